Source: an optimization exercise on an open RTL-to-GDS flow (aim: small area). Production flows keep margins and buffers that such runs may drop.
Function was checked by simulation only, so behaviour that the tests miss may differ from the original.
Order is by start time. A run may have started before the one above it ended, and the first run may already hold edits.
Some runs may be left out. An edit can pass the tests and still lose a function that they never use.
No activity file was given, so power comes from the tool's default toggle rates. The flow treats the clock pin as an ideal source, which a real chip does not have.

File: flow/design.v
package sram_pkg;
  typedef enum logic {
    ST_IDLE  = 1'b0,
    ST_CLEAR = 1'b1
  } clr_state_e;
  localparam int BYTE_W = 8;
  function automatic logic [BYTE_W-1:0] be_merge(
    input logic [BYTE_W-1:0] old_byte,
    input logic [BYTE_W-1:0] new_byte,
    input logic              be
  );
    be_merge = be ? new_byte : old_byte;
  endfunction
endpackage
module sram_clr_seq
#(
  parameter int DEPTH  = 64,
  parameter int ADDR_W = $clog2(DEPTH)
) (
  input  logic              clk,
  input  logic              rst_n,
  input  logic              clr_req,
  output logic              clr_busy,
  output logic              clr_we,
  output logic [ADDR_W-1:0] clr_addr
);
  localparam logic [ADDR_W-1:0] LAST_ADDR = ADDR_W'(DEPTH - 1);
  sram_pkg::clr_state_e state;
  logic [ADDR_W-1:0] clr_ptr;
  always_ff @(posedge clk or negedge rst_n) begin
    if (!rst_n) begin
      state   <= sram_pkg::ST_CLEAR;
      clr_ptr <= '0;
    end else begin
      case (state)
        sram_pkg::ST_CLEAR: begin
          if (clr_ptr == LAST_ADDR) begin
            state   <= sram_pkg::ST_IDLE;
            clr_ptr <= '0;
          end else begin
            clr_ptr <= clr_ptr + ADDR_W'(1);
          end
        end
        default: begin
          if (clr_req) begin
            state   <= sram_pkg::ST_CLEAR;
            clr_ptr <= '0;
          end
        end
      endcase
    end
  end
  assign clr_busy = (state == sram_pkg::ST_CLEAR);
  assign clr_we   = (state == sram_pkg::ST_CLEAR);
  assign clr_addr = clr_ptr;
endmodule
module sram_1r1w_be_clr
#(
  parameter int                DATA_W  = 64,
  parameter int                DEPTH   = 64,
  parameter int                ADDR_W  = $clog2(DEPTH),
  parameter int                RD_LAT  = 1,
  parameter logic [DATA_W-1:0] CLR_VAL = '0
) (
  input  logic                       clk,
  input  logic                       rst_n,
  input  logic                       clr_req,
  output logic                       clr_busy,
  input  logic                       wr_en,
  input  logic [ADDR_W-1:0]          wr_addr,
  input  logic [DATA_W/sram_pkg::BYTE_W-1:0]   wr_be,
  input  logic [DATA_W-1:0]          wr_data,
  input  logic                       rd_en,
  input  logic [ADDR_W-1:0]          rd_addr,
  output logic                       rd_valid,
  output logic [DATA_W-1:0]          rd_data
);
  localparam int                NB      = DATA_W / sram_pkg::BYTE_W;
  localparam logic [ADDR_W:0]   DEPTH_L = (ADDR_W + 1)'(DEPTH);
  logic              clr_we;
  logic [ADDR_W-1:0] clr_addr;
  sram_clr_seq #(
    .DEPTH  (DEPTH),
    .ADDR_W (ADDR_W)
  ) u_clr_seq (
    .clk      (clk),
    .rst_n    (rst_n),
    .clr_req  (clr_req),
    .clr_busy (clr_busy),
    .clr_we   (clr_we),
    .clr_addr (clr_addr)
  );
  logic wr_in_range, rd_in_range, wr_fire, rd_fire, bypass;
  assign wr_in_range = ({1'b0, wr_addr} < DEPTH_L);
  assign rd_in_range = ({1'b0, rd_addr} < DEPTH_L);
  assign wr_fire     = wr_en && !clr_busy && wr_in_range;
  assign rd_fire     = rd_en && !clr_busy;
  assign bypass      = wr_fire && (wr_addr == rd_addr);
  logic [DATA_W-1:0] mem [DEPTH];
  always_ff @(posedge clk) begin
    if (clr_we) begin
      mem[clr_addr] <= CLR_VAL;
    end else if (wr_fire) begin
      for (int i = 0; i < NB; i++) begin
        if (wr_be[i]) mem[wr_addr][i*sram_pkg::BYTE_W +: sram_pkg::BYTE_W] <= wr_data[i*sram_pkg::BYTE_W +: sram_pkg::BYTE_W];
      end
    end
  end
  logic [DATA_W-1:0] rd_word;
  always_comb begin
    rd_word = CLR_VAL;
    if (rd_in_range) begin
      rd_word = mem[rd_addr];
      if (bypass) begin
        for (int i = 0; i < NB; i++) begin
          rd_word[i*sram_pkg::BYTE_W +: sram_pkg::BYTE_W] = sram_pkg::be_merge(mem[rd_addr][i*sram_pkg::BYTE_W +: sram_pkg::BYTE_W],
                                                 wr_data[i*sram_pkg::BYTE_W +: sram_pkg::BYTE_W], wr_be[i]);
        end
      end
    end
  end
  logic              s1_valid;
  logic [DATA_W-1:0] s1_data;
  always_ff @(posedge clk or negedge rst_n) begin
    if (!rst_n) begin
      s1_valid <= 1'b0;
      s1_data  <= '0;
    end else begin
      s1_valid <= rd_fire;
      if (rd_fire) s1_data <= rd_word;
    end
  end
  if (RD_LAT == 2) begin : g_lat2
    logic              s2_valid;
    logic [DATA_W-1:0] s2_data;
    always_ff @(posedge clk or negedge rst_n) begin
      if (!rst_n) begin
        s2_valid <= 1'b0;
        s2_data  <= '0;
      end else begin
        s2_valid <= s1_valid;
        if (s1_valid) s2_data <= s1_data;
      end
    end
    assign rd_valid = s2_valid;
    assign rd_data  = s2_data;
  end else begin : g_lat1
    assign rd_valid = s1_valid;
    assign rd_data  = s1_data;
  end
endmodule
File: flow/run.sh
#!/bin/bash
# synth_recipe.tcl (not shown) runs the flow's synth.tcl, then flattens the netlist and writes it again
# the make line also repeats each setting of config.mk as NAME=value (left out here)
make -C /OpenROAD-flow-scripts/flow DESIGN_CONFIG=/design/flow/config.mk WORK_HOME=/design/flow/orfs CLKGATE_MAP_FILE= SYNTH_SCRIPT=/design/flow/synth_recipe.tcl finish
File: flow/config.mk
export PLATFORM = sky130hd
export DESIGN_NAME = sram_1r1w_be_clr
export DESIGN_NICKNAME = sram_1r1w_be_clr
export VERILOG_FILES = /design/flow/design.v
export SDC_FILE = /design/flow/constraint.sdc
export NUM_CORES = 4
export LEC_CHECK = 0
export CAP_MARGIN = 20
export CORE_MARGIN = 2
export CORE_UTILIZATION = 40
export SLEW_MARGIN = 20
File: flow/constraint.sdc
create_clock -name core_clock -period 5.0 [get_ports {clk}]
set_input_delay 1.0000 -clock core_clock [delete_from_list [all_inputs] [get_ports {clk}]]
set_output_delay 1.0000 -clock core_clock [all_outputs]
set_load 0.01 [all_outputs]
==> results of run 1 <==
path summary, 6_finish.rpt:
kind	start	to	slack, ns	depth (start not counted)
hold reg to reg	s1_data[54]$_DFFE_PN0P_	s1_data[54]$_DFFE_PN0P_	0.49	2
setup reg to reg	u_clr_seq.state$_DFF_PN1_	mem[29][19]$_DFFE_PP_	1.31	10
min in group core_clock	s1_data[54]$_DFFE_PN0P_	s1_data[54]$_DFFE_PN0P_	0.49	2
max in group asynchronous	rst_n	s1_data[4]$_DFFE_PN0P_	3.56	3
hold / removal	rst_n	s1_data[26]$_DFFE_PN0P_	0.41	2
setup / recovery	wr_be[3]	mem[29][19]$_DFFE_PP_	0.54	11
cell families after synthesis:
family | Yosys count | share of synthesized area
compound gates | 1116 | 0.0464
buf+inv | 542 | 0.0139
mux | 1422 | 0.130
flops | 4168 | 0.769
fa+ha+maj | 1 | 0.0000771
simple gates | 1298 | 0.0397
xor+xnor | 8 | 0.000432
timing repair:
action                                 in CTS  in global routing
setup buffers                               0                  0
endpoints found under the hold margin       8                  0
hold buffers                                1                  0
registers in the layout (all words and copies together) (netlist names):
signal             count
s1_valid               1
s1_data               64
u_clr_seq.state        1
mem                 4096
u_clr_seq.clr_ptr      6
critical path: cells and delay by family:
kind / cells / cell delay (ns)
buffers and inverters: 6 / 2.13
AOI/OAI and AO/OA: 1 / 0.15
and+or+nand+nor: 3 / 1.50
muxes: 1 / 0.26
metal layers:
metal  wire (um)  share of wire  track usage
met1      187000           0.39        0.309
met2      222000           0.47        0.358
met3       48100           0.10       0.0534
met4       17900          0.038       0.0810
met5         102        0.00021      0.00106
metrics by stage:
stage	instance area, um^2	hold slack, ns
2_1_floorplan	162000	0.501
3_3_place_gp	176000	0.472
3_5_place_dp	176000	0.481
4_1_cts	190000	0.346
5_1_grt	190000	0.429
6_report	190000	0.411
layout by cell type, fill, tap and decap left out, drive strengths merged, types with 68 or more instances in the layout:
master,n
edfxtp,4096
buf,675
nor2,528
clkbuf,528
mux2i,521
mux4,512
mux2,389
o22ai,384
a22oi,256
clkinv,154
nand2,153
clkdlybuf4s50,151
o21ai,138
nor2b,131
nor3,129
a211oi,128
and2,110
nand4,78
dfrtp,71
nand3,68
layout make-up:
type                            instances  area (um^2)
Antenna cell                           26         65.1
Clock buffer                          528        11100
Clock inverter                        231         2550
Fill cell                           33500       214000
Inverter                                2         10.0
Multi-Input combinational cell       3845        35600
Sequential cell                      4168       125000
Tap cell                             5405         6760
Timing Repair Buffer                  827         8910
power groups by stage:
| stage | clock (mW) | sequential [mW] | combinational [mW] |
|---|---|---|---|
| finish | 31.2 | 40.7 | 6.97 |
| global route | 32.9 | 40.8 | 7.28 |
| CTS | 31.6 | 40.7 | 6.92 |
| detailed placement | 0 | 41.4 | 6.90 |
| global placement | 0 | 41.4 | 6.80 |
| floorplan | 0 | 41.1 | 3.48 |
==> flow_summary.yaml, run 1 <==
cells_and_area:
  layout.cells.non_filler: 15000
  area_growth_pct: 16.9
  nNetsFinal: 9352
  fin_util: 0.470
  drive_gt1_frac: 0.238
worst_setup_path:
  cp-start-kind: "input port"
  worstSetupPathType: "in -> reg"
  critical-path-slowest-cell: "nand4_1"
  end_kind: "flop"
  cp_common_cell: "buf_4"
  path_cells: "clkdlybuf4s50_1 -> buf_4 -> nor4_1 -> a21oi_4 -> buf_12 -> mux2_2 -> buf_12 -> nand4_1 -> buf_4 -> nor2_1 -> buf_4"
  cp.required_ns: 5.67
  arrival_ns: 5.12
  slowest_delay_ns: 0.79
  worst-path-max-fanout: 27
clock_tree:
  cts_tree: "built"
  cts_made_buffers: 418
  cts.reportedPaths.clkPinSlew_ns: 0.06
  clkSinkCount: 4168
  clock_path_buffers: 4
  insertion_delay_ns: 0.99
  cts_resized: 0
  cts-root-buf: "clkbuf_16"
  h-tree-depth: 5
synthesis:
  yosys_register_bits: 4168
  synth-edff-count: 4096
  synth_flop_cell: "edfxtp_1"
  synth_area_per_cell_um2: 19.0
  ys_seq_area_frac: 0.769
  yosys.area.top_type_share: 0.758
  yosys.area.top_type: "edfxtp_1"
  synth.cell_area_um2: 162000
  synthCells: 8555
  syn_nets: 8645
  ys_top_cells_by_count: "edfxtp_1, nor2_1, mux2i_1"
  yosys-top-cells-area: "edfxtp_1, mux4_2, mux2i_1"
  synth_cell_types: 44
  async_flop_share: 0.0173
  ys_warn_count: 2
  yosysMostFrequentCell: "edfxtp_1"
global_route:
  antenna_found_initial: 39
  track_usage: 0.227
  grt_overflow_total: 0
  grt_pass1_vias: 86800
  grt_first_pass_wirelength_um: 662000
  grt_max_degree: 100
sta:
  slew_viol_final: 0
  fin_crit_sh: 0.892
  rsz0062_at_grt: "no"
  tightest_slew_ns: 1.17
  skew_ns: 0.0413
  fmax_ghz: 0.224
  setup_ws_ns: 0.542
  maxSlewHeadroom: 0.219
  final-setup-viol-count: 0
  hold_violations: 0
  post-route-min-period_ns: 4.46
  tns_ns: 0
place:
  dp_hpwl_um: 310000
  gp_congestion: 0.901
  pre_cts_slack_ns: -0.418
  dp.cells: 14200
  portBuffers: 154
drt:
  route.vias.total: 87700
  drc_errors: 0
  first_pass_iters: 8
  routedWlPerCell_um: 31.7
  routed_wl_um: 476000
  vias_per_cell: 5.84
  detail-route-antenna-nets: 0
  drt_iter0_markers: 11900
power_and_ir_drop:
  power.leakage_nw: 64.2
  p_sw_mw: 18.4
  intPower_mw: 60.4
  switching_share: 0.234
  peakVddDrop_v: 0.000327
  pwr-share-clk: 0.396
  comb_power_share: 0.088
  power_mw: 78.8
  power_density_nw_per_um2: 416
  power_frac_seq: 0.516
floorplanning:
  die_h_um: 641
  initial_utilization: 0.402
  pin_count: 155
  core-area_um2: 403000
  fp.dieW_um: 641
  die_area_um2: 411000
  row_count: 233
flow_run:
  maxCapViolCount: 0
min_path:
  hold_class: "in -> async"
status:
  status: "no timing/DRC/antenna violations"
==> run 2: changes to the inputs <==
==> flow/design.v (replaced) <==
package sram_pkg;
  localparam int BYTE_W = 8;
endpackage
module sram_1r1w_be_clr
#(
  parameter int                DATA_W  = 64,
  parameter int                DEPTH   = 64,
  parameter int                ADDR_W  = $clog2(DEPTH),
  parameter int                RD_LAT  = 1,
  parameter logic [DATA_W-1:0] CLR_VAL = '0
) (
  input  logic                       clk,
  input  logic                       rst_n,
  input  logic                       clr_req,
  output logic                       clr_busy,
  input  logic                       wr_en,
  input  logic [ADDR_W-1:0]          wr_addr,
  input  logic [DATA_W/8-1:0]        wr_be,
  input  logic [DATA_W-1:0]          wr_data,
  input  logic                       rd_en,
  input  logic [ADDR_W-1:0]          rd_addr,
  output logic                       rd_valid,
  output logic [DATA_W-1:0]          rd_data
);
  localparam int NB = DATA_W / 8;
  logic              busy;
  logic [ADDR_W-1:0] clr_ptr;
  logic              ph;
  always_ff @(posedge clk or negedge rst_n) begin
    if (!rst_n) begin
      busy    <= 1'b1;
      clr_ptr <= '0;
      ph      <= 1'b0;
    end else begin
      ph <= ~ph;
      if (busy) begin
        clr_ptr <= clr_ptr + ADDR_W'(1);
        if (clr_ptr == ADDR_W'(DEPTH - 1)) busy <= 1'b0;
      end else if (clr_req) begin
        busy <= 1'b1;
      end
    end
  end
  assign clr_busy = busy;
  logic [ADDR_W-1:0] wa;
  logic              we;
  logic [NB-1:0]     wbe;
  logic [DATA_W-1:0] wcol;
  assign wa  = busy ? clr_ptr : wr_addr;
  assign we  = busy | wr_en;
  assign wbe = busy ? {NB{1'b1}} : wr_be;
  for (genvar c = 0; c < DATA_W; c++) begin : g_wcol
    assign wcol[c] = busy ? (CLR_VAL[c] ^ ph) : (wr_be[c/8] ? (wr_data[c] ^ ph) : 1'b1);
  end
  logic [DATA_W-1:0] mem [DEPTH];
  for (genvar r = 0; r < DEPTH; r++) begin : g_row
    logic              keep;
    logic [DATA_W-1:0] q, d;
    assign keep = ~(we && (wa == ADDR_W'(r)));
    for (genvar b = 0; b < NB; b++) begin : g_byte
      logic ld;
      assign ld = ~keep & wbe[b];
      for (genvar i = 0; i < 8; i++) begin : g_bit
        sram_oai22 u_cell (.a1(q[8*b+i]), .a2(ld), .b1(wcol[8*b+i]), .b2(keep), .y(d[8*b+i]));
      end
    end
    always_ff @(posedge clk) q <= d;
    assign mem[r] = q;
  end
  logic [ADDR_W-1:0] ra_q;
  logic              rv_q;
  always_ff @(posedge clk) ra_q <= rd_addr;
  always_ff @(posedge clk or negedge rst_n) begin
    if (!rst_n) rv_q <= 1'b0;
    else        rv_q <= rd_en & ~busy;
  end
  logic [DEPTH-1:0] sel_n;
  for (genvar r = 0; r < DEPTH; r++) begin : g_sel
    assign sel_n[r] = ~(ra_q == ADDR_W'(r));
  end
  for (genvar c = 0; c < DATA_W; c++) begin : g_rcol
    logic [DEPTH/2-1:0] h;    
    for (genvar k = 0; k < DEPTH/2; k++) begin : g_l1
      sram_oai22 u_oai (.a1(mem[2*k][c]), .a2(sel_n[2*k]), .b1(mem[2*k+1][c]), .b2(sel_n[2*k+1]), .y(h[k]));
    end
    sram_rd_or u_or (.h(h), .ph(ph), .y(rd_data[c]));
  end
  assign rd_valid = rv_q;
endmodule
module sram_oai22 (
  input  logic a1, a2, b1, b2,
  output logic y
);
  assign y = ~((a1 | a2) & (b1 | b2));
endmodule
module sram_rd_or #(
  parameter int N = 32
) (
  input  logic [N-1:0] h,
  input  logic         ph,
  output logic         y
);
  assign y = ~(|h) ^ ph;
endmodule
--- a/flow/config.mk
+++ b/flow/config.mk
@@ -7,2 +7,3 @@
 export LEC_CHECK = 0
+export ABC_CLOCK_PERIOD_IN_PS = 5000
 export CAP_MARGIN = 20
@@ -11 +12,2 @@
 export SLEW_MARGIN = 20
+export SYNTH_HIERARCHICAL = 1
==> flow_summary.yaml, run 2 <==
drt:
  routedWlPerCell_um: 36.3
  detail-route-antenna-nets: 0
  drc_errors: 0
  drt_iter0_markers: 18400
  route.vias.total: 133000
  first_pass_iters: 8
  vias_per_cell: 7.29
  routed_wl_um: 661000
synthesis:
  ys_warn_count: 9
  async_flop_share: 0.00219
  synth_flop_cell: "dfxtp_1"
  ys_top_cells_by_count: "o22ai_1, dfxtp_1, nor4_1"
  synthCells: 12100
  yosys-top-cells-area: "dfxtp_1, o22ai_1, nor4_1"
  synth-edff-count: 0
  yosysMostFrequentCell: "o22ai_1"
  ys_seq_area_frac: 0.625
  yosys.area.top_type: "dfxtp_1"
  syn_nets: 12200
  synth_area_per_cell_um2: 10.9
  yosys.area.top_type_share: 0.623
  synth.cell_area_um2: 132000
  synth_cell_types: 39
  yosys_register_bits: 4111
floorplanning:
  row_count: 210
  die_area_um2: 334000
  die_h_um: 578
  fp.dieW_um: 578
  initial_utilization: 0.402
  pin_count: 155
  core-area_um2: 328000
status:
  failed_checks: "negative setup slack"
  status: "finished with violations"
worst_setup_path:
  worstSetupPathType: "reg -> out"
  critical-path-slowest-cell: "nor4_2"
  cp_common_cell: "buf_4"
  arrival_ns: 4.18
  end_kind: "output pin"
  cp-start-kind: "flop"
  path_cells: "buf_6 -> nand2b_4 -> nor2_4 -> nand2_4 -> buf_16 -> buf_8 -> o22ai_1 -> nor4_2 -> nand4_1 -> buf_4 -> nor2_2 -> buf_4 -> xor2_2 -> buf_2"
  slowest_delay_ns: 0.49
  worst-path-max-fanout: 10
  cp.required_ns: 4.00
sta:
  rsz0062_at_grt: "yes"
  tns_ns: -1.89
  post-route-min-period_ns: 5.18
  skew_ns: 0.0548
  setup_ws_ns: -0.179
  slew_viol_final: 0
  fin_crit_sh: 1.04
  fmax_ghz: 0.193
  maxSlewHeadroom: 0.108
  final-setup-viol-count: 31
  tightest_slew_ns: 1.33
  holdWs_ns: 0.358
  hold_violations: 0
global_route:
  grt_max_degree: 82
  grt_overflow_total: 0
  grt_pass1_vias: 127000
  track_usage: 0.372
  antenna_found_initial: 32
  grt_first_pass_wirelength_um: 911000
power_and_ir_drop:
  power_density_nw_per_um2: 696
  power.leakage_nw: 62.3
  power_mw: 118
  peakVddDrop_v: 0.000441
cells_and_area:
  nFillCells: 28000
  largest_reg_flops: 4096
  drive_gt1_frac: 0.177
  top_regs: "g_row.q (4096), clr_ptr (6), ra_q (6)"
  nNetsFinal: 13600
  final_common_cell: "o22ai_1"
  regMostFlops: "g_row.q"
  area_growth_pct: 28.8
  final_area_um2: 170000
  final_cell_mix: "o22ai_1, dfxtp_1, buf_4"
clock_tree:
  clock_path_buffers: 4
  h-tree-depth: 5
  cts_made_buffers: 411
  cts_tree: "built"
  insertion_delay_ns: 1.01
  ctsHoldBuffers: 0
  cts.reportedPaths.clkPinSlew_ns: 0.07
  clkSinkCount: 4111
  cts-root-buf: "clkbuf_16"
flow_run:
  maxCapViolCount: 0
place:
  placed_area_um2: 148000
  pre_cts_slack_ns: -0.166
  gp_congestion: 0.965
  portBuffers: 154
  dp_hpwl_um: 396000
min_path:
  hold_class: "in -> async"
-- run 2: worst max-delay path, delay by kind of cell, from the launching register on --
kind                   cells  cell delay [ns]
AO/OA/AOI/OAI              1             0.11
XOR/XNOR                   1             0.16
buffers and inverters      6             1.10
flip-flops                 1             0.38
AND/OR/NAND/NOR            6             1.44
-- run 2: per-stage QoR --
step / utilization / instances
after floorplan: - / 12100
after global placement: 0.452 / 17200
after detailed placement: 0.452 / 17200
after CTS: 0.513 / 18100
after global routing: 0.518 / 18200
final: 0.518 / 18200
-- run 2: per-module statistics from Yosys, one instance, submodules excluded --
| module | copies in the design | flip-flops and latches | cells inside |
|---|---|---|---|
| sram_oai22 | 6144 | 0 | 1 |
| sram_1r1w_be_clr | 1 | 4111 | 5202 |
| sram_rd_or | 64 | 0 | 12 |
-- run 2: logic make-up after synthesis --
kind of cell,Yosys count,share of synthesized area
simple gates,1409,0.0621
flops,4111,0.625
xor+xnor,69,0.00459
buf+inv,202,0.00735
fa+ha+maj,1,0.0000949
mux,65,0.00495
compound gates,6257,0.296
-- run 2: path summary, 6_finish.rpt --
kind	depth (start not counted)	to	from	slack (ns)
setup / recovery	14	rd_data[12]	ra_q[1]$_DFF_P_	-0.18
hold / removal	1	rv_q$_DFF_PN0_	rst_n	0.36
setup reg to reg	4	g_row[16].q[26]$_DFF_P_	busy$_DFF_PN1_	0.93
hold reg to reg	1	g_row[28].q[23]$_DFF_P_	g_row[28].q[23]$_DFF_P_	0.44
max in group asynchronous	1	ph$_DFF_PN0_	rst_n	4.28
min in group core_clock	1	g_row[28].q[23]$_DFF_P_	g_row[28].q[23]$_DFF_P_	0.44
-- run 2: power breakdown --
group / internal [mW] / switching [mW] / leakage, nW
Sequential: 49.6 / 9.01 / 35.3
Combinational: 11.4 / 15.8 / 20.0
Clock: 18.7 / 13.6 / 6.98
Total: 79.8 / 38.4 / 62.3
-- run 2: cell type report --
cell class              instances  area, um^2  area share
clock inverters               155        2100      0.0124
repair buffers               1165       14400      0.0848
diodes                         25        62.6    0.000369
flip-flops and latches       4111       82400       0.485
multi-input cells            7801       53300       0.314
well taps                    4346        5440      0.0320
inverters                       2        7.51   0.0000442
clock buffers                 595       12100      0.0711
-- run 2: what timing repair did --
action                                 in CTS  in global routing
setup buffers                             108                 47
setup endpoints to repair                  64                 62
pin swaps                                 247                156
cloned                                     58                 17
resized for setup                         731                182
endpoints found under the hold margin       0                  0
-- run 2: metal layers --
layer  track usage  wire length (um)
met5             0               295
met4         0.323             70100
met3         0.117             84100
met1         0.438            231000
met2         0.550            276000
==> run 3: changes to the inputs <==
--- a/flow/config.mk
+++ b/flow/config.mk
@@ -11,2 +11,4 @@
 export CORE_UTILIZATION = 40
+export CTS_BUF_LIST = sky130_fd_sc_hd__clkbuf_4 sky130_fd_sc_hd__clkbuf_8
+export CTS_CLUSTER_SIZE = 30
 export SLEW_MARGIN = 20
==> flow_summary.yaml, run 3 <==
worst_setup_path:
  cp.depth: 15
  end_kind: "output pin"
  worst-path-max-fanout: 7
  timing.rr.start: "busy$_DFF_PN1_"
  r2r_slack_ns: 0.81
  cp-startpoint: "ra_q[3]$_DFF_P_"
  path_cells: "buf_8 -> nand2_8 -> nor3_4 -> buf_12 -> nand2_8 -> buf_12 -> buf_16 -> o22ai_1 -> nor4_2 -> nand4_1 -> buf_4 -> nor2_4 -> buf_6 -> xor2_2 -> buf_2"
  crit_buf_inv: 7
  slowest_delay_ns: 0.40
  cp-start-kind: "flop"
  arrival_ns: 4.56
  critical-path-slowest-cell: "nand4_1"
  critical-path-top-delay-family: "simple AND/OR/NAND/NOR gates"
  r2r-end: "g_row[34].q[21]$_DFF_P_"
  endpoint: "rd_data[25]"
  worstSetupPathType: "reg -> out"
  cp.required_ns: 4.00
  worstRegToRegCells: 5
flow_run:
  maxCapViolCount: 0
sta:
  final-setup-viol-count: 64
  rsz0062_at_grt: "yes"
  maxSlewHeadroom: 0.0986
  skew_ns: 0.0964
  fin_crit_sh: 1.11
  slew_viol_final: 0
  setup_ws_ns: -0.563
  post-route-min-period_ns: 5.56
  tightest_slew_ns: 1.35
  fmax_ghz: 0.180
  hold_violations: 0
clock_tree:
  cts_made_buffers: 652
  cts.reportedPaths.clkPinSlew_ns: 0.08
  cts_tree: "built"
  clkSinkCount: 4111
  insertion_delay_ns: 1.34
  h-tree-depth: 6
  cts-root-buf: "clkbuf_8"
  ctsHoldBuffers: 0
  clock_path_buffers: 4
floorplanning:
  core-area_um2: 328000
  fp.dieW_um: 578
  pin_count: 155
  row_count: 210
  die_h_um: 578
  initial_utilization: 0.402
  die_area_um2: 334000
synthesis:
  yosysMostFrequentCell: "o22ai_1"
  yosys_register_bits: 4111
  yosys.area.top_type_share: 0.623
  synth_xor_area_frac: 0.00459
  synthCells: 12100
  yosys-top-cells-area: "dfxtp_1, o22ai_1, nor4_1"
  synth-edff-count: 0
  synth-compound-area-share: 0.296
  yosys.area_share.simple: 0.0621
  async_flop_share: 0.00219
  synth_area_per_cell_um2: 10.9
  ys_seq_area_frac: 0.625
  ys_top_cells_by_count: "o22ai_1, dfxtp_1, nor4_1"
  synth_flop_cell: "dfxtp_1"
  synth_fa_ha_area_frac: 0.0000949
  ys_warn_count: 9
  syn_nets: 12200
  yosys-mux-area-fraction: 0.00495
  synth_comb_area_leader: "compound AO/OA/AOI/OAI gates"
  synth.cell_area_um2: 132000
  yosys.area.top_type: "dfxtp_1"
  synth_cell_types: 39
cells_and_area:
  regMostFlops: "g_row.q"
  final_cell_mix: "o22ai_1, dfxtp_1, clkbuf_8"
  final_common_cell: "o22ai_1"
  area_growth_pct: 34.4
  fin_util: 0.540
  top_regs: "g_row.q (4096), clr_ptr (6), ra_q (6)"
  largest_reg_flops: 4096
  drive_gt1_frac: 0.240
  nNetsFinal: 14100
drt:
  routed_wl_um: 704000
  drc_errors: 0
  first_pass_iters: 9
  routedWlPerCell_um: 37.3
  drt_iter0_markers: 20200
  vias_per_cell: 7.31
  route.vias.total: 138000
  detail-route-antenna-nets: 0
place:
  dp_hpwl_um: 396000
  pre_cts_slack_ns: -0.166
  gp_congestion: 0.965
  portBuffers: 154
global_route:
  grt_first_pass_wirelength_um: 956000
  grt_max_degree: 82
  antenna_found_initial: 46
  grt_pass1_vias: 132000
  track_usage: 0.393
  grt_overflow_total: 0
min_path:
  hold_class: "in -> async"
power_and_ir_drop:
  power_density_nw_per_um2: 670
  power_mw: 119
  peakVddDrop_v: 0.000439
  power.leakage_nw: 65.5
status:
  failed_checks: "negative setup slack"
  status: "finished with violations"
run 3: cell counts after synthesis:
Identical to the previous run, type by type.
run 3: timing repair:
item / CTS / global route
setup buffers: 251 / 142
setup endpoints to repair: 64 / 64
hold endpoints to repair: 0 / 0
pin swaps: 374 / 185
gates cloned: 102 / 19
resized for setup: 1278 / 303
run 3: worst min-delay path by stage:
stage	startpoint	slack, ns	cells past startpoint	end
after global routing	rst_n	0.08	1	ph$_DFF_PN0_
after floorplan	g_row[11].q[0]$_DFF_P_	0.42	1	g_row[11].q[0]$_DFF_P_
after CTS	rst_n	0.04	1	rv_q$_DFF_PN0_
final	rst_n	0.05	1	rv_q$_DFF_PN0_
after global placement	g_row[37].q[4]$_DFF_P_	0.43	1	g_row[37].q[4]$_DFF_P_
after detailed placement	g_row[19].q[16]$_DFF_P_	0.44	1	g_row[19].q[16]$_DFF_P_
run 3: final cells by class:
type | instances | area, um^2
clock inverter | 121 | 1390
multi-input combinational | 7801 | 56000
fill | 27300 | 151000
clock buffer | 1048 | 13100
antenna | 39 | 97.6
inverter | 2 | 7.51
sequential | 4111 | 82400
tap | 4346 | 5440
timing repair buffer | 1427 | 18700
run 3: worst reg2reg max path: cells and delay by family (launching register included):
family / cells / cell delay, ns
simple gates: 3 / 2.35
compound gates: 1 / 0.24
flops: 1 / 1.03
buf+inv: 1 / 0.39
run 3: power breakdown:
part	leakage, nW	internal (mW)	switching, mW	total, mW
logic	22.6	11.7	16.2	27.9
registers	35.3	49.6	9.59	59.2
clock network	7.69	17.3	14.3	31.6
run 3: stage by stage:
stage               cell area (um^2)  TNS (ns)  instances  hold slack (ns)
floorplan                     132000         0      12100            0.422
global placement              148000     -1.85      17200            0.429
detailed placement            148000     -1.04      17200            0.438
CTS                           173000     -9.65      18700           0.0374
global route                  177000    -18.53      18900           0.0846
finish                        177000    -23.18      18900           0.0539
run 3: per-module statistics from Yosys, one instance, submodules excluded:
module            times used  area, um^2
sram_1r1w_be_clr           1       88200
sram_rd_or                64        81.3
sram_oai22              6144        6.26
run 3: layer usage:
metal | vias to the layer above | track usage | share of wire
met5 | - | 0.000567 | 0.00025
met1 | 67200 | 0.452 | 0.34
met4 | 12 | 0.360 | 0.11
met3 | 3504 | 0.136 | 0.14
met2 | 11700 | 0.574 | 0.41
li1 | 55600 | - | -
run 3: cell families (layout without fill, tap and decap cells):
logic type,count (synthesis),count (layout)
AO/OA/AOI/OAI,6257,6257
flip-flops,4111,4111
multiplexers,65,65
other,0,39
AND/OR/NAND/NOR,1409,1409
buffers and inverters,202,2598
XOR/XNOR,69,69
adder cells (fa/ha/maj),1,1
==> run 4: changes to the inputs <==
--- a/flow/design.v
+++ b/flow/design.v
@@ -69,5 +69,5 @@
   end
-  logic [ADDR_W-1:0] ra_q;
   logic              rv_q;
-  always_ff @(posedge clk) ra_q <= rd_addr;
+  logic [DATA_W-1:0] rd_q;
+  logic [NB-1:0]     byp;
   always_ff @(posedge clk or negedge rst_n) begin
@@ -76,6 +76,10 @@
   end
+  for (genvar b = 0; b < NB; b++) begin : g_byp
+    assign byp[b] = wr_en & ~busy & (wr_addr == rd_addr) & wr_be[b];
+  end
   logic [DEPTH-1:0] sel_n;
   for (genvar r = 0; r < DEPTH; r++) begin : g_sel
-    assign sel_n[r] = ~(ra_q == ADDR_W'(r));
+    assign sel_n[r] = ~(rd_addr == ADDR_W'(r));
   end
+  logic [DATA_W-1:0] rd_word;
   for (genvar c = 0; c < DATA_W; c++) begin : g_rcol
@@ -85,5 +89,7 @@
     end
-    sram_rd_or u_or (.h(h), .ph(ph), .y(rd_data[c]));
+    sram_rd_col u_col (.h(h), .ph(ph), .byp(byp[c/8]), .wd(wr_data[c]), .y(rd_word[c]));
   end
+  always_ff @(posedge clk) rd_q <= rd_word;
   assign rd_valid = rv_q;
+  assign rd_data  = rd_q;
 endmodule
@@ -95,3 +101,3 @@
 endmodule
-module sram_rd_or #(
+module sram_rd_col #(
   parameter int N = 32
@@ -100,5 +106,7 @@
   input  logic         ph,
+  input  logic         byp,
+  input  logic         wd,
   output logic         y
 );
-  assign y = ~(|h) ^ ph;
+  assign y = byp ? wd : (~(|h) ^ ph);
 endmodule
--- a/flow/config.mk
+++ b/flow/config.mk
@@ -10,5 +10,3 @@
 export CORE_MARGIN = 2
-export CORE_UTILIZATION = 40
-export CTS_BUF_LIST = sky130_fd_sc_hd__clkbuf_4 sky130_fd_sc_hd__clkbuf_8
-export CTS_CLUSTER_SIZE = 30
+export CORE_UTILIZATION = 55
 export SLEW_MARGIN = 20
==> flow_summary.yaml, run 4 <==
status:
  status: "no timing/DRC/antenna violations"
floorplanning:
  row_count: 181
  die_area_um2: 248000
  initial_utilization: 0.552
  fp.dieW_um: 498
  pin_count: 155
  core-area_um2: 243000
  die_h_um: 498
synthesis:
  yosys_register_bits: 4169
  synth_area_per_cell_um2: 10.8
  synth_flop_cell: "dfxtp_1"
  synth_fa_ha_area_frac: 0.0000933
  ys_top_cells_by_count: "o22ai_1, dfxtp_1, nor4_1"
  synth-compound-area-share: 0.294
  yosysMostFrequentCell: "o22ai_1"
  yosys.area.top_type: "dfxtp_1"
  syn_nets: 12500
  synth-edff-count: 0
  yosys-mux-area-fraction: 0.00486
  ys_warn_count: 9
  synth.cell_area_um2: 134000
  synth_cell_types: 44
  async_flop_share: 0.00216
  synthCells: 12400
  yosys.area_share.simple: 0.0705
  yosys.area.top_type_share: 0.621
  synth_comb_area_leader: "compound AO/OA/AOI/OAI gates"
  ys_seq_area_frac: 0.623
  yosys-top-cells-area: "dfxtp_1, o22ai_1, nor4_1"
  synth_xor_area_frac: 0.000588
place:
  gp_congestion: 1.03
  portBuffers: 154
  placed_area_um2: 149000
  dp.cells: 16300
  dp_hpwl_um: 413000
  pre_cts_slack_ns: -0.368
worst_setup_path:
  critical-path-slowest-cell: "clkdlybuf4s50_1"
  path_cells: "clkdlybuf4s50_1 -> nand2b_1 -> nor2_1 -> nand2_4 -> o22ai_1 -> nor4_1 -> nand4_1 -> or4_1 -> nand3_1"
  critical-path-top-delay-family: "simple AND/OR/NAND/NOR gates"
  cp.required_ns: 5.93
  worstSetupPathType: "in -> reg"
  r2r_slack_ns: 0.54
  cp-startpoint: "rd_addr[0]"
  timing.rr.start: "busy$_DFF_PN1_"
  arrival_ns: 5.68
  end_kind: "flop"
  crit_buf_inv: 1
  cp-start-kind: "input port"
  slowest_delay_ns: 0.86
  worst-path-max-fanout: 33
cells_and_area:
  regMostFlops: "g_row.q"
  largest_reg_flops: 4096
  layout.cells.non_filler: 17100
  seq_area_um2: 83500
  area_growth_pct: 22.1
  top_regs: "g_row.q (4096), rd_q (64), clr_ptr (6)"
  nNetsFinal: 13600
  final_common_cell: "o22ai_1"
  multiInputGateArea_um2: 51900
  final_cell_mix: "o22ai_1, dfxtp_1, buf_4"
  nFillCells: 18500
  drive_gt1_frac: 0.133
  final_area_um2: 164000
clock_tree:
  clkSinkCount: 4169
  post_cts_buffers: 0
  cts_made_buffers: 418
  cts_tree: "built"
  ctsHoldBuffers: 0
  cts_resized: 0
  h-tree-depth: 5
  cts.reportedPaths.clkPinSlew_ns: 0.07
  clock_path_buffers: 4
  cts-root-buf: "clkbuf_16"
  insertion_delay_ns: 1.02
sta:
  slew_viol_final: 0
  fmax_ghz: 0.211
  rsz0062_at_grt: "no"
  skew_ns: 0.0780
  final-setup-viol-count: 0
  fin_crit_sh: 0.950
  hold_violations: 0
  post-route-min-period_ns: 4.75
  maxSlewHeadroom: 0.104
  setup_ws_ns: 0.250
  tightest_slew_ns: 1.33
  holdWs_ns: 0.397
drt:
  drt_iter0_markers: 19900
  detail-route-antenna-nets: 0
  drc_errors: 0
  routedWlPerCell_um: 36.7
  route.vias.total: 134000
  vias_per_cell: 7.85
  routed_wl_um: 628000
  first_pass_iters: 9
global_route:
  track_usage: 0.483
  grt_pass1_vias: 127000
  grt_overflow_total: 0
  grt_max_degree: 113
  grt_first_pass_wirelength_um: 887000
  antenna_found_initial: 42
power_and_ir_drop:
  peakVddDrop_v: 0.000485
  power.leakage_nw: 60.1
  power_density_nw_per_um2: 725
  power_mw: 119
min_path:
  hold_class: "in -> async"
flow_run:
  maxCapViolCount: 0
-- run 4: changes by cell type in the layout (fill, tap and decap cells not counted), sizes merged, moves of 64 or more --
cell,change
or4,+64
clkbuf,-465
buf,-533
o21ai,+64
nand2,+65
nor2b,+64
nand3,+64
-- run 4: cell families after synthesis --
group	after synthesis
xor gates and xnor gates	9
AOI/OAI and AO/OA	6323
muxes	65
DFF	4169
and+or+nand+nor	1612
adders and majority gates	1
buffers and inverters	214
-- run 4: layout make-up --
type / instances / share of cell area
Inverter: 12 / 0.000275
Clock inverter: 138 / 0.0103
Clock buffer: 603 / 0.0756
Sequential cell: 4169 / 0.510
Tap cell: 3202 / 0.0245
Timing Repair Buffer: 921 / 0.0613
Antenna cell: 34 / 0.000520
Multi-Input combinational cell: 8010 / 0.317
-- run 4: per-layer routing --
metal / wire length, um / part of all wire / vias to the layer above / global-route usage
met3: 88600 / 0.14 / 2713 / 0.165
met4: 57800 / 0.092 / 28 / 0.374
li1: - / - / 55000 / -
met1: 227000 / 0.36 / 65400 / 0.607
met2: 255000 / 0.41 / 11000 / 0.678
met5: 217 / 0.00035 / - / 0
-- run 4: worst paths after layout --
kind	endpoint	depth (start not counted)
worst max-delay path	rd_q[16]$_DFF_P_	9
worst min-delay path	rv_q$_DFF_PN0_	1
worst max register to register	g_row[18].q[32]$_DFF_P_	6
worst min register to register	g_row[10].q[11]$_DFF_P_	1
max in group asynchronous	ph$_DFF_PN0_	1
min in group core_clock	g_row[10].q[11]$_DFF_P_	1
-- run 4: worst reg2reg max path, cell delays in order, from the launching register on --
cell     delay [ns]
dfstp_2        1.04
and3b_1        1.07
nor2_4         0.40
buf_12         0.32
buf_4          0.25
nor3_1         0.97
o22ai_1        0.22
-- run 4: power breakdown --
group | switching (mW) | total, mW | leakage, nW | internal (mW)
clock | 13.3 | 32.1 | 6.95 | 18.9
sequential | 9.49 | 59.8 | 35.7 | 50.3
combinational | 15.4 | 26.7 | 17.4 | 11.2
-- run 4: through the flow --
| step | TNS, ns | util |
|---|---|---|
| final | 0 | 0.674 |
| after CTS | 0 | 0.672 |
| after floorplan | 0 | - |
| after global routing | 0 | 0.674 |
| after global placement | -2.72 | 0.612 |
| after detailed placement | -2.29 | 0.614 |
-- run 4: modules after synthesis (local to each module, per instance) --
module | cells | copies in the design
sram_1r1w_be_clr | 5289 | 1
sram_oai22 | 1 | 6144
sram_rd_col | 15 | 64
==> run 5: changes to the inputs <==
--- a/flow/design.v
+++ b/flow/design.v
@@ -46,7 +46,12 @@
   logic              we;
-  logic [NB-1:0]     wbe;
+  logic [NB-1:0]     wbe_n;
   logic [DATA_W-1:0] wcol;
-  assign wa  = busy ? clr_ptr : wr_addr;
-  assign we  = busy | wr_en;
-  assign wbe = busy ? {NB{1'b1}} : wr_be;
+  logic [7:0]        whi, wlo;
+  assign wa    = busy ? clr_ptr : wr_addr;
+  assign we    = busy | wr_en;
+  assign wbe_n = ~(wr_be | {NB{busy}});
+  for (genvar i = 0; i < 8; i++) begin : g_wdec
+    assign whi[i] = we & (wa[5:3] == 3'(i));
+    assign wlo[i] = (wa[2:0] == 3'(i));
+  end
   for (genvar c = 0; c < DATA_W; c++) begin : g_wcol
@@ -58,6 +63,6 @@
     logic [DATA_W-1:0] q, d;
-    assign keep = ~(we && (wa == ADDR_W'(r)));
+    sram_nand2 u_keep (.a(whi[r/8]), .b(wlo[r%8]), .y(keep));
     for (genvar b = 0; b < NB; b++) begin : g_byte
       logic ld;
-      assign ld = ~keep & wbe[b];
+      sram_nor2 u_ld (.a(keep), .b(wbe_n[b]), .y(ld));
       for (genvar i = 0; i < 8; i++) begin : g_bit
@@ -79,5 +84,10 @@
   end
+  logic [7:0]       rhi, rlo;
   logic [DEPTH-1:0] sel_n;
+  for (genvar i = 0; i < 8; i++) begin : g_rdec
+    assign rhi[i] = (rd_addr[5:3] == 3'(i));
+    assign rlo[i] = (rd_addr[2:0] == 3'(i));
+  end
   for (genvar r = 0; r < DEPTH; r++) begin : g_sel
-    assign sel_n[r] = ~(rd_addr == ADDR_W'(r));
+    sram_nand2 u_sel (.a(rhi[r/8]), .b(rlo[r%8]), .y(sel_n[r]));
   end
@@ -94,2 +104,14 @@
   assign rd_data  = rd_q;
+endmodule
+module sram_nand2 (
+  input  logic a, b,
+  output logic y
+);
+  assign y = ~(a & b);
+endmodule
+module sram_nor2 (
+  input  logic a, b,
+  output logic y
+);
+  assign y = ~(a | b);
 endmodule
==> flow/flow/run.sh (new file) <==
#!/bin/bash
# Layout flow: the standard ORFS flow (standard.sh, unchanged synthesis),
# with these changes to how the layout is built:
#  - clock tree synthesis with larger sink clusters and no dummy loads;
#  - port buffers of the smallest buffer cell.
# Each run's full output goes to a log file in the work folder; ORFS also keeps
# its per-step logs under orfs/logs/.
set -euo pipefail
export CTS_ARGS="-sink_clustering_enable -repair_clock_nets -dont_use_dummy_load -sink_clustering_size 28 -sink_clustering_max_diameter 100"
export BUFFER_PORTS_ARGS="-buffer_cell sky130_fd_sc_hd__buf_2"
bash standard.sh synth > flow_synth.log 2>&1
bash standard.sh > flow_layout.log 2>&1
==> flow/standard.sh (new file) <==
#!/bin/bash
# synth_recipe.tcl (not shown) runs the flow's synth.tcl, then flattens the netlist and writes it again
# the make line also repeats each setting of config.mk as NAME=value (left out here)
make -C /OpenROAD-flow-scripts/flow DESIGN_CONFIG=/design/flow/config.mk WORK_HOME=/design/flow/orfs CLKGATE_MAP_FILE= SYNTH_SCRIPT=/design/flow/synth_recipe.tcl "${@:-finish}"
removed: flow/run.sh
==> flow_summary.yaml, run 5 <==
cells_and_area:
  final_cell_mix: "o22ai_1, dfxtp_1, buf_4"
  nFillCells: 19700
  top_regs: "g_row.q (4096), rd_q (64), clr_ptr (6)"
  drive_gt1_frac: 0.0972
  area_growth_pct: 12.5
  final_common_cell: "o22ai_1"
  nNetsFinal: 13200
  largest_reg_flops: 4096
  final_area_um2: 149000
  regMostFlops: "g_row.q"
power_and_ir_drop:
  power.leakage_nw: 56.2
  peakVddDrop_v: 0.000391
  power_density_nw_per_um2: 641
clock_tree:
  cts_tree: "built"
  post_cts_buffers: 0
  insertion_delay_ns: 0.87
  cts_resized: 0
  cts.reportedPaths.clkPinSlew_ns: 0.10
  clkSinkCount: 4169
  cts_made_buffers: 167
  ctsHoldBuffers: 1
  clock_path_buffers: 3
  h-tree-depth: 4
  cts-root-buf: "clkbuf_16"
drt:
  drt_iter0_markers: 17900
  drc_errors: 0
  routedWlPerCell_um: 35.2
  routed_wl_um: 575000
  route.vias.total: 126000
  vias_per_cell: 7.71
  detail-route-antenna-nets: 0
  first_pass_iters: 7
global_route:
  antenna_found_initial: 31
  grt_pass1_vias: 118000
  grt_first_pass_wirelength_um: 815000
  grt_overflow_total: 0
  grt_max_degree: 98
  track_usage: 0.449
worst_setup_path:
  arrival_ns: 5.13
  critical-path-top-delay-family: "simple AND/OR/NAND/NOR gates"
  cp.depth: 10
  worstSetupPathType: "in -> reg"
  cp_common_cell: "buf_4"
  r2r-end: "g_row[31].q[55]$_DFF_P_"
  slowest_delay_ns: 1.09
  path_cells: "buf_2 -> nor3b_2 -> buf_4 -> nand2_4 -> buf_4 -> o22ai_1 -> nor4_1 -> nand4_1 -> or4_1 -> nand3_1"
  r2r_slack_ns: 1.19
  end_kind: "flop"
  worstRegToRegCells: 8
  critical-path-slowest-cell: "nor4_1"
  worst-path-max-fanout: 28
  timing.rr.start: "busy$_DFF_PN1_"
  crit_buf_inv: 3
  endpoint: "rd_q[7]$_DFF_P_"
  cp-start-kind: "input port"
  cp-startpoint: "rd_addr[2]"
  cp.required_ns: 5.81
synthesis:
  synth_cell_types: 40
  synth_area_per_cell_um2: 10.9
  synth_fa_ha_area_frac: 0.0000945
  yosys-mux-area-fraction: 0.00501
  ys_top_cells_by_count: "o22ai_1, dfxtp_1, nor2_1"
  synthCells: 12200
  yosys.area.top_type: "dfxtp_1"
  synth-compound-area-share: 0.296
  async_flop_share: 0.00216
  yosys.area.top_type_share: 0.629
  synth.cell_area_um2: 132000
  yosys_register_bits: 4169
  synth_flop_cell: "dfxtp_1"
  yosysMostFrequentCell: "o22ai_1"
  syn_nets: 12300
  synth-edff-count: 0
  synth_comb_area_leader: "compound AO/OA/AOI/OAI gates"
  yosys.area_share.simple: 0.0653
  yosys-top-cells-area: "dfxtp_1, o22ai_1, nor4_1"
  synth_xor_area_frac: 0.000841
  ys_warn_count: 9
  ys_seq_area_frac: 0.631
min_path:
  hold_class: "in -> reg"
sta:
  maxSlewHeadroom: 0.135
  fin_crit_sh: 0.863
  tns_ns: 0
  final-setup-viol-count: 0
  skew_ns: 0.0565
  fmax_ghz: 0.232
  holdWs_ns: 0.338
  post-route-min-period_ns: 4.32
  hold_violations: 0
  slew_viol_final: 0
  tightest_slew_ns: 1.29
  rsz0062_at_grt: "no"
floorplanning:
  pin_count: 155
  fp.dieW_um: 495
  row_count: 180
  die_area_um2: 245000
  initial_utilization: 0.552
  core-area_um2: 240000
  die_h_um: 495
place:
  gp_congestion: 0.983
  dp_hpwl_um: 385000
  placed_area_um2: 145000
  portBuffers: 154
status:
  status: "no timing/DRC/antenna violations"
flow_run:
  maxCapViolCount: 0
run 5: cell count changes after synthesis, moves of 5 or more:
cell	previous run	this run
nor2_1	113	543
nor3_1	422	12
buf_2	110	17
clkbuf_1	79	1
nand2_1	136	210
or3_1	60	0
a21oi_1	104	65
nor4_1	457	448
nand2b_1	9	1
buf_6	2	8
nor3b_1	2	7
run 5: final cells by class:
cell class                      instances  area, um^2  share of cell area
Antenna cell                           16        40.0            0.000269
Tap cell                             3185        3990              0.0268
Timing Repair Buffer                  818        6760              0.0454
Multi-Input combinational cell       7979       50400               0.339
Inverter                                8        30.0            0.000202
Clock buffer                          167        4180              0.0281
Sequential cell                      4169       83500               0.561
run 5: where the power goes:
group          internal (mW)  leakage [nW]  switching, mW
Clock                   6.03          2.06           10.1
Sequential              50.1          35.8           9.03
Combinational           9.74          18.3           10.5
run 5: worst min path at each step:
| stage | from | cells after the start | endpoint | slack [ns] |
|---|---|---|---|---|
| final | rd_en | 2 | rv_q$_DFF_PN0_ | 0.34 |
| after global routing | rd_en | 2 | rv_q$_DFF_PN0_ | 0.33 |
| after CTS | rd_en | 2 | rv_q$_DFF_PN0_ | 0.31 |
| after detailed placement | g_row[1].q[28]$_DFF_P_ | 1 | g_row[1].q[28]$_DFF_P_ | 0.44 |
| after global placement | g_row[8].q[28]$_DFF_P_ | 1 | g_row[8].q[28]$_DFF_P_ | 0.43 |
| after floorplan | g_row[11].q[0]$_DFF_P_ | 1 | g_row[11].q[0]$_DFF_P_ | 0.42 |
run 5: per-layer routing:
| metal | up-vias | wire [um] | global-route usage |
|---|---|---|---|
| li1 | 53300 | - | - |
| met1 | 62300 | 215000 | 0.577 |
| met2 | 8625 | 240000 | 0.648 |
| met3 | 1778 | 69100 | 0.117 |
| met4 | 22 | 50800 | 0.336 |
| met5 | - | 144 | 0 |
run 5: cells by family (layout without fill, tap and decap cells):
family,Yosys count,count (layout)
AND/OR/NAND/NOR,1617,1617
other,0,16
multiplexers,66,66
flip-flops,4169,4169
adder cells (fa/ha/maj),1,1
AO/OA/AOI/OAI,6284,6284
XOR/XNOR,11,11
buffers and inverters,47,993
run 5: Yosys stat by module (local to each module, per instance):
module	times used	flops+latches	cells	cell area, um^2
sram_oai22	6144	0	1	6.26
sram_nor2	512	0	1	3.75
sram_1r1w_be_clr	1	4169	4451	85400
sram_rd_col	64	0	15	96.3
sram_nand2	128	0	1	3.75
run 5: stage by stage:
stage	setup WS [ns]	cells	util	total power, mW
finish	0.683	16300	0.621	95.5
global route	0.892	16300	0.621	99.5
detailed placement	0.0698	16200	0.603	79.2
CTS	0.980	16300	0.621	94.5
global placement	0.0638	16200	0.603	77.4
floorplan	0.173	12200	-	70.7
==> run 6: changes to the inputs <==
--- a/flow/config.mk
+++ b/flow/config.mk
@@ -8,6 +8,6 @@
 export ABC_CLOCK_PERIOD_IN_PS = 5000
-export CAP_MARGIN = 20
+export CAP_MARGIN = 5
 export CORE_MARGIN = 2
-export CORE_UTILIZATION = 55
-export SLEW_MARGIN = 20
+export CORE_UTILIZATION = 60
+export SLEW_MARGIN = 5
 export SYNTH_HIERARCHICAL = 1
==> flow_summary.yaml, run 6 <==
status:
  status: "no timing/DRC/antenna violations"
global_route:
  grt_overflow_total: 0
  grt_pass1_vias: 120000
  grt_first_pass_wirelength_um: 801000
  track_usage: 0.479
  antenna_found_initial: 43
  grt_max_degree: 65
worst_setup_path:
  cp_common_cell: "buf_4"
  end_kind: "flop"
  cp-start-kind: "input port"
  worst-path-max-fanout: 30
  critical-path-slowest-cell: "nor4_1"
  cp.required_ns: 5.82
  path_cells: "buf_2 -> nor3b_2 -> buf_4 -> nand2_4 -> buf_4 -> o22ai_1 -> nor4_1 -> nand4_1 -> or4_1 -> nand3_1"
  worstRegToRegCells: 7
  arrival_ns: 5.03
  worstSetupPathType: "in -> reg"
  slowest_delay_ns: 0.85
drt:
  drc_errors: 0
  routed_wl_um: 563000
  vias_per_cell: 7.98
  detail-route-antenna-nets: 0
  first_pass_iters: 9
  wl_met2_um: 231000
  top_layer: "met5"
  drt-met1-wl_um: 200000
  route.vias.total: 128000
  routedWlPerCell_um: 35.2
  drt_iter0_markers: 19000
  met3WireLength_um: 76800
cells_and_area:
  final_cell_mix: "o22ai_1, dfxtp_1, buf_4"
  regMostFlops: "g_row.q"
  drive_gt1_frac: 0.0941
  largest_reg_flops: 4096
  top_regs: "g_row.q (4096), rd_q (64), clr_ptr (6)"
  final_area_um2: 148000
  layout.cells.non_filler: 16000
  nFillCells: 17000
  fin_util: 0.675
  area_growth_pct: 11.9
  final_common_cell: "o22ai_1"
  nNetsFinal: 13200
synthesis:
  syn_nets: 12300
  synth_area_per_cell_um2: 10.9
  ys_warn_count: 9
  yosysMostFrequentCell: "o22ai_1"
  async_flop_share: 0.00216
  yosys-top-cells-area: "dfxtp_1, o22ai_1, nor4_1"
  synth_cell_types: 40
  ys_seq_area_frac: 0.631
  ys_top_cells_by_count: "o22ai_1, dfxtp_1, nor2_1"
  yosys.area.top_type_share: 0.629
  yosys_register_bits: 4169
  synth_flop_cell: "dfxtp_1"
  synth-edff-count: 0
  synthCells: 12200
  yosys.area.top_type: "dfxtp_1"
  synth.cell_area_um2: 132000
clock_tree:
  clkSinkCount: 4169
  clock_path_buffers: 3
  h-tree-depth: 4
  cts_tree: "built"
  ctsHoldBuffers: 0
  insertion_delay_ns: 0.89
  post_cts_buffers: 0
  cts_made_buffers: 167
  cts.reportedPaths.clkPinSlew_ns: 0.11
  cts-root-buf: "clkbuf_16"
  cts_resized: 0
sta:
  skew_ns: 0.0508
  tns_ns: 0
  slew_viol_final: 0
  setup_ws_ns: 0.795
  hold_violations: 0
  final-setup-viol-count: 0
  rsz0062_at_grt: "no"
  maxSlewHeadroom: 0.152
  post-route-min-period_ns: 4.20
  fmax_ghz: 0.238
  tightest_slew_ns: 1.27
  fin_crit_sh: 0.841
place:
  portBuffers: 154
  placed_area_um2: 144000
  dp.cells: 15800
  dp_hpwl_um: 372000
  pre_cts_slack_ns: 0.263
  gp_congestion: 1.00
floorplanning:
  initial_utilization: 0.603
  die_h_um: 474
  fp.dieW_um: 474
  pin_count: 155
  core-area_um2: 220000
  die_area_um2: 224000
  row_count: 172
flow_run:
  maxCapViolCount: 0
power_and_ir_drop:
  peakVddDrop_v: 0.000433
  switching_share: 0.312
  power.leakage_nw: 55.9
  intPower_mw: 65.8
  p_sw_mw: 29.8
  power_density_nw_per_um2: 646
  pwr-share-clk: 0.169
  power_frac_seq: 0.619
  comb_power_share: 0.212
min_path:
  hold_class: "in -> async"
[run 6: worst max-delay path: cells and delay by family]
kind / cells / cell delay (ns)
buffers and inverters: 3 / 0.82
AO/OA/AOI/OAI: 1 / 0.12
AND/OR/NAND/NOR: 6 / 3.06
[run 6: modules after synthesis, one instance, submodules excluded]
module,cells,times used
sram_nor2,1,512
sram_oai22,1,6144
sram_1r1w_be_clr,4451,1
sram_nand2,1,128
sram_rd_col,15,64
[run 6: cell type report]
class	count	area, um^2	area share
Sequential cell	4169	83500	0.564
Tap cell	2871	3590	0.0242
Multi-Input combinational cell	7979	50400	0.341
Antenna cell	19	47.5	0.000321
Inverter	8	30.0	0.000203
Timing Repair Buffer	772	6340	0.0428
Clock buffer	167	4180	0.0282
[run 6: through the flow]
step                hold WS (ns)  power, mW
floorplan                  0.422       70.7
global placement           0.429       77.1
detailed placement         0.438       79.1
CTS                      0.00411       94.4
global route              0.0135       99.4
finish                    0.0255       95.6
[run 6: worst paths after layout]
check	from	end	slack [ns]
hold reg to reg	g_row[26].q[62]$_DFF_P_	g_row[26].q[62]$_DFF_P_	0.45
max in group asynchronous	rst_n	busy$_DFF_PN1_	4.66
setup / recovery	rd_addr[2]	rd_q[0]$_DFF_P_	0.80
min in group core_clock	rd_en	rv_q$_DFF_PN0_	0.36
setup reg to reg	busy$_DFF_PN1_	g_row[6].q[1]$_DFF_P_	0.99
hold / removal	rst_n	ph$_DFF_PN0_	0.03
[run 6: cell families after synthesis]
kind of cell | Yosys count | synth area share
compound gates | 6284 | 0.296
flops | 4169 | 0.631
simple gates | 1617 | 0.0653
mux | 66 | 0.00501
buf+inv | 47 | 0.00209
xor+xnor | 11 | 0.000841
fa+ha+maj | 1 | 0.0000945
[run 6: metal layers]
| metal | track usage | up-vias |
|---|---|---|
| li1 | - | 53200 |
| met1 | 0.601 | 62100 |
| met2 | 0.688 | 10000 |
| met3 | 0.141 | 2281 |
| met4 | 0.384 | 18 |
| met5 | 0 | - |
[run 6: power groups by stage]
stage	registers, mW	clock network, mW	logic, mW
4_1_cts	58.8	16.0	19.5
3_3_place_gp	58.7	0	18.4
5_1_grt	60.8	17.1	21.5
3_5_place_dp	59.5	0	19.6
6_report	59.2	16.1	20.3
2_1_floorplan	57.2	0	13.5
==> run 7: changes to the inputs <==
--- a/flow/config.mk
+++ b/flow/config.mk
@@ -8,6 +8,7 @@
 export ABC_CLOCK_PERIOD_IN_PS = 5000
-export CAP_MARGIN = 5
+export CAP_MARGIN = 20
 export CORE_MARGIN = 2
-export CORE_UTILIZATION = 60
-export SLEW_MARGIN = 5
+export CORE_UTILIZATION = 68
+export PLACE_DENSITY = 0.78
+export SLEW_MARGIN = 20
 export SYNTH_HIERARCHICAL = 1
==> flow_summary.yaml, run 7 <==
place:
  portBuffers: 154
  placed_area_um2: 143000
  dp_hpwl_um: 356000
  gp_congestion: 1.04
synthesis:
  ys_warn_count: 9
  yosys.area.top_type: "dfxtp_1"
  async_flop_share: 0.00216
  ys_top_cells_by_count: "o22ai_1, dfxtp_1, nor2_1"
  synth-edff-count: 0
  synth_area_per_cell_um2: 10.9
  synth_flop_cell: "dfxtp_1"
  ys_seq_area_frac: 0.631
  synth_cell_types: 40
  synthCells: 12200
  syn_nets: 12300
  yosys_register_bits: 4169
  yosys.area.top_type_share: 0.629
  yosysMostFrequentCell: "o22ai_1"
  synth.cell_area_um2: 132000
  yosys-top-cells-area: "dfxtp_1, o22ai_1, nor4_1"
global_route:
  antenna_found_initial: 31
  grt_pass1_vias: 123000
  grt_max_degree: 195
  grt_overflow_total: 0
  track_usage: 0.526
  grt_first_pass_wirelength_um: 785000
power_and_ir_drop:
  power.leakage_nw: 55.6
  intPower_mw: 65.7
  power_density_nw_per_um2: 650
  power_mw: 95.8
  p_sw_mw: 30.0
  pwr-share-clk: 0.166
  comb_power_share: 0.212
  power_frac_seq: 0.622
  peakVddDrop_v: 0.000431
  switching_share: 0.313
worst_setup_path:
  cp.required_ns: 5.70
  worstSetupPathType: "reg -> reg"
  cp-start-kind: "flop"
  end_kind: "flop"
  crit_buf_inv: 2
  worst-path-max-fanout: 43
  slowest_delay_ns: 0.82
  critical-path-slowest-cell: "nor2_1"
  path_cells: "buf_4 -> a31oi_1 -> nor2_1 -> buf_4 -> nand2_4 -> nor2_1 -> o22ai_1"
  critical-path-top-delay-family: "simple AND/OR/NAND/NOR gates"
  arrival_ns: 4.79
drt:
  detail-route-antenna-nets: 0
  drc_errors: 0
  route.vias.total: 130000
  first_pass_iters: 12
  routed_wl_um: 546000
  drt_iter0_markers: 22300
  vias_per_cell: 8.29
  routedWlPerCell_um: 35.0
floorplanning:
  core-area_um2: 193000
  pin_count: 155
  row_count: 161
  die_h_um: 445
  die_area_um2: 198000
  initial_utilization: 0.686
  fp.dieW_um: 445
cells_and_area:
  final_area_um2: 147000
  nFillCells: 13200
  regMostFlops: "g_row.q"
  top_regs: "g_row.q (4096), rd_q (64), clr_ptr (6)"
  largest_reg_flops: 4096
  final_common_cell: "o22ai_1"
  drive_gt1_frac: 0.0919
  nNetsFinal: 13200
  final_cell_mix: "o22ai_1, dfxtp_1, nor2_1"
  seq_area_um2: 83500
  area_growth_pct: 11.3
  multiInputGateArea_um2: 50400
clock_tree:
  h-tree-depth: 4
  cts.reportedPaths.clkPinSlew_ns: 0.11
  cts_made_buffers: 166
  cts_resized: 0
  insertion_delay_ns: 0.91
  clock_path_buffers: 3
  cts-root-buf: "clkbuf_16"
  cts_tree: "built"
  clkSinkCount: 4169
flow_run:
  maxCapViolCount: 0
sta:
  fin_crit_sh: 0.818
  post-route-min-period_ns: 4.09
  final-setup-viol-count: 0
  tns_ns: 0
  tightest_slew_ns: 1.25
  hold_violations: 0
  skew_ns: 0.0419
  maxSlewHeadroom: 0.165
  slew_viol_final: 0
  rsz0062_at_grt: "no"
  fmax_ghz: 0.244
  holdWs_ns: 0.366
min_path:
  hold_class: "in -> reg"
status:
  status: "no timing/DRC/antenna violations"
==> run 7: cell count changes in the layout (fill, tap and decap cells not counted), sizes merged <==
cell         delta
clkbuf          -1
dlygate4sd3     +1
buf            -33
diode          +11
==> run 7: through the flow <==
step | std cells | worst slack, ns | utilization
2_1_floorplan | 12200 | 0.173 | -
3_3_place_gp | 15400 | 0.534 | 0.741
3_5_place_dp | 15400 | 0.484 | 0.741
4_1_cts | 15600 | 1.21 | 0.763
5_1_grt | 15600 | 0.967 | 0.763
6_report | 15600 | 0.909 | 0.763
==> run 7: repair_timing <==
action | in CTS | in global routing
hold endpoints to repair | 8 | 0
setup buffers | 0 | 0
setup endpoints to repair | 0 | 0
hold buffers | 1 | 0
==> run 7: worst paths after layout <==
| check | end | slack (ns) | cells after the start | from |
|---|---|---|---|---|
| setup / recovery | g_row[47].q[61]$_DFF_P_ | 0.91 | 7 | busy$_DFF_PN1_ |
| hold / removal | rd_q[57]$_DFF_P_ | 0.37 | 3 | wr_data[57] |
| setup reg to reg | g_row[47].q[61]$_DFF_P_ | 0.91 | 7 | busy$_DFF_PN1_ |
| hold reg to reg | g_row[4].q[31]$_DFF_P_ | 0.45 | 1 | g_row[4].q[31]$_DFF_P_ |
| max in group asynchronous | busy$_DFF_PN1_ | 4.20 | 2 | rst_n |
| min in group asynchronous | clr_ptr[4]$_DFFE_PN0P_ | 0.52 | 2 | rst_n |
==> run 7: layout make-up <==
| cell class | count | share of cell area |
|---|---|---|
| inverter | 8 | 0.000204 |
| timing repair buffer | 740 | 0.0407 |
| sequential | 4169 | 0.567 |
| tap | 2526 | 0.0215 |
| antenna | 30 | 0.000510 |
| multi-input combinational | 7979 | 0.342 |
| clock buffer | 166 | 0.0282 |
==> run 7: per-layer routing <==
metal  vias up  global-route usage  share of wire
met5         -             0.00757         0.0010
met4        30               0.452           0.11
met3      3126               0.207           0.16
met2     11900               0.737           0.40
met1     61300               0.628           0.33
li1      53200                   -              -
==> run 7: worst reg2reg max path, stage by stage (launching register included) <==
cell and delay [ns]:
dfstp_2 0.66, buf_4 0.41, a31oi_1 0.29, nor2_1 0.69, buf_4 0.31, nand2_4 0.47
nor2_1 0.86, o22ai_1 0.23
==> run 7: cells by family after synthesis <==
logic type | Yosys count | synth area share
AO/OA/AOI/OAI | 6284 | 0.296
XOR/XNOR | 11 | 0.000841
adder cells (fa/ha/maj) | 1 | 0.0000945
buffers and inverters | 47 | 0.00209
flip-flops | 4169 | 0.631
multiplexers | 66 | 0.00501
AND/OR/NAND/NOR | 1617 | 0.0653
==> run 7: power by group through the flow <==
stage / Combinational (mW) / Sequential, mW / Clock (mW)
2_1_floorplan: 13.5 / 57.2 / 0
3_3_place_gp: 18.1 / 58.8 / 0
3_5_place_dp: 19.4 / 59.7 / 0
4_1_cts: 19.3 / 59.1 / 15.7
5_1_grt: 21.3 / 61.1 / 16.8
6_report: 20.3 / 59.6 / 15.9
==> run 7: per-module statistics from Yosys (local to each module, per instance) <==
module            copies in the design  cells inside  flops+latches  cell area (um^2)
sram_nor2                          512             1              0              3.75
sram_1r1w_be_clr                     1          4451           4169             85400
sram_rd_col                         64            15              0              96.3
sram_oai22                        6144             1              0              6.26
sram_nand2                         128             1              0              3.75
==> run 8: changes to the inputs <==
==> flow/flow/run.sh (replaced) <==
#!/bin/bash
# Layout flow: the standard ORFS flow (standard.sh, unchanged synthesis),
# with these changes to how the layout is built:
#  - clock tree synthesis with larger sink clusters and no dummy loads;
#  - port buffers of a small buffer cell;
#  - power recovery (downsizing gates with slack) after global routing.
# Each run's full output goes to a log file in the work folder; ORFS also keeps
# its per-step logs under orfs/logs/.
set -euo pipefail
export CTS_ARGS="-sink_clustering_enable -repair_clock_nets -dont_use_dummy_load -sink_clustering_size 32 -sink_clustering_max_diameter 100"
export BUFFER_PORTS_ARGS="-buffer_cell sky130_fd_sc_hd__buf_2"
export RECOVER_POWER=100
bash standard.sh synth > flow_synth.log 2>&1
bash standard.sh > flow_layout.log 2>&1
--- a/flow/config.mk
+++ b/flow/config.mk
@@ -10,4 +10,3 @@
 export CORE_MARGIN = 2
-export CORE_UTILIZATION = 68
-export PLACE_DENSITY = 0.78
+export CORE_UTILIZATION = 55
 export SLEW_MARGIN = 20
==> flow_summary.yaml, run 8 <==
status:
  status: "finished with violations"
  failed_checks: "max-capacitance violations, max-slew violations"
synthesis:
  yosys-mux-area-fraction: 0.00501
  synth_fa_ha_area_frac: 0.0000945
  ys_top_cells_by_count: "o22ai_1, dfxtp_1, nor2_1"
  synth_cell_types: 40
  yosysMostFrequentCell: "o22ai_1"
  synth-edff-count: 0
  yosys.area.top_type: "dfxtp_1"
  synth_area_per_cell_um2: 10.9
  syn_nets: 12300
  yosys.area.top_type_share: 0.629
  ys_seq_area_frac: 0.631
  ys_warn_count: 9
  yosys-top-cells-area: "dfxtp_1, o22ai_1, nor4_1"
  async_flop_share: 0.00216
  yosys.area_share.simple: 0.0653
  synth_xor_area_frac: 0.000841
  synth_comb_area_leader: "compound AO/OA/AOI/OAI gates"
  synthCells: 12200
  synth.cell_area_um2: 132000
  synth_flop_cell: "dfxtp_1"
  yosys_register_bits: 4169
  synth-compound-area-share: 0.296
floorplanning:
  fp.dieW_um: 495
  initial_utilization: 0.552
  pin_count: 155
  row_count: 180
  core-area_um2: 240000
  die_h_um: 495
  die_area_um2: 245000
drt:
  route.vias.total: 126000
  routed_wl_um: 575000
  first_pass_iters: 6
  routedWlPerCell_um: 35.2
  drc_errors: 0
  drt_iter0_markers: 17700
  detail-route-antenna-nets: 0
  vias_per_cell: 7.73
min_path:
  hold_class: "in -> reg"
  hold_start: "wr_data[7]"
sta:
  tns_ns: 0
  skew_ns: 0.0549
  hold_violations: 0
  rsz0062_at_grt: "no"
  fin_crit_sh: 0.955
  tightest_slew_ns: 2.14
  post-route-min-period_ns: 4.77
  final-setup-viol-count: 0
  maxSlewHeadroom: -0.428
  fmax_ghz: 0.209
  slew_viol_final: 416
power_and_ir_drop:
  power_frac_seq: 0.625
  power_density_nw_per_um2: 639
  pwr-share-clk: 0.163
  switching_share: 0.311
  intPower_mw: 65.2
  peakVddDrop_v: 0.000409
  p_sw_mw: 29.5
  comb_power_share: 0.213
  power.leakage_nw: 55.6
global_route:
  grt_overflow_total: 0
  antenna_found_initial: 35
  grt_pass1_vias: 118000
  grt_first_pass_wirelength_um: 814000
  grt_max_degree: 98
  track_usage: 0.448
flow_run:
  maxCapViolCount: 13
worst_setup_path:
  cp-startpoint: "rd_addr[2]"
  end_kind: "flop"
  worstSetupPathType: "in -> reg"
  cp.required_ns: 5.82
  arrival_ns: 5.59
  worst-path-max-fanout: 31
  timing.rr.start: "busy$_DFF_PN1_"
  cp-start-kind: "input port"
place:
  portBuffers: 154
  dp.cells: 16200
  dp_hpwl_um: 385000
  gp_congestion: 0.983
clock_tree:
  post_cts_buffers: 0
  h-tree-depth: 4
  clkSinkCount: 4169
  clock_path_buffers: 3
  cts-root-buf: "clkbuf_16"
  cts_resized: 0
  cts_tree: "built"
  cts_made_buffers: 150
  cts.reportedPaths.clkPinSlew_ns: 0.12
  insertion_delay_ns: 0.88
cells_and_area:
  largest_reg_flops: 4096
  area_growth_pct: 11.9
  layout.cells.non_filler: 16300
  final_common_cell: "o22ai_1"
  drive_gt1_frac: 0.0888
  top_regs: "g_row.q (4096), rd_q (64), clr_ptr (6)"
  nNetsFinal: 13200
  final_cell_mix: "o22ai_1, dfxtp_1, nor2_1"
  regMostFlops: "g_row.q"
  fin_util: 0.618
run 8: final timing paths:
| kind | endpoint | slack, ns | cells past startpoint |
|---|---|---|---|
| worst max-delay path | rd_q[49]$_DFF_P_ | 0.23 | 10 |
| worst min-delay path | rd_q[7]$_DFF_P_ | 0.33 | 3 |
| worst max register to register | g_row[20].q[54]$_DFF_P_ | 0.38 | 8 |
| worst min register to register | g_row[25].q[56]$_DFF_P_ | 0.45 | 1 |
| max in group asynchronous | clr_ptr[2]$_DFFE_PN0P_ | 3.83 | 2 |
| min in group asynchronous | clr_ptr[5]$_DFFE_PN0P_ | 0.69 | 2 |
run 8: metal layers:
metal  vias to the layer above  wire (um)  global-route usage
met1                     62300     215000               0.578
li1                      53300          -                   -
met5                         -        160                   0
met3                      1753      69500               0.117
met4                        24      49800               0.324
met2                      8829     240000               0.651
run 8: repair_timing:
action / CTS / global route
hold endpoints to repair: 8 / 0
endpoints found under the setup margin: 0 / 0
hold buffers: 1 / 0
run 8: modules after synthesis, one instance, submodules excluded:
| module | times used | flops+latches |
|---|---|---|
| sram_nand2 | 128 | 0 |
| sram_nor2 | 512 | 0 |
| sram_rd_col | 64 | 0 |
| sram_oai22 | 6144 | 0 |
| sram_1r1w_be_clr | 1 | 4169 |
run 8: critical path: stages:
cell,delay [ns]
clkbuf_1,0.62
nor3b_2,0.32
clkbuf_1,0.28
nand2_4,0.14
clkbuf_2,0.84
o22ai_1,0.23
nor4_1,0.85
nand4_1,0.61
or4_1,0.57
nand3_1,0.10
run 8: through the flow:
step	total power [mW]	worst slack (ns)	hold WS, ns	area (um^2)
6_report	94.7	0.226	0.326	148000
5_1_grt	98.7	0.462	0.304	148000
4_1_cts	93.8	0.999	0.295	148000
3_5_place_dp	79.2	0.0698	0.438	145000
3_3_place_gp	77.4	0.0638	0.430	145000
2_1_floorplan	70.7	0.173	0.422	132000
run 8: power groups by stage:
stage / clock network (mW) / logic, mW / registers, mW
global route: 16.5 / 21.4 / 60.8
finish: 15.4 / 20.1 / 59.1
global placement: 0 / 18.6 / 58.8
detailed placement: 0 / 19.7 / 59.5
CTS: 15.4 / 19.6 / 58.8
floorplan: 0 / 13.5 / 57.2
run 8: kinds of logic after synthesis:
kind of cell,count (synthesis)
simple gates,1617
buf+inv,47
compound gates,6284
fa+ha+maj,1
flops,4169
mux,66
xor+xnor,11
run 8: layout make-up:
cell class                      instances  area [um^2]
Multi-Input combinational cell       7979        50300
Antenna cell                           19         47.5
Inverter                                8         30.0
Fill cell                           19900        91700
Sequential cell                      4169        83500
Timing Repair Buffer                  818         6480
Clock buffer                          150         3750
Tap cell                             3185         3990
==> run 9: changes to the inputs <==
--- a/flow/design.v
+++ b/flow/design.v
@@ -72,3 +72,3 @@
     always_ff @(posedge clk) q <= d;
-    assign mem[r] = q;
+    assign mem[r] = d;
   end
@@ -76,3 +76,2 @@
   logic [DATA_W-1:0] rd_q;
-  logic [NB-1:0]     byp;
   always_ff @(posedge clk or negedge rst_n) begin
@@ -80,5 +79,2 @@
     else        rv_q <= rd_en & ~busy;
-  end
-  for (genvar b = 0; b < NB; b++) begin : g_byp
-    assign byp[b] = wr_en & ~busy & (wr_addr == rd_addr) & wr_be[b];
   end
@@ -99,3 +95,3 @@
     end
-    sram_rd_col u_col (.h(h), .ph(ph), .byp(byp[c/8]), .wd(wr_data[c]), .y(rd_word[c]));
+    sram_rd_col u_col (.h(h), .ph(ph), .y(rd_word[c]));
   end
@@ -128,7 +124,5 @@
   input  logic         ph,
-  input  logic         byp,
-  input  logic         wd,
   output logic         y
 );
-  assign y = byp ? wd : (~(|h) ^ ph);
+  assign y = (|h) ^ ph;
 endmodule
==> flow/flow/run.sh (replaced) <==
#!/bin/bash
# Layout flow: the standard ORFS flow (standard.sh, unchanged synthesis),
# with these changes to how the layout is built:
#  - clock tree synthesis with larger sink clusters and no dummy loads;
#  - port buffers of the smallest buffer cell.
# Each run's full output goes to a log file in the work folder; ORFS also keeps
# its per-step logs under orfs/logs/.
set -euo pipefail
export CTS_ARGS="-sink_clustering_enable -repair_clock_nets -dont_use_dummy_load -sink_clustering_size 28 -sink_clustering_max_diameter 100"
export BUFFER_PORTS_ARGS="-buffer_cell sky130_fd_sc_hd__buf_2"
bash standard.sh synth > flow_synth.log 2>&1
bash standard.sh > flow_layout.log 2>&1
--- a/flow/config.mk
+++ b/flow/config.mk
@@ -8,6 +8,7 @@
 export ABC_CLOCK_PERIOD_IN_PS = 5000
-export CAP_MARGIN = 20
+export CAP_MARGIN = 5
 export CORE_MARGIN = 2
-export CORE_UTILIZATION = 55
-export SLEW_MARGIN = 20
+export CORE_UTILIZATION = 65
+export PLACE_DENSITY = 0.75
+export SLEW_MARGIN = 5
 export SYNTH_HIERARCHICAL = 1
==> flow_summary.yaml, run 9 <==
drt:
  routedWlPerCell_um: 32.6
  first_pass_iters: 9
  vias_per_cell: 7.92
  drc_errors: 0
  routed_wl_um: 508000
  detail-route-antenna-nets: 0
  route.vias.total: 123000
  drt_iter0_markers: 17700
cells_and_area:
  area_growth_pct: 12.7
  largest_reg_flops: 4096
  final_cell_mix: "o22ai_1, dfxtp_1, nor2_1"
  nFillCells: 14100
  regMostFlops: "g_row.q"
  multiInputGateArea_um2: 49100
  nNetsFinal: 13000
  final_common_cell: "o22ai_1"
  drive_gt1_frac: 0.0972
  seq_area_um2: 83500
  fin_util: 0.738
  top_regs: "g_row.q (4096), rd_q (64), clr_ptr (6)"
synthesis:
  synth.cell_area_um2: 131000
  synth_cell_types: 34
  synth-edff-count: 0
  synth_flop_cell: "dfxtp_1"
  yosys.area.top_type_share: 0.635
  synthCells: 12000
  ys_top_cells_by_count: "o22ai_1, dfxtp_1, nor2_1"
  yosys.area.top_type: "dfxtp_1"
  synth_area_per_cell_um2: 11.0
  async_flop_share: 0.00216
  ys_warn_count: 9
  syn_nets: 12100
  yosysMostFrequentCell: "o22ai_1"
  ys_seq_area_frac: 0.636
  yosys-top-cells-area: "dfxtp_1, o22ai_1, nor4_1"
  yosys_register_bits: 4169
worst_setup_path:
  worstSetupPathType: "reg -> reg"
  path_cells: "nand2b_2 -> nor2_2 -> a2bb2oi_4 -> buf_12 -> o22ai_1 -> o22ai_1 -> nor4_1 -> nand4_1 -> nor2_1 -> xnor2_1"
  cp.required_ns: 5.75
  slowest_delay_ns: 0.92
  cp_common_cell: "o22ai_1"
  critical-path-top-delay-family: "simple AND/OR/NAND/NOR gates"
  cp-start-kind: "flop"
  critical-path-slowest-cell: "nor4_1"
  crit_buf_inv: 1
  r2r_slack_ns: -0.16
  end_kind: "flop"
  arrival_ns: 5.91
  worst-path-max-fanout: 64
sta:
  final-setup-viol-count: 2
  holdWs_ns: 0.359
  maxSlewHeadroom: 0.195
  post-route-min-period_ns: 5.16
  fmax_ghz: 0.194
  rsz0062_at_grt: "no"
  setup_ws_ns: -0.159
  tightest_slew_ns: 1.20
  fin_crit_sh: 1.03
  slew_viol_final: 0
  hold_violations: 0
  skew_ns: 0.0415
power_and_ir_drop:
  pwr-share-clk: 0.166
  power_density_nw_per_um2: 649
  switching_share: 0.314
  p_sw_mw: 30.1
  peakVddDrop_v: 0.000511
  intPower_mw: 65.8
  power.leakage_nw: 54.3
  power_mw: 95.9
  power_frac_seq: 0.571
  comb_power_share: 0.264
clock_tree:
  clock_path_buffers: 3
  cts-root-buf: "clkbuf_16"
  cts.reportedPaths.clkPinSlew_ns: 0.11
  clkSinkCount: 4169
  insertion_delay_ns: 0.88
  cts_made_buffers: 166
  h-tree-depth: 4
  cts_tree: "built"
global_route:
  grt_max_degree: 79
  grtUsageMet3: 0.138
  grt_overflow_total: 0
  grt_pass1_vias: 117000
  track_usage: 0.472
  antenna_found_initial: 25
  gr-usage-met2: 0.686
  use_met1: 0.607
  grt-busiest-layer: "met2"
  grt_first_pass_wirelength_um: 737000
floorplanning:
  initial_utilization: 0.655
  core-area_um2: 200000
  fp.dieW_um: 453
  pin_count: 155
  row_count: 164
  die_area_um2: 205000
  die_h_um: 453
place:
  dp_hpwl_um: 340000
  portBuffers: 154
  gp_congestion: 0.998
flow_run:
  maxCapViolCount: 0
status:
  status: "finished with violations"
  failed_checks: "negative setup slack"
min_path:
  hold_class: "in -> reg"
[run 9: per-module statistics from Yosys (local to each module, per instance)]
module,times used,flip-flops and latches,cells,cell area [um^2]
sram_1r1w_be_clr,1,4169,4427,85200
sram_nand2,128,0,1,3.75
sram_nor2,512,0,1,3.75
sram_oai22,6144,0,1,6.26
sram_rd_col,64,0,12,81.3
[run 9: logic make-up after synthesis]
group                      Yosys count  share of synthesized area
DFF                               4169                      0.636
AOI/OAI and AO/OA                 6226                      0.296
muxes                               60                    0.00461
adders and majority gates            1                  0.0000953
and+or+nand+nor                   1407                     0.0562
xor gates and xnor gates            69                    0.00461
buffers and inverters               47                    0.00165
[run 9: cell type report]
| type | instances | area share |
|---|---|---|
| Antenna cell | 20 | 0.000339 |
| Clock buffer | 166 | 0.0281 |
| Inverter | 15 | 0.000381 |
| Multi-Input combinational cell | 7763 | 0.332 |
| Sequential cell | 4169 | 0.565 |
| Tap cell | 2656 | 0.0225 |
| Timing Repair Buffer | 808 | 0.0519 |
[run 9: final timing paths]
kind,from,endpoint,cells past startpoint
min,rd_en,rv_q$_DFF_PN0_,2
max,ph$_DFF_PN0_,rd_q[60]$_DFF_P_,10
min in group asynchronous,rst_n,rv_q$_DFF_PN0_,2
max in group asynchronous,rst_n,busy$_DFF_PN1_,2
max reg2reg,ph$_DFF_PN0_,rd_q[60]$_DFF_P_,10
min reg2reg,g_row[31].q[47]$_DFF_P_,g_row[31].q[47]$_DFF_P_,1
[run 9: power groups by stage]
stage	logic (mW)	registers, mW	clock network (mW)
2_1_floorplan	17.0	53.8	0
3_3_place_gp	22.7	54.6	0
3_5_place_dp	24.2	55.3	0
4_1_cts	24.3	54.6	15.7
5_1_grt	27.0	55.9	16.9
6_report	25.3	54.7	15.9
[run 9: repair_timing]
item,4_1_cts,5_1_grt
pin swaps,2,5
setup buffers,0,0
endpoints found under the hold margin,8,0
hold buffers,1,0
setup endpoints to repair,5,14
gates resized for setup,2,18
[run 9: per-layer routing]
| layer | routed length [um] | vias to the layer above | share of wire |
|---|---|---|---|
| li1 | - | 52200 | - |
| met5 | 68 | - | 0.00013 |
| met2 | 212000 | 9469 | 0.42 |
| met4 | 41500 | 10 | 0.082 |
| met3 | 69500 | 2109 | 0.14 |
| met1 | 186000 | 59700 | 0.36 |
[run 9: stage by stage]
stage	worst slack, ns	setup TNS [ns]	instance area (um^2)	cells
finish	-0.159	-0.227	148000	15600
CTS	0.0157	0	148000	15600
detailed placement	-0.467	-2.68	143000	15400
global route	0.00529	0	148000	15600
floorplan	-0.161	-1.29	131000	12000
global placement	-0.472	-2.92	143000	15400
==> run 10: changes to the inputs <==
--- a/flow/flow/run.sh
+++ b/flow/flow/run.sh
@@ -8,3 +8,3 @@
 set -euo pipefail
-export CTS_ARGS="-sink_clustering_enable -repair_clock_nets -dont_use_dummy_load -sink_clustering_size 28 -sink_clustering_max_diameter 100"
+export CTS_ARGS="-sink_clustering_enable -repair_clock_nets -dont_use_dummy_load -sink_clustering_size 24 -sink_clustering_max_diameter 80 -buf_list {sky130_fd_sc_hd__clkbuf_8 sky130_fd_sc_hd__clkbuf_16}"
 export BUFFER_PORTS_ARGS="-buffer_cell sky130_fd_sc_hd__buf_2"
==> flow_summary.yaml, run 10 <==
clock_tree:
  cts_made_buffers: 192
  clkSinkCount: 4169
  cts.reportedPaths.clkPinSlew_ns: 0.10
  cts-root-buf: "clkbuf_16"
  clock_path_buffers: 3
  insertion_delay_ns: 0.90
  h-tree-depth: 4
  cts_tree: "built"
power_and_ir_drop:
  comb_power_share: 0.261
  intPower_mw: 66.7
  peakVddDrop_v: 0.000491
  power_density_nw_per_um2: 653
  power.leakage_nw: 54.7
  p_sw_mw: 30.3
  switching_share: 0.312
  power_frac_seq: 0.565
  pwr-share-clk: 0.174
synthesis:
  synth_xor_area_frac: 0.00461
  synth_area_per_cell_um2: 11.0
  synth_cell_types: 34
  yosys-mux-area-fraction: 0.00461
  ys_seq_area_frac: 0.636
  ys_top_cells_by_count: "o22ai_1, dfxtp_1, nor2_1"
  synth_comb_area_leader: "compound AO/OA/AOI/OAI gates"
  yosys_register_bits: 4169
  synth_flop_cell: "dfxtp_1"
  yosys-top-cells-area: "dfxtp_1, o22ai_1, nor4_1"
  syn_nets: 12100
  synthCells: 12000
  yosys.area.top_type_share: 0.635
  yosys.area_share.simple: 0.0562
  synth.cell_area_um2: 131000
  async_flop_share: 0.00216
  synth_fa_ha_area_frac: 0.0000954
  synth-compound-area-share: 0.296
  ys_warn_count: 9
  synth-edff-count: 0
  yosys.area.top_type: "dfxtp_1"
  yosysMostFrequentCell: "o22ai_1"
place:
  portBuffers: 154
  dp_hpwl_um: 340000
  pre_cts_slack_ns: -0.467
  placed_area_um2: 143000
  gp_congestion: 0.998
cells_and_area:
  nFillCells: 14000
  area_growth_pct: 13.2
  top_regs: "g_row.q (4096), rd_q (64), clr_ptr (6)"
  final_cell_mix: "o22ai_1, dfxtp_1, nor2_1"
  drive_gt1_frac: 0.0993
  final_area_um2: 149000
  fin_util: 0.742
  largest_reg_flops: 4096
  regMostFlops: "g_row.q"
  nNetsFinal: 13000
  final_common_cell: "o22ai_1"
drt:
  routedWlPerCell_um: 32.6
  route.vias.total: 124000
  drc_errors: 0
  first_pass_iters: 12
  vias_per_cell: 7.91
  drt_iter0_markers: 17700
  detail-route-antenna-nets: 0
  routed_wl_um: 510000
min_path:
  hold_class: "in -> reg"
  min_delay_path_depth: 2
  hold_start: "rd_en"
  hold_end: "rv_q$_DFF_PN0_"
floorplanning:
  die_area_um2: 205000
  row_count: 164
  die_h_um: 453
  pin_count: 155
  fp.dieW_um: 453
  core-area_um2: 200000
  initial_utilization: 0.655
worst_setup_path:
  cp.required_ns: 5.72
  cp-start-kind: "flop"
  arrival_ns: 5.83
  worstRegToRegCells: 11
  r2r_slack_ns: -0.11
  worstSetupPathType: "reg -> reg"
  timing.rr.start: "busy$_DFF_PN1_"
  end_kind: "flop"
  r2r-end: "rd_q[23]$_DFF_P_"
  worst-path-max-fanout: 35
global_route:
  grt_pass1_vias: 117000
  track_usage: 0.472
  grt_first_pass_wirelength_um: 738000
  grt_overflow_total: 0
  antenna_found_initial: 24
  grt_max_degree: 79
sta:
  fin_crit_sh: 1.02
  holdWs_ns: 0.344
  post-route-min-period_ns: 5.11
  maxSlewHeadroom: 0.201
  setup_ws_ns: -0.106
  final-setup-viol-count: 2
  hold_violations: 0
  skew_ns: 0.0492
  fmax_ghz: 0.196
  tightest_slew_ns: 1.19
  slew_viol_final: 0
status:
  status: "finished with violations"
  failed_checks: "negative setup slack"
flow_run:
  maxCapViolCount: 0
-- run 10: cell count changes in the layout (fill, tap and decap cells not counted), sizes merged --
cell,previous run,this run
clkbuf,166,192
-- run 10: worst max-delay path by stage --
stage / start / end / cells after the start
detailed placement: wr_addr[5] / rd_q[23]$_DFF_P_ / 13
floorplan: ph$_DFF_PN0_ / rd_q[56]$_DFF_P_ / 8
CTS: busy$_DFF_PN1_ / rd_q[20]$_DFF_P_ / 13
global placement: wr_addr[5] / rd_q[23]$_DFF_P_ / 13
global route: busy$_DFF_PN1_ / rd_q[21]$_DFF_P_ / 11
finish: busy$_DFF_PN1_ / rd_q[23]$_DFF_P_ / 11
-- run 10: worst max-delay path, stage by stage (launching register included) --
cell,delay (ns)
dfstp_4,0.59
nor3b_1,0.48
a21oi_2,0.15
nor2_1,0.67
nand2_2,0.47
buf_12,0.33
o22ai_1,0.20
o22ai_1,0.15
nor4_2,0.53
nand4_1,0.79
nor2_1,0.44
xnor2_1,0.10
-- run 10: area by class of cell --
| cell class | count | area, um^2 | area share |
|---|---|---|---|
| Sequential cell | 4169 | 83500 | 0.562 |
| Multi-Input combinational cell | 7763 | 49100 | 0.331 |
| Timing Repair Buffer | 808 | 7680 | 0.0517 |
| Clock buffer | 192 | 4800 | 0.0323 |
| Tap cell | 2656 | 3320 | 0.0224 |
| Inverter | 15 | 56.3 | 0.000379 |
| Antenna cell | 20 | 50.0 | 0.000337 |
-- run 10: cell families (layout without fill, tap and decap cells) --
logic type | after synthesis | after routing
adder cells (fa/ha/maj) | 1 | 1
other | 0 | 20
multiplexers | 60 | 60
buffers and inverters | 47 | 1015
XOR/XNOR | 69 | 69
AND/OR/NAND/NOR | 1407 | 1407
AO/OA/AOI/OAI | 6226 | 6226
flip-flops | 4169 | 4169
-- run 10: routing by layer --
| metal | wire length, um | up-vias | global-route usage |
|---|---|---|---|
| li1 | - | 52300 | - |
| met1 | 187000 | 59800 | 0.609 |
| met2 | 213000 | 9392 | 0.688 |
| met3 | 69700 | 2081 | 0.138 |
| met4 | 40500 | 10 | 0.318 |
| met5 | 60 | - | 0 |
-- run 10: per-stage QoR --
stage	instances	power, mW	setup TNS [ns]
2_1_floorplan	12000	70.8	-1.29
3_3_place_gp	15400	77.3	-2.92
3_5_place_dp	15400	79.5	-2.68
4_1_cts	15600	95.7	0
5_1_grt	15600	101	-0.197
6_report	15600	97.0	-0.115
-- run 10: power groups by stage --
stage                     sequential [mW]  combinational (mW)  clock (mW)
after global placement               54.6                22.7           0
after global routing                 55.9                27.0        17.9
final                                54.8                25.3        16.9
after floorplan                      53.8                17.0           0
after detailed placement             55.3                24.2           0
after CTS                            54.6                24.3        16.8
-- run 10: what timing repair did --
action	in CTS	in global routing
pin swaps	2	8
hold endpoints to repair	8	0
hold buffers	1	0
gates resized for setup	2	25
endpoints found under the setup margin	4	15
setup buffers	0	0
-- run 10: per-module statistics from Yosys (local to each module, per instance) --
module,copies in the design,cell area [um^2],cells inside,flip-flops and latches
sram_nor2,512,3.75,1,0
sram_rd_col,64,81.3,12,0
sram_nand2,128,3.75,1,0
sram_oai22,6144,6.26,1,0
sram_1r1w_be_clr,1,85200,4427,4169
==> run 11: changes to the inputs <==
--- a/flow/design.v
+++ b/flow/design.v
@@ -72,3 +72,3 @@
     always_ff @(posedge clk) q <= d;
-    assign mem[r] = d;
+    assign mem[r] = q;
   end
@@ -76,2 +76,3 @@
   logic [DATA_W-1:0] rd_q;
+  logic [NB-1:0]     byp;
   always_ff @(posedge clk or negedge rst_n) begin
@@ -79,2 +80,5 @@
     else        rv_q <= rd_en & ~busy;
+  end
+  for (genvar b = 0; b < NB; b++) begin : g_byp
+    assign byp[b] = wr_en & ~busy & (wr_addr == rd_addr) & wr_be[b];
   end
@@ -95,3 +99,3 @@
     end
-    sram_rd_col u_col (.h(h), .ph(ph), .y(rd_word[c]));
+    sram_rd_col u_col (.h(h), .ph(ph), .byp(byp[c/8]), .wd(wr_data[c]), .y(rd_word[c]));
   end
@@ -124,5 +128,7 @@
   input  logic         ph,
+  input  logic         byp,
+  input  logic         wd,
   output logic         y
 );
-  assign y = (|h) ^ ph;
+  assign y = byp ? wd : (~(|h) ^ ph);
 endmodule
--- a/flow/flow/run.sh
+++ b/flow/flow/run.sh
@@ -8,3 +8,3 @@
 set -euo pipefail
-export CTS_ARGS="-sink_clustering_enable -repair_clock_nets -dont_use_dummy_load -sink_clustering_size 24 -sink_clustering_max_diameter 80 -buf_list {sky130_fd_sc_hd__clkbuf_8 sky130_fd_sc_hd__clkbuf_16}"
+export CTS_ARGS="-sink_clustering_enable -repair_clock_nets -dont_use_dummy_load -sink_clustering_size 28 -sink_clustering_max_diameter 100"
 export BUFFER_PORTS_ARGS="-buffer_cell sky130_fd_sc_hd__buf_2"
--- a/flow/config.mk
+++ b/flow/config.mk
@@ -10,4 +10,4 @@
 export CORE_MARGIN = 2
-export CORE_UTILIZATION = 65
-export PLACE_DENSITY = 0.75
+export CORE_UTILIZATION = 68
+export PLACE_DENSITY = 0.78
 export SLEW_MARGIN = 5
==> flow_summary.yaml, run 11 <==
status:
  status: "no timing/DRC/antenna violations"
floorplanning:
  initial_utilization: 0.686
  pin_count: 155
  fp.dieW_um: 445
  core-area_um2: 193000
  die_area_um2: 198000
  row_count: 161
  die_h_um: 445
clock_tree:
  cts-root-buf: "clkbuf_16"
  h-tree-depth: 4
  clkSinkCount: 4169
  cts.reportedPaths.clkPinSlew_ns: 0.11
  post_cts_buffers: 0
  cts_tree: "built"
  clock_path_buffers: 3
  insertion_delay_ns: 0.92
  cts_made_buffers: 167
worst_setup_path:
  cp-start-kind: "input port"
  end_kind: "flop"
  cp.required_ns: 5.84
  worstSetupPathType: "in -> reg"
  worstRegToRegCells: 7
  worst-path-max-fanout: 29
  timing.rr.start: "busy$_DFF_PN1_"
  endpoint: "rd_q[14]$_DFF_P_"
  cp-startpoint: "rd_addr[4]"
  r2r_slack_ns: 0.90
  r2r-end: "g_row[46].q[20]$_DFF_P_"
  arrival_ns: 4.96
sta:
  tightest_slew_ns: 1.34
  fmax_ghz: 0.243
  tns_ns: 0
  rsz0062_at_grt: "no"
  hold_violations: 0
  final-setup-viol-count: 0
  fin_crit_sh: 0.825
  post-route-min-period_ns: 4.12
  maxSlewHeadroom: 0.106
  skew_ns: 0.0488
  slew_viol_final: 0
power_and_ir_drop:
  peakVddDrop_v: 0.000578
  power.leakage_nw: 55.6
  power_mw: 95.8
  power_density_nw_per_um2: 651
place:
  portBuffers: 154
  dp_hpwl_um: 355000
  gp_congestion: 1.04
synthesis:
  yosys.area.top_type: "dfxtp_1"
  synthCells: 12200
  synth.cell_area_um2: 132000
  ys_seq_area_frac: 0.631
  synth_flop_cell: "dfxtp_1"
  yosys.area.top_type_share: 0.629
  yosysMostFrequentCell: "o22ai_1"
  async_flop_share: 0.00216
  synth-edff-count: 0
  yosys_register_bits: 4169
  synth_cell_types: 40
  syn_nets: 12300
  yosys-top-cells-area: "dfxtp_1, o22ai_1, nor4_1"
  ys_top_cells_by_count: "o22ai_1, dfxtp_1, nor2_1"
  ys_warn_count: 9
  synth_area_per_cell_um2: 10.9
min_path:
  hold_class: "in -> reg"
cells_and_area:
  nFillCells: 13100
  final_cell_mix: "o22ai_1, dfxtp_1, nor2_1"
  drive_gt1_frac: 0.0916
  top_regs: "g_row.q (4096), rd_q (64), clr_ptr (6)"
  nNetsFinal: 13200
  multiInputGateArea_um2: 50400
  area_growth_pct: 11.2
  regMostFlops: "g_row.q"
  final_common_cell: "o22ai_1"
  seq_area_um2: 83500
  largest_reg_flops: 4096
global_route:
  grt_overflow_total: 0
  track_usage: 0.524
  grt_first_pass_wirelength_um: 781000
  antenna_found_initial: 32
  grt_pass1_vias: 121000
  grt_max_degree: 195
drt:
  routed_wl_um: 545000
  routedWlPerCell_um: 34.9
  first_pass_iters: 11
  drt_iter0_markers: 22700
  route.vias.total: 130000
  drc_errors: 0
  detail-route-antenna-nets: 0
  vias_per_cell: 8.33
flow_run:
  maxCapViolCount: 0
==> run 11: cell types whose count changed in the layout (fill, tap and decap cells not counted), sizes merged, moves of 7 or more <==
| cell | change |
|---|---|
| diode | +7 |
| or4 | +64 |
| o21ai | +65 |
| inv | -7 |
| mux2i | +7 |
| nor2 | -64 |
| nand3 | +64 |
| xnor2 | -58 |
| nor2b | +66 |
| buf | -71 |
| nor3 | +8 |
| nand2 | +76 |
| a2bb2oi | -8 |
| clkbuf | -25 |
==> run 11: how the worst min path moves through the flow <==
stage | cells past startpoint | from | slack, ns | endpoint
finish | 3 | wr_data[57] | 0.35 | rd_q[57]$_DFF_P_
global route | 3 | wr_data[3] | 0.35 | rd_q[3]$_DFF_P_
CTS | 3 | wr_data[57] | 0.34 | rd_q[57]$_DFF_P_
detailed placement | 1 | g_row[27].q[9]$_DFF_P_ | 0.44 | g_row[27].q[9]$_DFF_P_
global placement | 1 | g_row[35].q[33]$_DFF_P_ | 0.43 | g_row[35].q[33]$_DFF_P_
floorplan | 1 | g_row[11].q[0]$_DFF_P_ | 0.42 | g_row[11].q[0]$_DFF_P_
==> run 11: repair_timing <==
item,4_1_cts,5_1_grt
gates resized for setup,0,0
hold endpoints to repair,6,0
setup endpoints to repair,0,0
hold buffers,1,0
==> run 11: through the flow <==
stage          utilization  instances  setup WS (ns)  hold WS (ns)  instance area (um^2)
2_1_floorplan            -      12200          0.173         0.422                132000
3_3_place_gp         0.741      15400          0.534         0.430                143000
3_5_place_dp         0.741      15400          0.485         0.438                143000
4_1_cts              0.762      15600           1.15         0.337                147000
5_1_grt              0.763      15600          0.924         0.355                147000
6_report             0.763      15600          0.877         0.345                147000
==> run 11: metal layers <==
layer	global-route usage	vias to the layer above	routed length, um
met5	0.00855	-	526
met4	0.449	36	58200
met3	0.203	3116	86700
met2	0.734	11900	219000
met1	0.628	61800	181000
li1	-	53200	-
==> run 11: power breakdown <==
group          total [mW]  internal [mW]  switching (mW)
logic                20.2           9.65            10.6
clock network        16.0           6.02            9.97
registers            59.6           50.1            9.48
==> run 11: cells by family (layout without fill, tap and decap cells) <==
kind of cell,Yosys count,after routing,share of synthesized area
other cells,0,27,0
flops,4169,4169,0.631
mux,66,66,0.00501
compound gates,6284,6284,0.296
buf+inv,47,912,0.00209
fa+ha+maj,1,1,0.0000945
simple gates,1617,1617,0.0653
xor+xnor,11,11,0.000841
==> run 11: worst max-delay path, cell delays in order <==
cell	delay [ns]
buf_2	0.27
nor3_2	0.21
buf_4	0.21
nand2_4	0.48
buf_4	0.36
o22ai_1	0.13
nor4_1	0.79
nand4_1	0.71
or4_1	0.61
nand3_1	0.09
==> run 11: final cells by class <==
| cell class | count | share of cell area |
|---|---|---|
| timing repair buffer | 737 | 0.0402 |
| inverter | 8 | 0.000204 |
| clock buffer | 167 | 0.0284 |
| tap | 2526 | 0.0215 |
| multi-input combinational | 7979 | 0.342 |
| antenna | 27 | 0.000459 |
| sequential | 4169 | 0.567 |
==> run 11: modules after synthesis, one instance, submodules excluded <==
module	times used	cells
sram_1r1w_be_clr	1	4451
sram_rd_col	64	15
sram_oai22	6144	1
sram_nand2	128	1
sram_nor2	512	1
==> run 12: changes to the inputs <==
--- a/flow/flow/run.sh
+++ b/flow/flow/run.sh
@@ -8,3 +8,3 @@
 set -euo pipefail
-export CTS_ARGS="-sink_clustering_enable -repair_clock_nets -dont_use_dummy_load -sink_clustering_size 28 -sink_clustering_max_diameter 100"
+export CTS_ARGS="-sink_clustering_enable -repair_clock_nets -dont_use_dummy_load -sink_clustering_size 32 -sink_clustering_max_diameter 100"
 export BUFFER_PORTS_ARGS="-buffer_cell sky130_fd_sc_hd__buf_2"
--- a/flow/config.mk
+++ b/flow/config.mk
@@ -8,3 +8,3 @@
 export ABC_CLOCK_PERIOD_IN_PS = 5000
-export CAP_MARGIN = 5
+export CAP_MARGIN = 10
 export CORE_MARGIN = 2
@@ -12,3 +12,3 @@
 export PLACE_DENSITY = 0.78
-export SLEW_MARGIN = 5
+export SLEW_MARGIN = 10
 export SYNTH_HIERARCHICAL = 1
==> flow_summary.yaml, run 12 <==
cells_and_area:
  largest_reg_flops: 4096
  nNetsFinal: 13100
  final_common_cell: "o22ai_1"
  nFillCells: 13200
  layout.cells.non_filler: 15600
  multiInputGateArea_um2: 50400
  drive_gt1_frac: 0.0903
  regMostFlops: "g_row.q"
  seq_area_um2: 83500
  area_growth_pct: 10.9
  final_cell_mix: "o22ai_1, dfxtp_1, nor2_1"
  top_regs: "g_row.q (4096), rd_q (64), clr_ptr (6)"
drt:
  routedWlPerCell_um: 34.8
  route.vias.total: 129000
  drc_errors: 0
  detail-route-antenna-nets: 0
  drt_iter0_markers: 22200
  routed_wl_um: 542000
  first_pass_iters: 12
  vias_per_cell: 8.29
worst_setup_path:
  r2r-end: "g_row[26].q[37]$_DFF_P_"
  end_kind: "flop"
  timing.rr.start: "busy$_DFF_PN1_"
  cp-start-kind: "input port"
  worstRegToRegCells: 7
  arrival_ns: 5.00
  r2r_slack_ns: 0.94
  endpoint: "rd_q[14]$_DFF_P_"
  cp.required_ns: 5.82
  worstSetupPathType: "in -> reg"
  cp-startpoint: "rd_addr[4]"
  worst-path-max-fanout: 29
clock_tree:
  post_cts_buffers: 0
  clock_path_buffers: 3
  cts_made_buffers: 148
  insertion_delay_ns: 0.90
  cts.reportedPaths.clkPinSlew_ns: 0.12
  cts-root-buf: "clkbuf_16"
  cts_tree: "built"
  cts_resized: 0
  clkSinkCount: 4169
  h-tree-depth: 4
sta:
  fin_crit_sh: 0.835
  maxSlewHeadroom: 0.0951
  skew_ns: 0.0558
  tightest_slew_ns: 1.35
  tns_ns: 0
  hold_violations: 0
  post-route-min-period_ns: 4.18
  setup_ws_ns: 0.823
  rsz0062_at_grt: "no"
  slew_viol_final: 0
  fmax_ghz: 0.239
  final-setup-viol-count: 0
power_and_ir_drop:
  intPower_mw: 65.1
  comb_power_share: 0.213
  power_density_nw_per_um2: 647
  p_sw_mw: 29.8
  peakVddDrop_v: 0.000559
  power_frac_seq: 0.627
  power.leakage_nw: 55.4
  pwr-share-clk: 0.160
  switching_share: 0.314
floorplanning:
  core-area_um2: 193000
  die_h_um: 445
  fp.dieW_um: 445
  die_area_um2: 198000
  pin_count: 155
  initial_utilization: 0.686
  row_count: 161
synthesis:
  async_flop_share: 0.00216
  yosys-top-cells-area: "dfxtp_1, o22ai_1, nor4_1"
  ys_seq_area_frac: 0.631
  yosys_register_bits: 4169
  synth-edff-count: 0
  yosys.area.top_type: "dfxtp_1"
  syn_nets: 12300
  synth_area_per_cell_um2: 10.9
  synth_cell_types: 40
  ys_top_cells_by_count: "o22ai_1, dfxtp_1, nor2_1"
  yosysMostFrequentCell: "o22ai_1"
  yosys.area.top_type_share: 0.629
  ys_warn_count: 9
  synth.cell_area_um2: 132000
  synthCells: 12200
  synth_flop_cell: "dfxtp_1"
global_route:
  antenna_found_initial: 29
  grt_first_pass_wirelength_um: 778000
  track_usage: 0.521
  grt_max_degree: 195
  grt_pass1_vias: 121000
  grt_overflow_total: 0
flow_run:
  maxCapViolCount: 0
status:
  status: "no timing/DRC/antenna violations"
place:
  dp_hpwl_um: 355000
  dp.cells: 15400
  gp_congestion: 1.04
  portBuffers: 154
  pre_cts_slack_ns: 0.485
min_path:
  min_delay_path_depth: 3
  hold_class: "in -> reg"
run 12: power groups by stage:
stage          Combinational (mW)  Clock, mW  Sequential, mW
5_1_grt                      21.3       16.0            61.0
6_report                     20.2       15.2            59.5
3_5_place_dp                 19.4          0            59.7
3_3_place_gp                 18.1          0            58.8
4_1_cts                      19.3       14.9            59.1
2_1_floorplan                13.5          0            57.2
run 12: worst max-delay path: stages:
cell and delay, ns:
buf_2 0.27, nor3_2 0.20, buf_4 0.21, nand2_4 0.48, buf_4 0.36, o22ai_1 0.13, nor4_1 0.85, nand4_1 0.69
or4_1 0.61, nand3_1 0.09
run 12: per-layer routing:
layer / vias up / wire length, um / global-route usage
li1: 53100 / - / -
met1: 61400 / 180000 / 0.626
met2: 11700 / 217000 / 0.728
met3: 3028 / 86400 / 0.199
met4: 26 / 58700 / 0.452
met5: - / 408 / 0.00342
run 12: cells by family after synthesis:
kind of cell / after synthesis / synth area share
mux: 66 / 0.00501
compound gates: 6284 / 0.296
fa+ha+maj: 1 / 0.0000945
buf+inv: 47 / 0.00209
xor+xnor: 11 / 0.000841
flops: 4169 / 0.631
simple gates: 1617 / 0.0653
run 12: repair_timing:
action | 4_1_cts | 5_1_grt
setup endpoints to repair | 0 | 0
endpoints found under the hold margin | 6 | 0
hold buffers | 1 | 0
run 12: cell type report:
| class | instances | share of cell area |
|---|---|---|
| antenna | 20 | 0.000341 |
| clock buffer | 148 | 0.0252 |
| inverter | 8 | 0.000205 |
| multi-input combinational | 7979 | 0.343 |
| sequential | 4169 | 0.569 |
| tap | 2526 | 0.0215 |
| timing repair buffer | 737 | 0.0403 |
run 12: per-module statistics from Yosys, one instance, submodules excluded:
module / times used / flops+latches
sram_nor2: 512 / 0
sram_nand2: 128 / 0
sram_rd_col: 64 / 0
sram_1r1w_be_clr: 1 / 4169
sram_oai22: 6144 / 0
run 12: metrics by stage:
step	util	hold slack [ns]	cell area, um^2	total power, mW
after global placement	0.741	0.430	143000	76.9
after global routing	0.760	0.367	147000	98.3
final	0.760	0.358	147000	94.9
after detailed placement	0.741	0.438	143000	79.1
after floorplan	-	0.422	132000	70.7
after CTS	0.760	0.336	147000	93.3
run 12: how the worst min path moves through the flow:
stage	start	to	slack, ns
final	wr_data[57]	rd_q[57]$_DFF_P_	0.36
after global routing	wr_data[62]	rd_q[62]$_DFF_P_	0.37
after CTS	wr_data[57]	rd_q[57]$_DFF_P_	0.34
after detailed placement	g_row[27].q[9]$_DFF_P_	g_row[27].q[9]$_DFF_P_	0.44
after global placement	g_row[35].q[33]$_DFF_P_	g_row[35].q[33]$_DFF_P_	0.43
after floorplan	g_row[11].q[0]$_DFF_P_	g_row[11].q[0]$_DFF_P_	0.42
==> run 13: changes to the inputs <==
--- a/flow/config.mk
+++ b/flow/config.mk
@@ -8,3 +8,3 @@
 export ABC_CLOCK_PERIOD_IN_PS = 5000
-export CAP_MARGIN = 10
+export CAP_MARGIN = 20
 export CORE_MARGIN = 2
@@ -12,3 +12,3 @@
 export PLACE_DENSITY = 0.78
-export SLEW_MARGIN = 10
+export SLEW_MARGIN = 20
 export SYNTH_HIERARCHICAL = 1
==> flow_summary.yaml, run 13 <==
drt:
  detail-route-antenna-nets: 0
  drt_iter0_markers: 21800
  first_pass_iters: 9
  routed_wl_um: 545000
  route.vias.total: 129000
  routedWlPerCell_um: 34.9
  vias_per_cell: 8.29
  drc_errors: 0
place:
  portBuffers: 154
  dp_hpwl_um: 356000
  gp_congestion: 1.04
worst_setup_path:
  cp-start-kind: "input port"
  arrival_ns: 4.94
  cp-startpoint: "rd_addr[2]"
  worst-path-max-fanout: 24
  cp.required_ns: 5.82
  slowest_delay_ns: 1.04
  worstSetupPathType: "in -> reg"
  critical-path-top-delay-family: "simple AND/OR/NAND/NOR gates"
  endpoint: "rd_q[46]$_DFF_P_"
  worstRegToRegCells: 7
  crit_buf_inv: 1
  path_cells: "buf_2 -> and3b_1 -> nand2_4 -> o22ai_1 -> nor4_1 -> nand4_1 -> or4_1 -> nand3_1"
  critical-path-slowest-cell: "nor4_1"
  r2r_slack_ns: 0.96
  r2r-end: "g_row[46].q[56]$_DFF_P_"
  timing.rr.start: "busy$_DFF_PN1_"
  cp.depth: 8
  end_kind: "flop"
cells_and_area:
  area_growth_pct: 11.0
  top_regs: "g_row.q (4096), rd_q (64), clr_ptr (6)"
  nNetsFinal: 13100
  final_common_cell: "o22ai_1"
  drive_gt1_frac: 0.0906
  final_cell_mix: "o22ai_1, dfxtp_1, nor2_1"
  largest_reg_flops: 4096
  fin_util: 0.761
  regMostFlops: "g_row.q"
floorplanning:
  row_count: 161
  die_area_um2: 198000
  fp.dieW_um: 445
  initial_utilization: 0.686
  die_h_um: 445
  core-area_um2: 193000
  pin_count: 155
synthesis:
  yosys_register_bits: 4169
  async_flop_share: 0.00216
  ys_warn_count: 9
  synth_cell_types: 40
  ys_seq_area_frac: 0.631
  syn_nets: 12300
  synth_area_per_cell_um2: 10.9
  ys_top_cells_by_count: "o22ai_1, dfxtp_1, nor2_1"
  synth.cell_area_um2: 132000
  yosys.area.top_type: "dfxtp_1"
  synth-edff-count: 0
  yosysMostFrequentCell: "o22ai_1"
  synthCells: 12200
  yosys-top-cells-area: "dfxtp_1, o22ai_1, nor4_1"
  synth_flop_cell: "dfxtp_1"
  yosys.area.top_type_share: 0.629
sta:
  fin_crit_sh: 0.824
  holdWs_ns: 0.354
  post-route-min-period_ns: 4.12
  fmax_ghz: 0.243
  slew_viol_final: 0
  final-setup-viol-count: 0
  rsz0062_at_grt: "no"
  hold_violations: 0
  skew_ns: 0.0431
  tightest_slew_ns: 1.28
  tns_ns: 0
  maxSlewHeadroom: 0.147
clock_tree:
  cts_resized: 0
  clkSinkCount: 4169
  h-tree-depth: 4
  clock_path_buffers: 3
  cts.reportedPaths.clkPinSlew_ns: 0.12
  cts_tree: "built"
  insertion_delay_ns: 0.89
  cts_made_buffers: 148
  cts-root-buf: "clkbuf_16"
power_and_ir_drop:
  power_mw: 95.0
  peakVddDrop_v: 0.000508
  power_density_nw_per_um2: 647
  power.leakage_nw: 55.4
global_route:
  grt_pass1_vias: 122000
  grt_overflow_total: 0
  track_usage: 0.525
  antenna_found_initial: 31
  grt_max_degree: 195
  grt_first_pass_wirelength_um: 784000
min_path:
  hold_start: "wr_data[57]"
  hold_class: "in -> reg"
flow_run:
  maxCapViolCount: 0
status:
  status: "no timing/DRC/antenna violations"
-- run 13: worst min path at each step --
stage	to	slack [ns]	cells after the start
after floorplan	g_row[11].q[0]$_DFF_P_	0.42	1
after global placement	g_row[35].q[33]$_DFF_P_	0.43	1
after detailed placement	g_row[3].q[33]$_DFF_P_	0.44	1
after CTS	rd_q[57]$_DFF_P_	0.33	3
after global routing	rd_q[57]$_DFF_P_	0.36	3
final	rd_q[57]$_DFF_P_	0.35	3
-- run 13: final cells by class --
class                   count  area (um^2)
diodes                     47          118
clock buffers             148         3700
fillers                 13300        46100
inverters                   8         30.0
multi-input cells        7979        50400
flip-flops and latches   4169        83500
well taps                2526         3160
repair buffers            739         5960
-- run 13: tightest hold or removal path: stages --
cell     delay [ns]
buf_2          0.10
nand2_1        0.05
nand3_1        0.07
-- run 13: metrics by stage --
stage          cells  area [um^2]  setup slack (ns)
2_1_floorplan  12200       132000             0.173
3_3_place_gp   15400       143000             0.534
3_5_place_dp   15400       143000             0.484
4_1_cts        15600       147000              1.19
5_1_grt        15600       147000             0.965
6_report       15600       147000             0.881
-- run 13: timing repair --
item	4_1_cts	5_1_grt
hold buffers	1	0
hold endpoints to repair	8	0
setup buffers	0	0
-- run 13: per-layer routing --
layer	global-route usage	vias up	share of wire
met5	0.00757	-	0.0011
met4	0.452	22	0.11
met3	0.207	3167	0.16
met2	0.731	11700	0.40
met1	0.631	61400	0.33
li1	-	53100	-
-- run 13: per-module statistics from Yosys (local to each module, per instance) --
module            cell area, um^2  flip-flops and latches  times used  cells inside
sram_nand2                   3.75                       0         128             1
sram_nor2                    3.75                       0         512             1
sram_oai22                   6.26                       0        6144             1
sram_rd_col                  96.3                       0          64            15
sram_1r1w_be_clr            85400                    4169           1          4451
-- run 13: cells by family after synthesis --
logic type | Yosys count | share of synthesized area
AND/OR/NAND/NOR | 1617 | 0.0653
XOR/XNOR | 11 | 0.000841
adder cells (fa/ha/maj) | 1 | 0.0000945
flip-flops | 4169 | 0.631
multiplexers | 66 | 0.00501
buffers and inverters | 47 | 0.00209
AO/OA/AOI/OAI | 6284 | 0.296
-- run 13: power by group --
group | total (mW) | leakage (nW) | switching (mW) | internal [mW]
Clock | 15.2 | 1.82 | 9.79 | 5.39
Combinational | 20.3 | 17.8 | 10.6 | 9.65
Sequential | 59.5 | 35.8 | 9.44 | 50.1
==> run 14: changes to the inputs <==
--- a/flow/flow/run.sh
+++ b/flow/flow/run.sh
@@ -8,3 +8,3 @@
 set -euo pipefail
-export CTS_ARGS="-sink_clustering_enable -repair_clock_nets -dont_use_dummy_load -sink_clustering_size 32 -sink_clustering_max_diameter 100"
+export CTS_ARGS="-sink_clustering_enable -repair_clock_nets -dont_use_dummy_load -sink_clustering_size 30 -sink_clustering_max_diameter 90"
 export BUFFER_PORTS_ARGS="-buffer_cell sky130_fd_sc_hd__buf_2"
--- a/flow/config.mk
+++ b/flow/config.mk
@@ -8,3 +8,3 @@
 export ABC_CLOCK_PERIOD_IN_PS = 5000
-export CAP_MARGIN = 20
+export CAP_MARGIN = 10
 export CORE_MARGIN = 2
@@ -12,3 +12,3 @@
 export PLACE_DENSITY = 0.78
-export SLEW_MARGIN = 20
+export SLEW_MARGIN = 10
 export SYNTH_HIERARCHICAL = 1
==> flow_summary.yaml, run 14 <==
status:
  status: "no timing/DRC/antenna violations"
drt:
  vias_per_cell: 8.28
  route.vias.total: 129000
  routed_wl_um: 543000
  drt_iter0_markers: 22500
  detail-route-antenna-nets: 0
  routedWlPerCell_um: 34.8
  first_pass_iters: 12
  drc_errors: 0
sta:
  hold_violations: 0
  rsz0062_at_grt: "no"
  maxSlewHeadroom: 0.114
  skew_ns: 0.0642
  post-route-min-period_ns: 4.10
  tightest_slew_ns: 1.33
  fin_crit_sh: 0.820
  final-setup-viol-count: 0
  holdWs_ns: 0.364
  slew_viol_final: 0
  tns_ns: 0
  fmax_ghz: 0.244
synthesis:
  yosys_register_bits: 4169
  synth_cell_types: 40
  synth.cell_area_um2: 132000
  yosys.area.top_type_share: 0.629
  synth_area_per_cell_um2: 10.9
  synthCells: 12200
  ys_seq_area_frac: 0.631
  syn_nets: 12300
  synth-edff-count: 0
  synth_flop_cell: "dfxtp_1"
  yosys-top-cells-area: "dfxtp_1, o22ai_1, nor4_1"
  yosysMostFrequentCell: "o22ai_1"
  ys_warn_count: 9
  yosys.area.top_type: "dfxtp_1"
  async_flop_share: 0.00216
  ys_top_cells_by_count: "o22ai_1, dfxtp_1, nor2_1"
power_and_ir_drop:
  p_sw_mw: 29.9
  switching_share: 0.314
  power_frac_seq: 0.625
  pwr-share-clk: 0.163
  peakVddDrop_v: 0.000457
  power_mw: 95.4
  intPower_mw: 65.4
  power_density_nw_per_um2: 649
  power.leakage_nw: 55.5
  comb_power_share: 0.212
min_path:
  hold_class: "in -> reg"
  hold_start: "wr_data[6]"
floorplanning:
  die_area_um2: 198000
  die_h_um: 445
  row_count: 161
  fp.dieW_um: 445
  pin_count: 155
  core-area_um2: 193000
  initial_utilization: 0.686
cells_and_area:
  final_common_cell: "o22ai_1"
  regMostFlops: "g_row.q"
  area_growth_pct: 11.0
  largest_reg_flops: 4096
  final_cell_mix: "o22ai_1, dfxtp_1, nor2_1"
  top_regs: "g_row.q (4096), rd_q (64), clr_ptr (6)"
  multiInputGateArea_um2: 50400
  fin_util: 0.762
  drive_gt1_frac: 0.0909
  seq_area_um2: 83500
  nFillCells: 13200
  nNetsFinal: 13100
worst_setup_path:
  endpoint: "g_row[47].q[56]$_DFF_P_"
  crit_buf_inv: 2
  worst-path-max-fanout: 43
  arrival_ns: 4.78
  cp-start-kind: "flop"
  timing.rr.start: "busy$_DFF_PN1_"
  slowest_delay_ns: 0.83
  path_cells: "buf_4 -> a22oi_1 -> nor2_1 -> buf_4 -> nand2_4 -> nor2_1 -> o22ai_1"
  cp.depth: 7
  r2r-end: "g_row[47].q[56]$_DFF_P_"
  cp.required_ns: 5.68
  worstRegToRegCells: 7
  cp-startpoint: "busy$_DFF_PN1_"
  critical-path-slowest-cell: "nor2_1"
  end_kind: "flop"
  r2r_slack_ns: 0.90
  worstSetupPathType: "reg -> reg"
  critical-path-top-delay-family: "simple AND/OR/NAND/NOR gates"
place:
  dp_hpwl_um: 355000
  gp_congestion: 1.04
  portBuffers: 154
global_route:
  grt_first_pass_wirelength_um: 779000
  grt_max_degree: 195
  antenna_found_initial: 32
  grt_pass1_vias: 121000
  track_usage: 0.522
  grt_overflow_total: 0
clock_tree:
  clock_path_buffers: 3
  cts-root-buf: "clkbuf_16"
  insertion_delay_ns: 0.91
  cts_made_buffers: 157
  post_cts_buffers: 0
  clkSinkCount: 4169
  cts.reportedPaths.clkPinSlew_ns: 0.11
  h-tree-depth: 4
  cts_tree: "built"
flow_run:
  maxCapViolCount: 0
-- run 14: cell counts after synthesis --
No cell type changed its count.
-- run 14: power by group through the flow --
stage	sequential (mW)	clock, mW	combinational, mW
detailed placement	59.7	0	19.4
floorplan	57.2	0	13.5
CTS	59.1	15.3	19.3
global placement	58.8	0	18.1
global route	61.0	16.4	21.3
finish	59.6	15.6	20.2
-- run 14: worst min path at each step --
stage | cells after the start | endpoint
2_1_floorplan | 1 | g_row[11].q[0]$_DFF_P_
3_3_place_gp | 1 | g_row[35].q[33]$_DFF_P_
3_5_place_dp | 1 | g_row[27].q[9]$_DFF_P_
4_1_cts | 3 | rd_q[57]$_DFF_P_
5_1_grt | 3 | rd_q[3]$_DFF_P_
6_report | 3 | rd_q[6]$_DFF_P_
-- run 14: stage by stage --
stage,std cells,cell area (um^2),setup WS (ns)
global route,15600,147000,0.951
CTS,15600,147000,1.13
finish,15600,147000,0.901
global placement,15400,143000,0.534
detailed placement,15400,143000,0.485
floorplan,12200,132000,0.173
-- run 14: Yosys stat by module, one instance, submodules excluded --
module	copies in the design	cells	flops+latches	area [um^2]
sram_rd_col	64	15	0	96.3
sram_nand2	128	1	0	3.75
sram_1r1w_be_clr	1	4451	4169	85400
sram_oai22	6144	1	0	6.26
sram_nor2	512	1	0	3.75
-- run 14: cells by family after synthesis --
logic type	Yosys count	synth area share
compound gates	6284	0.296
xor+xnor	11	0.000841
mux	66	0.00501
flops	4169	0.631
buf+inv	47	0.00209
simple gates	1617	0.0653
fa+ha+maj	1	0.0000945
-- run 14: final cells by class --
class | count | area share
Antenna cell | 25 | 0.000426
Clock buffer | 157 | 0.0267
Inverter | 8 | 0.000204
Multi-Input combinational cell | 7979 | 0.343
Sequential cell | 4169 | 0.568
Tap cell | 2526 | 0.0215
Timing Repair Buffer | 737 | 0.0403
-- run 14: worst reg2reg max path: stages (launching register included) --
cell and delay, ns:
dfstp_2 0.67, buf_4 0.41, a22oi_1 0.28, nor2_1 0.67
buf_4 0.31, nand2_4 0.50, nor2_1 0.86, o22ai_1 0.21
-- run 14: repair_timing --
item | CTS | global route
gates resized for setup | 0 | 0
endpoints found under the hold margin | 6 | 0
hold buffers | 1 | 0
-- run 14: routing by layer --
metal | wire, um | global-route usage | vias to the layer above
li1 | - | - | 53100
met1 | 181000 | 0.631 | 61300
met2 | 217000 | 0.732 | 11700
met3 | 86700 | 0.194 | 3055
met4 | 58200 | 0.446 | 21
met5 | 364 | 0.00537 | -

[separate check: timing with driven ports]
No port has a modelled driver above. Below, the same layouts with a new extraction and two added sets of constraints. Step 1: set_driving_cell puts a clkbuf_16 on clk and a buf_2 on each other input, an assumption about the parent block. Step 2, shift: input delay + t, output delay - t, t = (earliest + latest rising clock arrival at the registers) / 2. This alone moves slack from input paths to output paths. a / b / c = ideal / step 1 / step 2; a / b = the first two.
run | shift t [ns] | setup WS [ns] | worst hold slack (ns) | worst setup path after step 2
run 1 | 1.071 | 0.542 / 0.620 / -0.450 | 0.411 / 0.335 / 0.488 | input to register
run 2 | 1.066 | -0.179 / -0.281 / 0.339 | 0.358 / 0.280 / 0.442 | input to register
run 3 | 1.361 | -0.563 / -0.664 / 0.083 | 0.054 / -0.023 / 0.442 | input to register
run 4 | 1.080 | 0.250 / 0.322 / -0.758 | 0.397 / 0.332 / 0.441 | input to register
run 5 | 0.964 | 0.683 / 0.653 / -0.311 | 0.338 / 0.245 / 0.448 | input to register
run 6 | 0.970 | 0.795 / 0.839 / -0.131 | 0.026 / -0.057 / 0.447 | input to register
run 7 | 0.988 | 0.909 / 0.909 / 0.134 | 0.366 / 0.292 / 0.449 | input to register
run 8 | 0.974 | 0.226 / 0.293 / -0.682 | 0.326 / 0.241 / 0.450 | input to register
run 9 | 0.949 | -0.159 / -0.159 / -0.442 | 0.359 / 0.290 / 0.444 | input to register
run 10 | 0.961 | -0.106 / -0.106 / -0.573 | 0.344 / 0.272 / 0.443 | input to register
run 11 | 0.996 | 0.877 / 0.897 / -0.067 | 0.345 / 0.273 / 0.448 | input to register
run 12 | 0.980 | 0.823 / 0.878 / -0.101 | 0.358 / 0.281 / 0.450 | input to register
run 13 | 0.978 | 0.881 / 0.957 / -0.014 | 0.354 / 0.275 / 0.449 | input to register
run 14 | 0.982 | 0.901 / 0.901 / 0.083 | 0.364 / 0.285 / 0.450 | input to register
The setup slack of run 4, which loses most, moves by +0.072 ns with the drivers and by -1.008 ns with both steps.
